This design comes from an exercise in tuning for small area and few clock cycles on the open sky130 flow, not from production work.
Function was checked by simulation only, so behaviour that the tests miss may differ from the original.
The runs stand in the order in which they began. Some may have run side by side, so a run need not build on the results above it, and the first need not be the original design.
Not every run is shown, and edits may drop behaviour that the tests do not exercise.
Power is estimated from default activity; no workload was simulated.

## design/flow/run.sh

```bash
#!/bin/bash
# synth_recipe.tcl (not shown) runs the flow's synth.tcl, then flattens the netlist and writes it again
# the make line also repeats each setting of config.mk as NAME=value (left out here)
make -C /OpenROAD-flow-scripts/flow DESIGN_CONFIG=/design/flow/config.mk WORK_HOME=/design/flow/orfs CLKGATE_MAP_FILE= SYNTH_SCRIPT=/design/flow/synth_recipe.tcl finish
```

## design/flow/config.mk

```make
export PLATFORM = sky130hd
export DESIGN_NAME = risc14Core
export DESIGN_NICKNAME = risc14Core
export VERILOG_FILES = /design/flow/design.v
export SDC_FILE = /design/flow/constraint.sdc
export NUM_CORES = 4
export LEC_CHECK = 0
export CAP_MARGIN = 20
export CORE_MARGIN = 2
export CORE_UTILIZATION = 40
export SLEW_MARGIN = 20
```

## design/flow/constraint.sdc

```tcl
create_clock -name core_clock -period 5.0 [get_ports {Clock_not}]
set_input_delay 1.0000 -clock core_clock [delete_from_list [all_inputs] [get_ports {Clock_not}]]
set_output_delay 1.0000 -clock core_clock [all_outputs]
set_load 0.01 [all_outputs]
```

## design/flow/design.v

```verilog
module regFile (
	input  logic Clock_not,
	input  logic rstN,
	input  logic writeEn,
	input  logic [3:0] writeAddr,
	input  logic [13:0] writeData,
	input  logic [3:0] readAddrA,
	input  logic [3:0] readAddrB,
	output logic [13:0] readDataA,
	output logic [13:0] readDataB
);
	logic [13:0] regs [0:15];
	always_ff @(posedge Clock_not or negedge rstN) begin
		if (!rstN) begin
			for (int i = 0; i < 16; i++) begin
				regs[i] <= '0;
			end
		end else if (writeEn) begin
			regs[writeAddr] <= writeData;
		end
	end
	assign readDataA = (writeEn && writeAddr == readAddrA) ? writeData : regs[readAddrA];
	assign readDataB = (writeEn && writeAddr == readAddrB) ? writeData : regs[readAddrB];
endmodule
module operandStage (
	input  logic Clock_not,
	input  logic rstN,
	input  logic stall,
	input  logic instValid,
	input  logic [13:0] inst,
	input  logic [4:0] switches,
	input  logic [13:0] readDataA,
	input  logic [13:0] readDataB,
	output logic [3:0] readAddrA,
	output logic [3:0] readAddrB,
	input  logic fwdValid,
	input  logic [3:0] fwdDest,
	input  logic [13:0] fwdData,
	output logic stageValid,
	output logic [13:0] stageInst,
	output logic [13:0] stageA,
	output logic [13:0] stageB
);
	localparam logic [5:0] OpCpy  = 6'b000010;
	localparam logic [5:0] OpAdd  = 6'b000101;
	localparam logic [5:0] OpSub  = 6'b000110;
	localparam logic [5:0] OpAddc = 6'b000111;
	localparam logic [5:0] OpSubc = 6'b001000;
	localparam logic [5:0] OpNot  = 6'b001011;
	localparam logic [5:0] OpAnd  = 6'b001100;
	localparam logic [5:0] OpOr   = 6'b001101;
	localparam logic [5:0] OpXor  = 6'b001110;
	localparam logic [5:0] OpSrl  = 6'b001111;
	localparam logic [5:0] OpSra  = 6'b010000;
	localparam logic [5:0] OpRotl = 6'b010001;
	localparam logic [5:0] OpRotr = 6'b010010;
	localparam logic [5:0] OpRrc  = 6'b010101;
	localparam logic [5:0] OpVadd = 6'b010111;
	localparam logic [5:0] OpVsub = 6'b011000;
	localparam logic [5:0] OpIn   = 6'b011011;
	localparam logic [5:0] OpOut  = 6'b011100;
	localparam logic [5:0] OpNop  = 6'b011101;
	localparam int StC = 11;
	localparam int StN = 10;
	localparam int StV = 9;
	localparam int StZ = 8;
	localparam logic [13:0] NopWord = 14'h3FFF;  
	logic [5:0] opcode;
	logic [3:0] ri;
	logic [3:0] rj;
	logic [13:0] srcA;
	logic [13:0] srcB;
	logic [13:0] opA;
	logic [13:0] opB;
	assign opcode = inst[13:8];
	assign ri = inst[7:4];
	assign rj = inst[3:0];
	assign readAddrA = ri;
	assign readAddrB = rj;
	assign srcA = (fwdValid && fwdDest == ri) ? fwdData : readDataA;
	assign srcB = (fwdValid && fwdDest == rj) ? fwdData : readDataB;
	always_comb begin
		opA = srcA;
		opB = srcB;
		case (opcode)
			OpCpy: begin
				opA = srcB;  
			end
			OpAddc, OpSubc: begin
				opB = {10'b0, rj};  
			end
			OpIn: begin
				opA = {9'b0, switches};
				opB = '0;
			end
			OpNot, OpSrl, OpSra, OpRotl,
			OpRotr, OpRrc: begin
				opB = '0;
			end
			default: ;
		endcase
	end
	always_ff @(posedge Clock_not or negedge rstN) begin
		if (!rstN) begin
			stageValid <= 1'b0;
			stageInst <= NopWord;
			stageA <= '0;
			stageB <= '0;
		end else if (!stall) begin
			if (instValid) begin
				stageValid <= 1'b1;
				stageInst <= inst;
				stageA <= opA;
				stageB <= opB;
			end else begin
				stageValid <= 1'b0;
				stageInst <= NopWord;
				stageA <= '0;
				stageB <= '0;
			end
		end
	end
endmodule
module aluStage (
	input  logic Clock_not,
	input  logic rstN,
	input  logic stall,
	input  logic stageValid,
	input  logic [13:0] stageInst,
	input  logic [13:0] stageA,
	input  logic [13:0] stageB,
	input  logic [11:0] status,
	output logic fwdValid,
	output logic [3:0] fwdDest,
	output logic [13:0] fwdData,
	output logic retireValid,
	output logic retireWriteEn,
	output logic retireIsOut,
	output logic [3:0] retireDest,
	output logic [13:0] retireResult,
	output logic [11:0] retireStatus
);
	localparam logic [5:0] OpCpy  = 6'b000010;
	localparam logic [5:0] OpAdd  = 6'b000101;
	localparam logic [5:0] OpSub  = 6'b000110;
	localparam logic [5:0] OpAddc = 6'b000111;
	localparam logic [5:0] OpSubc = 6'b001000;
	localparam logic [5:0] OpNot  = 6'b001011;
	localparam logic [5:0] OpAnd  = 6'b001100;
	localparam logic [5:0] OpOr   = 6'b001101;
	localparam logic [5:0] OpXor  = 6'b001110;
	localparam logic [5:0] OpSrl  = 6'b001111;
	localparam logic [5:0] OpSra  = 6'b010000;
	localparam logic [5:0] OpRotl = 6'b010001;
	localparam logic [5:0] OpRotr = 6'b010010;
	localparam logic [5:0] OpRrc  = 6'b010101;
	localparam logic [5:0] OpVadd = 6'b010111;
	localparam logic [5:0] OpVsub = 6'b011000;
	localparam logic [5:0] OpIn   = 6'b011011;
	localparam logic [5:0] OpOut  = 6'b011100;
	localparam logic [5:0] OpNop  = 6'b011101;
	localparam int StC = 11;
	localparam int StN = 10;
	localparam int StV = 9;
	localparam int StZ = 8;
	localparam logic [13:0] NopWord = 14'h3FFF;  
	function automatic logic overflow(input logic aMsb, input logic bMsb, input logic rMsb);
		overflow = (aMsb ~^ bMsb) & (aMsb ^ rMsb);
	endfunction
	function automatic logic [10:0] laneCalc(
		input logic [6:0] x,
		input logic [6:0] y,
		input logic sub
	);
		logic [7:0] r;
		if (sub)
			r = {1'b0, x} - {1'b0, y};
		else
			r = {1'b0, x} + {1'b0, y};
		laneCalc = {r[7], r[6], overflow(x[6], y[6], r[6]), r[6:0] == 7'd0, r[6:0]};
	endfunction
	logic [5:0] opcode;
	logic [11:0] curStatus;
	logic [11:0] nextStatus;
	logic [13:0] res;
	logic [14:0] sum;
	logic [14:0] rrcIn;
	logic [14:0] rrcOut;
	logic [10:0] hiCalc;
	logic [10:0] loCalc;
	logic [1:0] shamt;
	logic writeReg;
	assign opcode = stageInst[13:8];
	assign curStatus = retireValid ? retireStatus : status;
	assign shamt = stageInst[1:0];
	always_comb begin
		res = stageA;  
		sum = '0;
		rrcIn = {curStatus[StC], stageA};
		rrcOut = '0;
		hiCalc = '0;
		loCalc = '0;
		nextStatus = curStatus;
		writeReg = 1'b1;
		case (opcode)
			OpAdd, OpAddc, OpSub, OpSubc: begin
				if (opcode == OpSub || opcode == OpSubc)
					sum = {1'b0, stageA} - {1'b0, stageB};
				else
					sum = {1'b0, stageA} + {1'b0, stageB};
				res = sum[13:0];
				nextStatus[StC] = sum[14];
				nextStatus[StN] = sum[13];
				nextStatus[StV] = overflow(stageA[13], stageB[13], sum[13]);
				nextStatus[StZ] = (sum[13:0] == 14'd0);
			end
			OpNot: res = ~stageA;
			OpAnd: res = stageA & stageB;
			OpOr: res = stageA | stageB;
			OpXor: res = stageA ^ stageB;
			OpSrl: res = stageA >> shamt;
			OpSra: res = $signed(stageA) >>> shamt;
			OpRotl: res = (stageA << shamt) | (stageA >> (5'd14 - {3'b0, shamt}));
			OpRotr: res = (stageA >> shamt) | (stageA << (5'd14 - {3'b0, shamt}));
			OpRrc: begin
				rrcOut = (rrcIn >> shamt) | (rrcIn << (5'd15 - {3'b0, shamt}));
				res = rrcOut[13:0];
				nextStatus[StC] = rrcOut[14];
			end
			OpVadd, OpVsub: begin
				hiCalc = laneCalc(stageA[13:7], stageB[13:7], opcode == OpVsub);
				loCalc = laneCalc(stageA[6:0], stageB[6:0], opcode == OpVsub);
				nextStatus[7:4] = hiCalc[10:7];
				nextStatus[3:0] = loCalc[10:7];
				res = {hiCalc[6:0], loCalc[6:0]};
			end
			OpCpy, OpIn: ;
			default: writeReg = 1'b0;  
		endcase
		if (opcode == OpNot || opcode == OpAnd ||
				opcode == OpOr || opcode == OpXor) begin
			nextStatus[StN] = res[13];
			nextStatus[StZ] = (res == 14'd0);
		end
	end
	assign fwdValid = stageValid & writeReg;
	assign fwdDest = stageInst[7:4];
	assign fwdData = res;
	always_ff @(posedge Clock_not or negedge rstN) begin
		if (!rstN) begin
			retireValid <= 1'b0;
			retireWriteEn <= 1'b0;
			retireIsOut <= 1'b0;
			retireDest <= '0;
			retireResult <= '0;
			retireStatus <= '0;
		end else if (!stall) begin
			retireValid <= stageValid;
			retireWriteEn <= writeReg;
			retireIsOut <= (opcode == OpOut);
			retireDest <= stageInst[7:4];
			retireResult <= res;
			retireStatus <= nextStatus;
		end
	end
endmodule
module retireStage (
	input  logic Clock_not,
	input  logic rstN,
	input  logic outReady,
	input  logic retireValid,
	input  logic retireWriteEn,
	input  logic retireIsOut,
	input  logic [3:0] retireDest,
	input  logic [13:0] retireResult,
	input  logic [11:0] retireStatus,
	output logic writeEn,
	output logic [3:0] writeAddr,
	output logic [13:0] writeData,
	output logic [11:0] status,
	output logic stall,
	output logic outValid,
	output logic [25:0] outBeat
);
	logic retireGo;
	logic loadBeat;
	assign stall = outValid & ~outReady;
	assign retireGo = retireValid & ~stall;
	assign loadBeat = retireGo & retireIsOut;
	assign writeEn = retireGo & retireWriteEn;
	assign writeAddr = retireDest;
	assign writeData = retireResult;
	always_ff @(posedge Clock_not or negedge rstN) begin
		if (!rstN) begin
			status <= '0;
		end else if (retireGo) begin
			status <= retireStatus;
		end
	end
	always_ff @(posedge Clock_not or negedge rstN) begin
		if (!rstN) begin
			outValid <= 1'b0;
		end else if (loadBeat) begin
			outValid <= 1'b1;
		end else if (outReady) begin
			outValid <= 1'b0;  
		end
	end
	always_ff @(posedge Clock_not) begin
		if (loadBeat) begin
			outBeat <= {retireResult, retireStatus};
		end
	end
endmodule
module risc14Core (
	input  logic Clock_not,
	input  logic rstN,
	input  logic instValid,
	input  logic [13:0] inst,
	output logic instReady,
	input  logic [4:0] switches,
	output logic outValid,
	output logic [25:0] outBeat,
	input  logic outReady
);
	logic stall;
	logic writeEn;
	logic [3:0] writeAddr;
	logic [13:0] writeData;
	logic [3:0] readAddrA;
	logic [3:0] readAddrB;
	logic [13:0] readDataA;
	logic [13:0] readDataB;
	logic fwdValid;
	logic [3:0] fwdDest;
	logic [13:0] fwdData;
	logic stageValid;
	logic [13:0] stageInst;
	logic [13:0] stageA;
	logic [13:0] stageB;
	logic retireValid;
	logic retireWriteEn;
	logic retireIsOut;
	logic [3:0] retireDest;
	logic [13:0] retireResult;
	logic [11:0] retireStatus;
	logic [11:0] status;
	assign instReady = ~stall;
	regFile regFile_inst (
		.Clock_not(Clock_not), .rstN(rstN),
		.writeEn(writeEn), .writeAddr(writeAddr), .writeData(writeData),
		.readAddrA(readAddrA), .readAddrB(readAddrB),
		.readDataA(readDataA), .readDataB(readDataB)
	);
	operandStage operandStage_inst (
		.Clock_not(Clock_not), .rstN(rstN), .stall(stall),
		.instValid(instValid), .inst(inst), .switches(switches),
		.readDataA(readDataA), .readDataB(readDataB),
		.readAddrA(readAddrA), .readAddrB(readAddrB),
		.fwdValid(fwdValid), .fwdDest(fwdDest), .fwdData(fwdData),
		.stageValid(stageValid), .stageInst(stageInst), .stageA(stageA), .stageB(stageB)
	);
	aluStage aluStage_inst (
		.Clock_not(Clock_not), .rstN(rstN), .stall(stall),
		.stageValid(stageValid), .stageInst(stageInst), .stageA(stageA), .stageB(stageB),
		.status(status),
		.fwdValid(fwdValid), .fwdDest(fwdDest), .fwdData(fwdData),
		.retireValid(retireValid), .retireWriteEn(retireWriteEn), .retireIsOut(retireIsOut),
		.retireDest(retireDest), .retireResult(retireResult), .retireStatus(retireStatus)
	);
	retireStage retireStage_inst (
		.Clock_not(Clock_not), .rstN(rstN), .outReady(outReady),
		.retireValid(retireValid), .retireWriteEn(retireWriteEn), .retireIsOut(retireIsOut),
		.retireDest(retireDest), .retireResult(retireResult), .retireStatus(retireStatus),
		.writeEn(writeEn), .writeAddr(writeAddr), .writeData(writeData),
		.status(status), .stall(stall),
		.outValid(outValid), .outBeat(outBeat)
	);
endmodule
```

==> qor.yml, run 1 <==
status: "finished clean"
instances_no_fill: 2811
fin_setup_tns_ns: 0
grt_pass1_wl_um: 123000
ys.flop_type: "dfrtp_1"
yosys.cell_types.count: 93
synth_mux_area_frac: 0.160
ys_top_cells_by_area: "dfrtp_1, mux2_2, a22oi_1, edfxtp_1, ha_1"
worstSetupStartpointType: "flop"
cts_buffer_depth: 3
syn-num-nets: 2158
finalSetupViolCount: 0
fp.dieArea_um2: 54000
worst_ep_arrival_time_ns: 5.06
grt_max_degree: 127
timing.slew.headroom: 0.254
fmax_mhz: 218
post_dp_cell_area_um2: 22700
hold_viol: 0
diodes: 0
endpoint_kind: "flop"
clk_pin_slew_ns: 0.06
drt_iter0_drc: 2896
cts_tree: "built"
wire_per_inst_um: 29.9
dp_hpwl_um: 57900
synth_top_area_share: 0.359
top_usage_layer: "met2"
pre_cts_ws_ns: 0.499
slew_violations: 0
grt_setup_unrepaired: "false"
ys_ff_latch: 337
yosysWarnings: 5
holdBufCountCts: 0
ir_worst_vdd_mv: 0.273
grt_use_met1: 0.405
coreArea_um2: 51400
final_common_cell: "dfrtp_1"
synth-xor-area-share: 0.0273
cp_data_required_time_ns: 5.47
tightest_slew_ns: 1.11
crit_type: "flop to flop"
antenna_found_initial: 1
r2r_slack_ns: 0.41
die_h_um: 232
root_buffer: "clkbuf_16"
powerDensity_nw_per_um2: 306
worst-path-max-fanout: 21
cts_resized: 0
via_per_inst: 6.72
syn-cell-area_um2: 20900
fin_nets: 2186
port_buffers: 50
via_count: 18900
initial_core_util: 0.406
synth_compound_area_frac: 0.192
finalCritPeriodShare: 0.919
htree_levels: 2
finalCriticalPeriod_ns: 4.59
post-cts-setup-buffer-count: 0
leakagePower_nw: 10.5
gr-usage-met3: 0.0831
gp_congestion: 1.02
grtUsageTotal: 0.309
insertion_delay_ns: 0.60
first_pass_iters: 7
synth_fa_ha_area_frac: 0.0377
postRouteWirelength_um: 84000
fin_area_um2: 24100
dp_cells: 2740
hp-class: "input port to async pin"
io_pins: 51
syn_avg_cell_area_um2: 10.1
drive_gt1_frac: 0.238
layout_common_cells: "dfrtp_1, mux2_2, a22oi_1, nor2_1, buf_4"
rows: 83
synth-seq-area-share: 0.411
synthSimpleGateAreaFrac: 0.124
overflow: 0
hold_ws_ns: 0.404
numCtsBuffers: 40
finalClockSkew_ns: 0.0312
grt_pass1_vias: 18500
final_antenna_net_count: 0
die_x_um: 232
drc: 0
use_met2: 0.461
ys_async_sr_fraction: 0.923
synth_comb_area_leader: "compound AO/OA/AOI/OAI gates"
cap_violations: 0
cts_sinks: 337
syn_inst: 2074
yosysTopAreaCell: "dfrtp_1"
setup_slack_ns: 0.405
layout-area-overhead-vs-synth_pct: 15.7
fill_cells: 4763
synth-edff-count: 26
## critical path: stages, from the launching register on
cell and delay, ns:
dfstp_2 0.73, nand2b_1 0.12, nor2_1 0.10, a21oi_1 0.06
or4_1 0.57, mux2i_1 0.21, fa_1 0.42, a21o_1 0.22
a22oi_1 0.21, o211ai_1 0.18, a31o_2 0.27, xor2_1 0.18
a2111oi_2 0.63, mux2_2 0.28, nor2_1 0.05, a221o_1 0.26
## cell families (layout without fill, tap and decap cells)
| group | after synthesis | count (layout) |
|---|---|---|
| AO/OA/AOI/OAI | 579 | 579 |
| AND/OR/NAND/NOR | 498 | 498 |
| flip-flops | 337 | 337 |
| multiplexers | 286 | 286 |
| buffers and inverters | 248 | 305 |
| XOR/XNOR | 65 | 65 |
| adder cells (fa/ha/maj) | 61 | 61 |
## metal layers
metal	part of all wire	routed length, µm	up-vias
met5	0	0	-
met1	0.39	32800	9326
li1	-	-	7882
met4	0.062	5220	0
met2	0.43	36400	1362
met3	0.11	9630	332
## cell type report
cell class | count | area, µm² | share of cell area
Multi-Input combinational cell | 1489 | 11600 | 0.479
Sequential cell | 337 | 8580 | 0.356
Timing Repair Buffer | 171 | 1450 | 0.0602
Clock buffer | 56 | 1150 | 0.0478
Tap cell | 680 | 851 | 0.0353
Clock inverter | 15 | 289 | 0.0120
Inverter | 63 | 236 | 0.00980
## final timing paths
| kind | start | end | depth (start not counted) |
|---|---|---|---|
| worst max-delay path | operandStage_inst.stageInst[11] | operandStage_inst.stageA[10] | 15 |
| worst min-delay path | rstN | aluStage_inst.retireStatus[11] | 1 |
| worst max register to register | operandStage_inst.stageInst[11] | operandStage_inst.stageA[10] | 15 |
| worst min register to register | aluStage_inst.retireStatus[1] | retireStage_inst.outBeat[1] | 0 |
| max in group asynchronous | rstN | regFile_inst.regs[15][7] | 2 |
| min in group core_clock | aluStage_inst.retireStatus[1] | retireStage_inst.outBeat[1] | 0 |
## cells in the mapped netlist (11+ instances only)
master,n
dfrtp_1,299
mux2_2,239
a22oi_1,170
nor2_1,142
clkbuf_1,132
nand2_1,117
a21oi_1,111
inv_1,62
o21ai_0,62
ha_1,58
o22ai_1,53
nand4_1,52
xnor2_1,45
nand3_1,37
buf_2,34
mux2i_1,33
edfxtp_1,26
nor3_1,26
a31oi_1,24
a221oi_1,22
nand2b_1,22
xor2_1,20
a22o_1,19
o211ai_1,17
a211oi_1,15
nor4bb_1,14
a21o_1,13
buf_1,13
dfstp_2,12
mux4_2,12
nor2b_1,11
nor4_1,11
## per-stage QoR
step,power [mW],utilization
floorplan,3.73,-
global placement,4.14,0.441
detailed placement,4.16,0.441
CTS,7.39,0.469
global route,7.61,0.469
finish,7.39,0.469
## report_power, final
group          switching, mW  internal [mW]
clock                   1.26           1.98
combinational          0.647          0.418
sequential             0.177           2.90
total                   2.09           5.30
## sequential cells by signal, summed over array words and instances, names as in the netlist
name / cells
aluStage_inst.retireDest: 4
aluStage_inst.retireIsOut: 1
aluStage_inst.retireResult: 14
aluStage_inst.retireStatus: 12
aluStage_inst.retireValid: 1
aluStage_inst.retireWriteEn: 1
operandStage_inst.stageA: 14
operandStage_inst.stageB: 14
operandStage_inst.stageInst: 12
operandStage_inst.stageValid: 1
regFile_inst.regs: 224
retireStage_inst.outBeat: 26
retireStage_inst.outValid: 1
retireStage_inst.status: 12
Testbench counts, summed over its fixed seeds: cycles 32,808.
==> run 2, diff against run 1 <==
==> design/flow/design.v (replaced) <==
module regFile (
	input  logic Clock_not,
	input  logic rstN,
	input  logic writeEn,
	input  logic [3:0] writeAddr,
	input  logic [13:0] writeData,
	input  logic [3:0] readAddrA,
	input  logic [3:0] readAddrB,
	output logic [13:0] readDataA,
	output logic [13:0] readDataB
);
	logic [13:0] regs [0:15];
	logic [15:0] written;
	always_ff @(posedge Clock_not or negedge rstN) begin
		if (!rstN) begin
			written <= '0;
		end else if (writeEn) begin
			written[writeAddr] <= 1'b1;
		end
	end
	always_ff @(posedge Clock_not) begin
		if (writeEn) begin
			regs[writeAddr] <= writeData;
		end
	end
	always_comb begin
		readDataA = '0;
		readDataB = '0;
		for (int i = 0; i < 16; i++) begin
			readDataA = readDataA | (regs[i] & {14{written[i] && readAddrA == 4'(i)}});
			readDataB = readDataB | (regs[i] & {14{written[i] && readAddrB == 4'(i)}});
		end
	end
endmodule
module operandStage (
	input  logic [13:0] inst,
	output logic [5:0] opcode,
	output logic [3:0] ri,
	output logic [3:0] rj,
	output logic isOut
);
	localparam logic [5:0] OpOut = 6'b011100;
	assign opcode = inst[13:8];
	assign ri = inst[7:4];
	assign rj = inst[3:0];
	assign isOut = (opcode == OpOut);
endmodule
module aluStage (
	input  logic [5:0] opcode,
	input  logic [3:0] rj,
	input  logic [13:0] a,        
	input  logic [13:0] b,        
	input  logic [4:0] switches,
	input  logic [11:0] status,
	output logic writeReg,
	output logic [13:0] res,
	output logic [11:0] nextStatus
);
	localparam logic [5:0] OpCpy  = 6'b000010;
	localparam logic [5:0] OpAdd  = 6'b000101;
	localparam logic [5:0] OpSub  = 6'b000110;
	localparam logic [5:0] OpAddc = 6'b000111;
	localparam logic [5:0] OpSubc = 6'b001000;
	localparam logic [5:0] OpNot  = 6'b001011;
	localparam logic [5:0] OpAnd  = 6'b001100;
	localparam logic [5:0] OpOr   = 6'b001101;
	localparam logic [5:0] OpXor  = 6'b001110;
	localparam logic [5:0] OpSrl  = 6'b001111;
	localparam logic [5:0] OpSra  = 6'b010000;
	localparam logic [5:0] OpRotl = 6'b010001;
	localparam logic [5:0] OpRotr = 6'b010010;
	localparam logic [5:0] OpRrc  = 6'b010101;
	localparam logic [5:0] OpVadd = 6'b010111;
	localparam logic [5:0] OpVsub = 6'b011000;
	localparam logic [5:0] OpIn   = 6'b011011;
	logic isCpy, isAdd, isSub, isAddc, isSubc, isNot, isAnd, isOr, isXor;
	logic isSrl, isSra, isRotl, isRotr, isRrc, isVadd, isVsub, isIn;
	logic isArith, isScalar, isVec, isLogic, isRight, inv;
	logic [13:0] op2;     
	logic [13:0] op2x;    
	logic [13:0] p;
	logic [13:0] g;
	logic [14:0] c;       
	logic [13:0] sum;
	logic [13:0] logicRes;
	logic [1:0] s;
	logic [16:0] wr;      
	logic [6:0] shSel;    
	logic [13:0] shRes;
	logic loC, hiC;
	assign isCpy  = (opcode == OpCpy);
	assign isAdd  = (opcode == OpAdd);
	assign isSub  = (opcode == OpSub);
	assign isAddc = (opcode == OpAddc);
	assign isSubc = (opcode == OpSubc);
	assign isNot  = (opcode == OpNot);
	assign isAnd  = (opcode == OpAnd);
	assign isOr   = (opcode == OpOr);
	assign isXor  = (opcode == OpXor);
	assign isSrl  = (opcode == OpSrl);
	assign isSra  = (opcode == OpSra);
	assign isRotl = (opcode == OpRotl);
	assign isRotr = (opcode == OpRotr);
	assign isRrc  = (opcode == OpRrc);
	assign isVadd = (opcode == OpVadd);
	assign isVsub = (opcode == OpVsub);
	assign isIn   = (opcode == OpIn);
	assign isScalar = isAdd | isSub | isAddc | isSubc;
	assign isVec = isVadd | isVsub;
	assign isArith = isScalar | isVec;
	assign isLogic = isNot | isAnd | isOr | isXor;
	assign isRight = isSrl | isSra | isRotr | isRrc;
	assign inv = isSub | isSubc | isVsub | isNot;
	assign op2 = (isAddc | isSubc) ? {10'b0, rj} : (isNot ? 14'd0 : b);
	assign op2x = op2 ^ {14{inv}};
	assign p = a ^ op2x;
	assign g = a & op2x;
	always_comb begin
		c[0] = isSub | isSubc | isVsub;
		for (int i = 0; i < 14; i++) begin
			if (i == 7)
				c[i] = isVec ? (isVsub) : (g[6] | (p[6] & c[6]));
			else if (i > 0)
				c[i] = g[i-1] | (p[i-1] & c[i-1]);
		end
		c[14] = g[13] | (p[13] & c[13]);
	end
	assign loC = g[6] | (p[6] & c[6]);
	assign hiC = c[14];
	assign sum = p ^ c[13:0];
	assign logicRes = ({14{isXor | isNot | isOr}} & p) | ({14{isAnd | isOr}} & g);
	assign s = rj[1:0];
	always_comb begin
		wr[13:0] = a;
		case (1'b1)
			isSra:  wr[16:14] = {3{a[13]}};
			isRotr: wr[16:14] = a[2:0];
			isRrc:  wr[16:14] = {a[1:0], status[11]};
			default: wr[16:14] = 3'b000;
		endcase
	end
	assign shSel[3] = (isRight | isRotl) & (s == 2'd0);
	assign shSel[4] = isRight & (s == 2'd1);
	assign shSel[5] = isRight & (s == 2'd2);
	assign shSel[6] = isRight & (s == 2'd3);
	assign shSel[2] = isRotl & (s == 2'd1);
	assign shSel[1] = isRotl & (s == 2'd2);
	assign shSel[0] = isRotl & (s == 2'd3);
	always_comb begin
		for (int i = 0; i < 14; i++) begin
			shRes[i] = (shSel[0] & a[(i + 11) % 14]) | (shSel[1] & a[(i + 12) % 14]) |
				(shSel[2] & a[(i + 13) % 14]) | (shSel[3] & a[i]) |
				(shSel[4] & wr[i + 1]) | (shSel[5] & wr[i + 2]) | (shSel[6] & wr[i + 3]);
		end
	end
	assign res = ({14{isArith}} & sum) | logicRes | shRes | ({14{isCpy}} & b) |
		{9'b0, {5{isIn}} & switches};
	assign writeReg = isArith | isLogic | isRight | isRotl | isCpy | isIn;
	always_comb begin
		nextStatus = status;
		if (isScalar) begin
			nextStatus[11] = hiC ^ c[0];
			nextStatus[10] = sum[13];
			nextStatus[9] = (a[13] ~^ op2[13]) & (a[13] ^ sum[13]);
			nextStatus[8] = (sum == 14'd0);
		end
		if (isLogic) begin
			nextStatus[10] = logicRes[13];
			nextStatus[8] = (logicRes == 14'd0);
		end
		if (isRrc) begin
			case (s)
				2'd0: nextStatus[11] = status[11];
				2'd1: nextStatus[11] = a[0];
				2'd2: nextStatus[11] = a[1];
				default: nextStatus[11] = a[2];
			endcase
		end
		if (isVec) begin
			nextStatus[7] = hiC ^ c[0];
			nextStatus[6] = sum[13];
			nextStatus[5] = (a[13] ~^ op2[13]) & (a[13] ^ sum[13]);
			nextStatus[4] = (sum[13:7] == 7'd0);
			nextStatus[3] = loC ^ c[0];
			nextStatus[2] = sum[6];
			nextStatus[1] = (a[6] ~^ op2[6]) & (a[6] ^ sum[6]);
			nextStatus[0] = (sum[6:0] == 7'd0);
		end
	end
endmodule
module retireStage (
	input  logic Clock_not,
	input  logic rstN,
	input  logic take,
	input  logic isOut,
	input  logic [13:0] outData,
	input  logic [11:0] nextStatus,
	input  logic outReady,
	output logic [11:0] status,
	output logic outValid,
	output logic [25:0] outBeat
);
	always_ff @(posedge Clock_not or negedge rstN) begin
		if (!rstN) begin
			status <= '0;
		end else if (take) begin
			status <= nextStatus;
		end
	end
	always_ff @(posedge Clock_not or negedge rstN) begin
		if (!rstN) begin
			outValid <= 1'b0;
		end else if (take && isOut) begin
			outValid <= 1'b1;
		end else if (outReady) begin
			outValid <= 1'b0;
		end
	end
	always_ff @(posedge Clock_not) begin
		if (take && isOut) begin
			outBeat <= {outData, status};
		end
	end
endmodule
module risc14Core (
	input  logic Clock_not,
	input  logic rstN,
	input  logic instValid,
	input  logic [13:0] inst,
	output logic instReady,
	input  logic [4:0] switches,
	output logic outValid,
	output logic [25:0] outBeat,
	input  logic outReady
);
	logic [5:0] opcode;
	logic [3:0] ri;
	logic [3:0] rj;
	logic isOut;
	logic take;
	logic writeReg;
	logic [13:0] readDataA;
	logic [13:0] readDataB;
	logic [13:0] res;
	logic [11:0] status;
	logic [11:0] nextStatus;
	operandStage operandStage_inst (
		.inst(inst), .opcode(opcode), .ri(ri), .rj(rj), .isOut(isOut)
	);
	assign instReady = ~(isOut & outValid & ~outReady);
	assign take = instValid & instReady;
	regFile regFile_inst (
		.Clock_not(Clock_not), .rstN(rstN),
		.writeEn(take & writeReg), .writeAddr(ri), .writeData(res),
		.readAddrA(ri), .readAddrB(rj),
		.readDataA(readDataA), .readDataB(readDataB)
	);
	aluStage aluStage_inst (
		.opcode(opcode), .rj(rj), .a(readDataA), .b(readDataB),
		.switches(switches), .status(status),
		.writeReg(writeReg), .res(res), .nextStatus(nextStatus)
	);
	retireStage retireStage_inst (
		.Clock_not(Clock_not), .rstN(rstN), .take(take), .isOut(isOut),
		.outData(readDataA), .nextStatus(nextStatus), .outReady(outReady),
		.status(status), .outValid(outValid), .outBeat(outBeat)
	);
endmodule
==> qor.yml, run 2 <==
wire_per_inst_um: 29.0  # -2.9%
yosysTopAreaCell: "edfxtp_1"
rows: 68  # -18%
syn_inst: 1096  # -47%
grtUsageTotal: 0.291  # -0.0182
io_pins: 51  # unchanged
whs_endpoint: "retireStage_inst.outBeat[7]"
drive_gt1_frac: 0.331  # +0.0926
worstSetupStartpointType: "input port"
slew_violations: 0  # unchanged
ys_top_cells_by_area: "edfxtp_1, a22oi_1, dfrtp_1, a221oi_1, a222oi_1"
grt_pass1_wl_um: 77500  # -37%
tightest_slew_ns: 1.04  # -0.0674 ns
r2r_slack_ns: -2.52  # -2.93 ns
violatedChecks: "setup timing"
synth-seq-area-share: 0.591  # +0.179
drt_iter0_drc: 2246  # -22%
grt_max_degree: 30  # -76%
overflow: 0  # unchanged
ys_ff_latch: 279  # -17%
worst_ep_arrival_time_ns: 8.16  # +3.10 ns
r2r_cells: 26  # +11
gp_congestion: 0.932  # -8.6%
hp-class: "flop to flop"
finalCriticalPeriod_ns: 7.86  # +3.27 ns
drc: 0  # unchanged
postRouteWirelength_um: 53700  # -36%
diodes: 0  # unchanged
fin_area_um2: 18500  # -23%
port_buffers: 50  # unchanged
final_common_cell: "buf_4"
r2r-start: "regFile_inst.written[3]"
final_antenna_net_count: 0  # unchanged
crit_type: "input port to flop"
coreArea_um2: 34500  # -33%
cp_slowest_cell: "or4b_4"
synth-edff-count: 250  # +860%
synth.top_cells.by_count: "edfxtp_1, a22oi_1, clkbuf_1"
root_buffer: "clkbuf_16"
endpoint_kind: "flop"
top_regs: "regFile_inst.regs (224), retireStage_inst.outBeat (26), regFile_inst.written (16)"
yosys.cell_types.count: 71  # -24%
htree_levels: 1  # -1
grt_setup_unrepaired: "true"
status: "complete, but fails checks"
crit_family: "adder cells"
path_buf_inv: 6  # +6
timing.slew.headroom: 0.307  # +0.0527
worst-path-max-fanout: 8  # -62%
fill_cells: 2879  # -40%
min_from: "retireStage_inst.status[7]"
crit_path_max_incr_delay_ns: 0.54  # -0.19 ns
top_register: "regFile_inst.regs"
antenna_found_initial: 0  # -1
powerDensity_nw_per_um2: 337  # +10%
synth_top_area_share: 0.539  # +0.180
first_pass_iters: 9  # +2
yosysWarnings: 3  # -2
finalSetupViolCount: 155  # +155
clk_pin_slew_ns: 0.06  # about the same
via_count: 12200  # -36%
leakagePower_nw: 6.95  # -34%
via_per_inst: 6.57  # -2.4%
initial_core_util: 0.405  # -0.00112
largest_reg_flops: 224  # unchanged
syn-cell-area_um2: 13900  # -33%
cts_tree: "built"
numCtsBuffers: 30  # -25%
cts_buffer_depth: 3  # unchanged
holdPathStages: 0
layout-area-overhead-vs-synth_pct: 32.9
syn_avg_cell_area_um2: 12.7  # +26%
ys.flop_type: "edfxtp_1"
setup_slack_ns: -2.86  # -3.27 ns
utilization: 0.538  # +0.0684
fmax_mhz: 127  # -42%
cap_violations: 0  # unchanged
cts_sinks: 279  # -17%
r2r_end: "regFile_inst.regs[14][12]"
die_h_um: 191  # -18%
post_dp_cell_area_um2: 16700  # -26%
finalClockSkew_ns: 0.0306  # -0.000530 ns
fp.dieArea_um2: 36400  # -33%
grt_pass1_vias: 12000  # -35%
path_common_cell: "fa_2"
holdBufCountCts: 0  # unchanged
hold_viol: 0  # unchanged
yosysMostFrequentCell: "edfxtp_1"
insertion_delay_ns: 0.60  # about the same
fin_nets: 1432  # -34%
dp_hpwl_um: 34700  # -40%
syn-num-nets: 1156  # -46%
ir_worst_vdd_mv: 0.283  # +3.7%
cp_data_required_time_ns: 5.30  # -0.17 ns
die_x_um: 191  # -18%
ys_async_sr_fraction: 0.104  # -0.819
layout_common_cells: "buf_4, edfxtp_1, a22oi_1, nor2_1, nand2_1"
finalCritPeriodShare: 1.57  # +0.654
-- run 2: power breakdown --
group          leakage, nW  switching [mW]  internal, mW  total [mW]
Clock                0.483           0.959          1.27        2.23
Sequential            2.69          0.0601          2.65        2.71
Combinational         3.78           0.687         0.611        1.30
-- run 2: what timing repair did --
action | in CTS | in global routing
resized for setup | 102 | 41
pin swaps | 53 | 44
gates cloned | 5 | 2
setup buffers | 40 | 11
endpoints found under the setup margin | 188 | 172
-- run 2: worst max-delay path by stage --
stage,endpoint,slack (ns),from,cells past startpoint
6_report,regFile_inst.regs[14][12],-2.86,inst[4],29
5_1_grt,retireStage_inst.status[8],-3.11,inst[4],33
4_1_cts,retireStage_inst.status[8],-2.88,inst[5],33
3_5_place_dp,retireStage_inst.status[8],-3.94,inst[1],35
3_3_place_gp,regFile_inst.regs[3][12],-3.79,inst[1],31
2_1_floorplan,retireStage_inst.status[8],-3.13,inst[5],34
-- run 2: through the flow --
step / hold WS [ns] / power (mW) / TNS [ns] / instances / setup WS, ns
floorplan: 0.419 / 3.26 / -323.27 / 1096 / -3.13
global placement: 0.431 / 3.82 / -468.36 / 1745 / -3.79
detailed placement: 0.432 / 3.83 / -491.99 / 1745 / -3.94
CTS: 0.445 / 6.17 / -280.96 / 1842 / -2.88
global route: 0.451 / 6.42 / -314.87 / 1851 / -3.11
finish: 0.442 / 6.24 / -275.78 / 1851 / -2.86
-- run 2: final cells by class --
| class | instances | area [µm²] | share of cell area |
|---|---|---|---|
| clock buffer | 37 | 817 | 0.0441 |
| clock inverter | 19 | 183 | 0.00986 |
| inverter | 29 | 136 | 0.00736 |
| multi-input combinational | 695 | 5770 | 0.311 |
| sequential | 279 | 8230 | 0.444 |
| tap | 455 | 569 | 0.0307 |
| timing repair buffer | 337 | 2820 | 0.152 |
-- run 2: cell families (layout without fill, tap and decap cells) --
group | count (synthesis) | count (layout) | share of synthesized area
XOR/XNOR | 14 | 14 | 0.00880
AO/OA/AOI/OAI | 355 | 356 | 0.200
flip-flops | 279 | 279 | 0.591
adder cells (fa/ha/maj) | 38 | 38 | 0.0415
AND/OR/NAND/NOR | 273 | 274 | 0.111
multiplexers | 13 | 13 | 0.00987
buffers and inverters | 124 | 422 | 0.0380
-- run 2: worst reg2reg max path: cells and delay by family, from the launching register on --
kind,cells,cell delay [ns]
fa+ha+maj,13,4.26
buf+inv,4,0.25
flops,1,0.43
compound gates,5,1.05
simple gates,4,1.23
-- run 2: routing by layer --
layer / global-route usage / part of all wire / vias up
met5: 0 / 0 / -
met4: 0.144 / 0.056 / 0
met3: 0.0650 / 0.12 / 239
met2: 0.476 / 0.46 / 985
met1: 0.364 / 0.36 / 5868
li1: - / - / 5060
Testbench counts for the RTL of run 2, summed over its fixed seeds: cycles 32,279.
==> run 3, diff against run 2 <==
--- a/design/flow/design.v
+++ b/design/flow/design.v
@@ -33,17 +33,41 @@
 	end
 endmodule
 module operandStage (
+	input  logic Clock_not,
+	input  logic rstN,
+	input  logic instValid,
 	input  logic [13:0] inst,
+	input  logic [4:0] switches,
+	input  logic outValid,
+	input  logic outReady,
+	output logic instReady,
+	output logic exec,
 	output logic [5:0] opcode,
 	output logic [3:0] ri,
 	output logic [3:0] rj,
+	output logic [4:0] sw,
 	output logic isOut
 );
 	localparam logic [5:0] OpOut = 6'b011100;
-	assign opcode = inst[13:8];
-	assign ri = inst[7:4];
-	assign rj = inst[3:0];
-	assign isOut = (opcode == OpOut);
+	logic irValid;
+	logic [13:0] ir;
+	always_ff @(posedge Clock_not or negedge rstN) begin
+		if (!rstN) begin
+			irValid <= 1'b0;
+		end else begin
+			irValid <= instValid & instReady;
+		end
+	end
+	always_ff @(posedge Clock_not) begin
+		ir <= inst;
+		sw <= switches;
+	end
+	assign exec = irValid;
+	assign opcode = ir[13:8];
+	assign ri = ir[7:4];
+	assign rj = ir[3:0];
+	assign isOut = irValid & (opcode == OpOut);
+	assign instReady = ~((inst[13:8] == OpOut) & (isOut | (outValid & ~outReady)));
 endmodule
 module aluStage (
 	input  logic [5:0] opcode,
@@ -75,19 +99,25 @@
 	localparam logic [5:0] OpIn   = 6'b011011;
 	logic isCpy, isAdd, isSub, isAddc, isSubc, isNot, isAnd, isOr, isXor;
 	logic isSrl, isSra, isRotl, isRotr, isRrc, isVadd, isVsub, isIn;
-	logic isArith, isScalar, isVec, isLogic, isRight, inv;
+	logic isArith, isScalar, isVec, isLogic, isRight, inv, cin;
 	logic [13:0] op2;     
 	logic [13:0] op2x;    
 	logic [13:0] p;
 	logic [13:0] g;
-	logic [14:0] c;       
+	logic [7:0] gl, pl;
+	logic [6:0] gh, ph;
+	logic [6:0] cHi;
+	logic [13:0] carry;
+	logic hiCin, loCout, hiCout;
 	logic [13:0] sum;
+	logic [13:0] t;       
+	logic [13:0] zb;
+	logic zLo, zHiVec, zHiScalar;
 	logic [13:0] logicRes;
 	logic [1:0] s;
 	logic [16:0] wr;      
 	logic [6:0] shSel;    
 	logic [13:0] shRes;
-	logic loC, hiC;
 	assign isCpy  = (opcode == OpCpy);
 	assign isAdd  = (opcode == OpAdd);
 	assign isSub  = (opcode == OpSub);
@@ -110,24 +140,43 @@
 	assign isArith = isScalar | isVec;
 	assign isLogic = isNot | isAnd | isOr | isXor;
 	assign isRight = isSrl | isSra | isRotr | isRrc;
-	assign inv = isSub | isSubc | isVsub | isNot;
+	assign cin = isSub | isSubc | isVsub;
+	assign inv = cin | isNot;
 	assign op2 = (isAddc | isSubc) ? {10'b0, rj} : (isNot ? 14'd0 : b);
 	assign op2x = op2 ^ {14{inv}};
 	assign p = a ^ op2x;
 	assign g = a & op2x;
 	always_comb begin
-		c[0] = isSub | isSubc | isVsub;
-		for (int i = 0; i < 14; i++) begin
-			if (i == 7)
-				c[i] = isVec ? (isVsub) : (g[6] | (p[6] & c[6]));
-			else if (i > 0)
-				c[i] = g[i-1] | (p[i-1] & c[i-1]);
-		end
-		c[14] = g[13] | (p[13] & c[13]);
-	end
-	assign loC = g[6] | (p[6] & c[6]);
-	assign hiC = c[14];
-	assign sum = p ^ c[13:0];
+		gl = {g[6:0], cin};
+		pl = {p[6:0], 1'b0};
+		gh = g[13:7];
+		ph = p[13:7];
+		for (int l = 0; l < 3; l++) begin
+			for (int i = 0; i < 8; i++) begin
+				if ((i >> l) & 1) begin
+					gl[i] = gl[i] | (pl[i] & gl[((i >> l) << l) - 1]);
+					pl[i] = pl[i] & pl[((i >> l) << l) - 1];
+				end
+			end
+			for (int i = 0; i < 7; i++) begin
+				if ((i >> l) & 1) begin
+					gh[i] = gh[i] | (ph[i] & gh[((i >> l) << l) - 1]);
+					ph[i] = ph[i] & ph[((i >> l) << l) - 1];
+				end
+			end
+		end
+	end
+	assign hiCin = isVec ? cin : gl[7];
+	assign cHi = gh | (ph & {7{hiCin}});    
+	assign carry = {cHi[5:0], hiCin, gl[6:0]};
+	assign sum = p ^ carry;
+	assign loCout = gl[7];
+	assign hiCout = cHi[6];
+	assign t = {a[12:0] | op2x[12:0], cin};
+	assign zb = ~(p ^ t);
+	assign zLo = &zb[6:0];
+	assign zHiScalar = &zb[13:7];
+	assign zHiVec = ~(p[7] ^ cin) & (&zb[13:8]);
 	assign logicRes = ({14{isXor | isNot | isOr}} & p) | ({14{isAnd | isOr}} & g);
 	assign s = rj[1:0];
 	always_comb begin
@@ -159,10 +208,10 @@
 	always_comb begin
 		nextStatus = status;
 		if (isScalar) begin
-			nextStatus[11] = hiC ^ c[0];
+			nextStatus[11] = hiCout ^ cin;
 			nextStatus[10] = sum[13];
 			nextStatus[9] = (a[13] ~^ op2[13]) & (a[13] ^ sum[13]);
-			nextStatus[8] = (sum == 14'd0);
+			nextStatus[8] = zLo & zHiScalar;
 		end
 		if (isLogic) begin
 			nextStatus[10] = logicRes[13];
@@ -177,21 +226,21 @@
 			endcase
 		end
 		if (isVec) begin
-			nextStatus[7] = hiC ^ c[0];
+			nextStatus[7] = hiCout ^ cin;
 			nextStatus[6] = sum[13];
 			nextStatus[5] = (a[13] ~^ op2[13]) & (a[13] ^ sum[13]);
-			nextStatus[4] = (sum[13:7] == 7'd0);
-			nextStatus[3] = loC ^ c[0];
+			nextStatus[4] = zHiVec;
+			nextStatus[3] = loCout ^ cin;
 			nextStatus[2] = sum[6];
 			nextStatus[1] = (a[6] ~^ op2[6]) & (a[6] ^ sum[6]);
-			nextStatus[0] = (sum[6:0] == 7'd0);
+			nextStatus[0] = zLo;
 		end
 	end
 endmodule
 module retireStage (
 	input  logic Clock_not,
 	input  logic rstN,
-	input  logic take,
+	input  logic exec,
 	input  logic isOut,
 	input  logic [13:0] outData,
 	input  logic [11:0] nextStatus,
@@ -203,21 +252,21 @@
 	always_ff @(posedge Clock_not or negedge rstN) begin
 		if (!rstN) begin
 			status <= '0;
-		end else if (take) begin
+		end else if (exec) begin
 			status <= nextStatus;
 		end
 	end
 	always_ff @(posedge Clock_not or negedge rstN) begin
 		if (!rstN) begin
 			outValid <= 1'b0;
-		end else if (take && isOut) begin
+		end else if (isOut) begin
 			outValid <= 1'b1;
 		end else if (outReady) begin
 			outValid <= 1'b0;
 		end
 	end
 	always_ff @(posedge Clock_not) begin
-		if (take && isOut) begin
+		if (isOut) begin
 			outBeat <= {outData, status};
 		end
 	end
@@ -233,11 +282,12 @@
 	output logic [25:0] outBeat,
 	input  logic outReady
 );
+	logic exec;
 	logic [5:0] opcode;
 	logic [3:0] ri;
 	logic [3:0] rj;
+	logic [4:0] sw;
 	logic isOut;
-	logic take;
 	logic writeReg;
 	logic [13:0] readDataA;
 	logic [13:0] readDataB;
@@ -245,23 +295,24 @@
 	logic [11:0] status;
 	logic [11:0] nextStatus;
 	operandStage operandStage_inst (
-		.inst(inst), .opcode(opcode), .ri(ri), .rj(rj), .isOut(isOut)
+		.Clock_not(Clock_not), .rstN(rstN), .instValid(instValid), .inst(inst),
+		.switches(switches), .outValid(outValid), .outReady(outReady),
+		.instReady(instReady), .exec(exec), .opcode(opcode), .ri(ri), .rj(rj),
+		.sw(sw), .isOut(isOut)
 	);
-	assign instReady = ~(isOut & outValid & ~outReady);
-	assign take = instValid & instReady;
 	regFile regFile_inst (
 		.Clock_not(Clock_not), .rstN(rstN),
-		.writeEn(take & writeReg), .writeAddr(ri), .writeData(res),
+		.writeEn(exec & writeReg), .writeAddr(ri), .writeData(res),
 		.readAddrA(ri), .readAddrB(rj),
 		.readDataA(readDataA), .readDataB(readDataB)
 	);
 	aluStage aluStage_inst (
 		.opcode(opcode), .rj(rj), .a(readDataA), .b(readDataB),
-		.switches(switches), .status(status),
+		.switches(sw), .status(status),
 		.writeReg(writeReg), .res(res), .nextStatus(nextStatus)
 	);
 	retireStage retireStage_inst (
-		.Clock_not(Clock_not), .rstN(rstN), .take(take), .isOut(isOut),
+		.Clock_not(Clock_not), .rstN(rstN), .exec(exec), .isOut(isOut),
 		.outData(readDataA), .nextStatus(nextStatus), .outReady(outReady),
 		.status(status), .outValid(outValid), .outBeat(outBeat)
 	);
==> qor.yml, run 3 <==
top_regs: "regFile_inst.regs (224), retireStage_inst.outBeat (26), regFile_inst.written (16)"
ys_ff_latch: 299  # +7.2%
synth_comb_area_leader: "compound AO/OA/AOI/OAI gates"
grt_use_met1: 0.366  # +0.00185
setup_slack_ns: 0.185  # +3.05 ns
yosysTopAreaCell: "edfxtp_1"
cap_violations: 0  # unchanged
drive_gt1_frac: 0.267  # -0.0638
synth_fa_ha_area_frac: 0.0363  # -0.00519
fin_nets: 1510  # +5.4%
layout-area-overhead-vs-synth_pct: 28.1
slew_violations: 0  # unchanged
gr-usage-met3: 0.0585  # -0.00644
grt_pass1_vias: 12200  # +2.2%
via_count: 12600  # +4.0%
htree_levels: 2  # +1
finalCriticalPeriod_ns: 4.81  # -3.05 ns
top_usage_layer: "met2"
cts_tree: "built"
syn_inst: 1207  # +10%
ys_async_sr_fraction: 0.100  # -0.00361
ir_worst_vdd_mv: 0.259  # -8.8%
timing.slew.headroom: 0.231  # -0.0755
instances_no_fill: 1940  # +4.8%
synth-edff-count: 250  # unchanged
antenna_found_initial: 1  # +1
postRouteWirelength_um: 56100  # +4.5%
cts_buffer_depth: 3  # unchanged
pre_cts_ws_ns: -0.374  # +3.57 ns
insertion_delay_ns: 0.54  # -0.06 ns
cts_sinks: 299  # +7.2%
path_common_cell: "buf_4"
leakagePower_nw: 7.22  # +3.8%
crit_path_max_incr_delay_ns: 0.39  # -0.15 ns
synth_top_area_share: 0.504  # -0.0347
die_h_um: 197  # +3.3%
ys.flop_type: "edfxtp_1"
cp_slowest_cell: "dfxtp_4"
yosysMostFrequentCell: "edfxtp_1"
worstSetupStartpointType: "flop"
die_x_um: 197  # +3.3%
synth.top_cells.by_count: "edfxtp_1, a22oi_1, clkbuf_1"
largest_reg_flops: 224  # unchanged
path_buf_inv: 6  # unchanged
drt_iter0_drc: 2131  # -5.1%
finalSetupViolCount: 0  # -100%
hold_ws_ns: 0.443  # +0.000948 ns
overflow: 0  # unchanged
synthSimpleGateAreaFrac: 0.120  # +0.00908
finalCritPeriodShare: 0.963  # -0.610
syn-cell-area_um2: 14900  # +6.9%
fmax_mhz: 208  # +63%
synth-seq-area-share: 0.580  # -0.0108
gp_congestion: 0.965  # +3.6%
dp_cells: 1872  # +7.3%
final_antenna_net_count: 0  # unchanged
crit_family: "simple AND/OR/NAND/NOR gates"
utilization: 0.521  # -0.0165
yosysWarnings: 4  # +1
final_common_cell: "edfxtp_1"
holdBufCountCts: 0  # unchanged
initial_core_util: 0.407  # +0.00240
hp-class: "flop to flop"
io_pins: 51  # unchanged
top_register: "regFile_inst.regs"
coreArea_um2: 36600  # +6.2%
ys_top_cells_by_area: "edfxtp_1, a22oi_1, dfrtp_1, ha_1, dfxtp_1"
numCtsBuffers: 34  # +13%
worst-path-max-fanout: 16  # +8
fp.dieArea_um2: 38800  # +6.7%
endpoint_kind: "flop"
dp_hpwl_um: 39700  # +14%
finalClockSkew_ns: 0.0232  # -0.00742 ns
worst_ep_arrival_time_ns: 5.09  # -3.07 ns
synth-xor-area-share: 0.0218  # +0.0130
port_buffers: 50  # unchanged
first_pass_iters: 12  # +3
use_met2: 0.469  # -0.00770
cp_data_required_time_ns: 5.27  # -0.03 ns
synth_mux_area_frac: 0.00630  # -0.00357
status: "finished clean"
grt_max_degree: 31  # +3.3%
yosys.cell_types.count: 77  # +8.5%
grtUsageTotal: 0.288  # -0.00333
layout_common_cells: "edfxtp_1, buf_4, a22oi_1, nand2_1, clkdlybuf4s50_1"
tightest_slew_ns: 1.15  # +0.113 ns
clk_pin_slew_ns: 0.06  # about the same
drc: 0  # unchanged
hold_viol: 0  # unchanged
grt_setup_unrepaired: "true"
fill_cells: 3158  # +9.7%
syn_avg_cell_area_um2: 12.3  # -3.0%
rows: 70  # +2.9%
grt_pass1_wl_um: 81400  # +5.1%
powerDensity_nw_per_um2: 353  # +4.8%
via_per_inst: 6.52  # -0.75%
wire_per_inst_um: 28.9  # -0.27%
crit_chain: "inv_2, ha_4, and4b_2, buf_4, buf_4, buf_4, a221oi_1, nand3_1, nor2_1, nor2_1, mux2i_1, buf_4, ha_1, a21oi_1, o21ai_1, a32oi_1, o21ai_1, nor2_1, xnor2_1, a22o_1, or3_1, buf_4"
root_buffer: "clkbuf_16"
crit_type: "flop to flop"
syn-num-nets: 1270  # +9.9%
synth_compound_area_frac: 0.199  # -0.00122
run 3: report_power, final:
part           switching [mW]  leakage [nW]  total (mW)  internal [mW]
logic                   0.724          3.82        1.29          0.564
registers              0.0678          2.85        2.90           2.83
clock network            1.02         0.546        2.55           1.53
run 3: kinds of logic after synthesis:
family,count (synthesis)
AO/OA/AOI/OAI,380
XOR/XNOR,37
adder cells (fa/ha/maj),41
buffers and inverters,132
flip-flops,299
multiplexers,9
AND/OR/NAND/NOR,309
run 3: worst reg2reg max path, cell delays in order (launching register included):
cell      delay [ns]
dfxtp_4         0.39
inv_2           0.06
ha_4            0.17
and4b_2         0.27
buf_4           0.17
buf_4           0.13
buf_4           0.17
a221oi_1        0.29
nand3_1         0.11
nor2_1          0.35
nor2_1          0.10
mux2i_1         0.28
buf_4           0.19
ha_1            0.20
a21oi_1         0.11
o21ai_1         0.35
a32oi_1         0.10
o21ai_1         0.15
nor2_1          0.08
xnor2_1         0.14
a22o_1          0.23
or3_1           0.31
buf_4           0.21
run 3: area by class of cell:
| class | count | area [µm²] | area share |
|---|---|---|---|
| antenna | 1 | 2.50 | 0.000131 |
| clock buffer | 41 | 887 | 0.0465 |
| clock inverter | 19 | 248 | 0.0130 |
| inverter | 40 | 150 | 0.00787 |
| multi-input combinational | 776 | 6090 | 0.319 |
| sequential | 299 | 8650 | 0.453 |
| tap | 468 | 586 | 0.0307 |
| timing repair buffer | 296 | 2460 | 0.129 |
run 3: per-stage QoR:
step	instance area [µm²]	TNS, ns	power, mW
global placement	17600	-8.81	4.12
CTS	18700	0	6.67
finish	19100	0	6.73
floorplan	14900	0	3.55
detailed placement	17600	-11.32	4.12
global route	19100	-2.95	6.96
run 3: routing by layer:
metal | share of wire | routed length (µm) | vias to the layer above
met3 | 0.11 | 6000 | 265
li1 | - | - | 5359
met2 | 0.46 | 25900 | 1001
met5 | 0.00028 | 16 | -
met1 | 0.37 | 20800 | 6014
met4 | 0.061 | 3450 | 2
run 3: final timing paths:
| kind | cells after the start | to | startpoint | slack [ns] |
|---|---|---|---|---|
| max in group asynchronous | 2 | regFile_inst.written[14] | rstN | 3.83 |
| min | 0 | retireStage_inst.outBeat[1] | retireStage_inst.status[1] | 0.44 |
| min in group asynchronous | 2 | regFile_inst.written[11] | rstN | 0.87 |
| min reg2reg | 0 | retireStage_inst.outBeat[1] | retireStage_inst.status[1] | 0.44 |
| max reg2reg | 22 | regFile_inst.regs[11][12] | operandStage_inst.ir[1] | 0.19 |
| max | 22 | regFile_inst.regs[11][12] | operandStage_inst.ir[1] | 0.19 |
run 3: timing repair:
item / 4_1_cts / 5_1_grt
resized for setup: 17 / 74
setup buffers: 3 / 4
pin swaps: 7 / 30
hold endpoints to repair: 0 / 0
setup endpoints to repair: 32 / 101
Testbench counts for the RTL of run 3, summed over its fixed seeds: cycles 32,614.
==> run 4, diff against run 3 <==
--- a/design/flow/design.v
+++ b/design/flow/design.v
@@ -104,10 +104,12 @@
 	logic [13:0] op2x;    
 	logic [13:0] p;
 	logic [13:0] g;
-	logic [7:0] gl, pl;
-	logic [6:0] gh, ph;
-	logic [6:0] cHi;
-	logic [13:0] carry;
+	logic [3:0] sL0;
+	logic [4:0] sL1n, sL1c, sL1;
+	logic [3:0] sH0n, sH0c;
+	logic [4:0] sH1n, sH1c;
+	logic [7:0] hiN, hiC;
+	logic [7:0] sumHi;
 	logic hiCin, loCout, hiCout;
 	logic [13:0] sum;
 	logic [13:0] t;       
@@ -146,32 +148,21 @@
 	assign op2x = op2 ^ {14{inv}};
 	assign p = a ^ op2x;
 	assign g = a & op2x;
-	always_comb begin
-		gl = {g[6:0], cin};
-		pl = {p[6:0], 1'b0};
-		gh = g[13:7];
-		ph = p[13:7];
-		for (int l = 0; l < 3; l++) begin
-			for (int i = 0; i < 8; i++) begin
-				if ((i >> l) & 1) begin
-					gl[i] = gl[i] | (pl[i] & gl[((i >> l) << l) - 1]);
-					pl[i] = pl[i] & pl[((i >> l) << l) - 1];
-				end
-			end
-			for (int i = 0; i < 7; i++) begin
-				if ((i >> l) & 1) begin
-					gh[i] = gh[i] | (ph[i] & gh[((i >> l) << l) - 1]);
-					ph[i] = ph[i] & ph[((i >> l) << l) - 1];
-				end
-			end
-		end
-	end
-	assign hiCin = isVec ? cin : gl[7];
-	assign cHi = gh | (ph & {7{hiCin}});    
-	assign carry = {cHi[5:0], hiCin, gl[6:0]};
-	assign sum = p ^ carry;
-	assign loCout = gl[7];
-	assign hiCout = cHi[6];
+	assign sL0 = {1'b0, a[2:0]} + {1'b0, op2x[2:0]} + {3'b0, cin};
+	assign sL1n = {1'b0, a[6:3]} + {1'b0, op2x[6:3]};
+	assign sL1c = {1'b0, a[6:3]} + {1'b0, op2x[6:3]} + 5'd1;
+	assign sH0n = {1'b0, a[9:7]} + {1'b0, op2x[9:7]};
+	assign sH0c = {1'b0, a[9:7]} + {1'b0, op2x[9:7]} + 4'd1;
+	assign sH1n = {1'b0, a[13:10]} + {1'b0, op2x[13:10]};
+	assign sH1c = {1'b0, a[13:10]} + {1'b0, op2x[13:10]} + 5'd1;
+	assign sL1 = sL0[3] ? sL1c : sL1n;
+	assign hiN = sH0n[3] ? {sH1c, sH0n[2:0]} : {sH1n, sH0n[2:0]};   
+	assign hiC = sH0c[3] ? {sH1c, sH0c[2:0]} : {sH1n, sH0c[2:0]};   
+	assign hiCin = isVec ? cin : sL1[4];
+	assign sumHi = hiCin ? hiC : hiN;
+	assign sum = {sumHi[6:0], sL1[3:0], sL0[2:0]};
+	assign loCout = sL1[4];
+	assign hiCout = sumHi[7];
 	assign t = {a[12:0] | op2x[12:0], cin};
 	assign zb = ~(p ^ t);
 	assign zLo = &zb[6:0];
==> design/flow/flow/run.sh (new file) <==
#!/bin/bash
# Layout flow: the standard flow (standard.sh), except that synthesis maps
# the logic with the ABC script in abc.script instead of ORFS's speed script,
# and does not extract full/half-adder cells first, so ABC maps the adders
# together with the rest of the logic. The registers, their names and cell
# types are those of the standard synthesis. The port buffers that placement
# adds start as the smallest buffer; repair sizes them up where timing needs.
set -euo pipefail
W=$(pwd)
rm -rf "$W/scripts_abc"
cp -r "$FLOW_HOME/scripts" "$W/scripts_abc"
cp "$W/flow/abc.script" "$W/scripts_abc/abc_speed.script"
bash "$W/standard.sh" SCRIPTS_DIR="$W/scripts_abc" ADDER_MAP_FILE= synth > "$W/synth.log" 2>&1
bash "$W/standard.sh" BUFFER_PORTS_ARGS="-buffer_cell sky130_fd_sc_hd__buf_1" finish > "$W/layout.log" 2>&1
==> design/flow/flow/abc.script (new file) <==
strash
ifraig
dc2
strash
&get -n
&dch -f
&nf -R 1000 -a
&put
==> design/flow/standard.sh (new file) <==
#!/bin/bash
# synth_recipe.tcl (not shown) runs the flow's synth.tcl, then flattens the netlist and writes it again
# the make line also repeats each setting of config.mk as NAME=value (left out here)
make -C /OpenROAD-flow-scripts/flow DESIGN_CONFIG=/design/flow/config.mk WORK_HOME=/design/flow/orfs CLKGATE_MAP_FILE= SYNTH_SCRIPT=/design/flow/synth_recipe.tcl "${@:-finish}"
--- a/design/flow/config.mk
+++ b/design/flow/config.mk
@@ -7,5 +7,10 @@
 export LEC_CHECK = 0
 export CAP_MARGIN = 20
 export CORE_MARGIN = 2
-export CORE_UTILIZATION = 40
+export CORE_UTILIZATION = 60
+export CTS_BUF_LIST = sky130_fd_sc_hd__clkbuf_16
+export CTS_CLUSTER_DIAMETER = 80
+export CTS_CLUSTER_SIZE = 30
+export GPL_TIMING_DRIVEN = 0
+export SETUP_SLACK_MARGIN = 0.15
 export SLEW_MARGIN = 20
removed: design/flow/run.sh
==> qor.yml, run 4 <==
pwr-share-comb: 0.179  # -0.012
hp-class: "input port to async pin"
synth_top_area_share: 0.559  # +0.0551
p_sw_frac: 0.276  # +0.00742
power.net_switching_mw: 1.45  # -20%
finalCriticalPeriod_ns: 4.81  # -0.00546 ns
top_register: "regFile_inst.regs"
tightest_slew_ns: 1.19  # +0.0411 ns
yosysWarnings: 4  # unchanged
cts_tree: "built"
io_pins: 51  # unchanged
synth-seq-area-share: 0.643  # +0.0634
powerDensity_nw_per_um2: 336  # -4.9%
r2r_slack_ns: 0.19  # about the same
worst_ep_arrival_time_ns: 5.19  # +0.10 ns
yosysTopAreaCell: "edfxtp_1"
via_count: 11200  # -12%
clk_pin_slew_ns: 0.10  # +0.04 ns
layout_common_cells: "edfxtp_1, a222oi_1, nand2_1, buf_1, buf_4"
multi_input_area_um2: 5280  # -13%
postRouteWirelength_um: 46500  # -17%
ys_async_sr_fraction: 0.100  # unchanged
via_per_inst: 7.79  # +20%
cts_buffer_depth: 3  # unchanged
grt_max_degree: 32  # +3.2%
ir_worst_vdd_mv: 0.371  # +43%
timing.slew.headroom: 0.204  # -0.0274
synth-edff-count: 250  # unchanged
hold_ws_ns: 0.304  # -0.139 ns
final_antenna_net_count: 0  # unchanged
layout-area-overhead-vs-synth_pct: 16.4
ys.flop_type: "edfxtp_1"
syn_inst: 1011  # -16%
grt_pass1_wl_um: 66600  # -18%
finalClockSkew_ns: 0.0300  # +0.00675 ns
cts_sinks: 299  # unchanged
yosysMostFrequentCell: "edfxtp_1"
grt_pass1_vias: 10600  # -13%
drive_gt1_frac: 0.168  # -0.0996
antenna_found_initial: 0  # -1
synth_compound_area_frac: 0.181  # -0.0179
grtUsageTotal: 0.384  # +0.0961
root_buffer: "clkbuf_16"
synth_fa_ha_area_frac: 0  # -0.0363
syn-num-nets: 1034  # -19%
wire_per_inst_um: 32.5  # +12%
fin_nets: 1166  # -23%
synth_mux_area_frac: 0.0133  # +0.00702
holdBufCountCts: 0  # unchanged
dp_hpwl_um: 27200  # -32%
cp_data_required_time_ns: 5.38  # +0.11 ns
clock_power_share: 0.275  # -0.104
slew_violations: 0  # unchanged
die_x_um: 154  # -22%
synth_comb_area_leader: "compound AO/OA/AOI/OAI gates"
synth-xor-area-share: 0.0222  # +0.000421
htree_levels: 1  # -1
cap_violations: 0  # unchanged
endpoint_kind: "flop"
power.total_mw: 5.25  # -22%
numCtsBuffers: 15  # -56%
gp_congestion: 0.968  # +0.26%
insertion_delay_ns: 0.52  # -0.02 ns
drc: 0  # unchanged
final_common_cell: "edfxtp_1"
pre_cts_ws_ns: -1.60  # -1.22 ns
fmax_mhz: 208  # +0.11%
leakagePower_nw: 5.41  # -25%
finalSetupViolCount: 0  # unchanged
synth.top_cells.by_count: "edfxtp_1, a222oi_1, nand2_1"
top_regs: "regFile_inst.regs (224), retireStage_inst.outBeat (26), regFile_inst.written (16)"
initial_core_util: 0.613  # +0.207
overflow: 0  # unchanged
yosys.cell_types.count: 45  # -42%
fill_cells: 1541  # -51%
status: "finished clean"
drt_iter0_drc: 2652  # +24%
coreArea_um2: 21900  # -40%
finalCritPeriodShare: 0.962  # -0.00109
grt_setup_unrepaired: "false"
die_h_um: 154  # -22%
syn-cell-area_um2: 13400  # -9.9%
port_buffers: 50  # unchanged
syn_avg_cell_area_um2: 13.3  # +7.6%
fp.dieArea_um2: 23600  # -39%
worst-path-max-fanout: 8  # -8
crit_type: "flop to flop"
ys_ff_latch: 299  # unchanged
setup_slack_ns: 0.191  # +0.00546 ns
diodes: 0  # -1
rows: 54  # -23%
synthSimpleGateAreaFrac: 0.138  # +0.0179
p_int_mw: 3.80  # -23%
seqCellArea_um2: 8650  # about the same
worstSetupStartpointType: "flop"
ys_top_cells_by_area: "edfxtp_1, a222oi_1, dfrtp_1, nand2_1, dfxtp_1"
largest_reg_flops: 224  # unchanged
pwr-share-seq: 0.545  # +0.115
hold_viol: 0  # unchanged
first_pass_iters: 13  # +1
run 4: changes by cell type in the layout (fill, tap and decap cells not counted), moves of 32 or more:
cell             change
a222oi_1            +95
a22o_1              -32
a22oi_1             -96
and3_4              +32
buf_1               +49
buf_4              -188
clkdlybuf4s50_1     -50
inv_1               -32
nand2_1             +42
run 4: layer usage:
metal  vias up  track usage  share of wire
met5         -            0              0
met4         0        0.189          0.064
met3       250       0.0902           0.15
met2      1106        0.572           0.44
met1      5222        0.537           0.35
li1       4574            -              -
run 4: final timing paths:
path / start / endpoint / cells past startpoint
max: operandStage_inst.ir[2] / regFile_inst.regs[9][12] / 22
min: rstN / retireStage_inst.status[4] / 1
min reg2reg: retireStage_inst.status[6] / retireStage_inst.outBeat[6] / 0
max reg2reg: operandStage_inst.ir[2] / regFile_inst.regs[9][12] / 22
min in group core_clock: retireStage_inst.status[6] / retireStage_inst.outBeat[6] / 0
max in group asynchronous: rstN / regFile_inst.written[15] / 2
run 4: what timing repair did:
action / in CTS / in global routing
gates resized for setup: 76 / 85
hold endpoints to repair: 0 / 0
pin swaps: 17 / 29
setup buffers: 25 / 29
gates cloned: 0 / 1
endpoints found under the setup margin: 169 / 135
run 4: area by class of cell:
| cell class | instances | share of cell area |
|---|---|---|
| well taps | 280 | 0.0224 |
| clock buffers | 16 | 0.0256 |
| inverters | 8 | 0.00192 |
| flip-flops and latches | 299 | 0.553 |
| repair buffers | 115 | 0.0534 |
| multi-input cells | 704 | 0.338 |
| clock inverters | 10 | 0.00608 |
run 4: critical path: stages, from the launching register on:
cell and delay, ns:
dfxtp_2 0.36, and2_1 0.21, and3_4 0.21, a222oi_1 0.46, nand4_1 0.15, a211o_1 0.32
a22oi_1 0.21, xor2_1 0.12, buf_4 0.15, nor2_2 0.14, o21ai_2 0.09, nor2b_2 0.17
o21a_1 0.19, o21ai_2 0.19, or2_4 0.17, nor2_1 0.05, a211oi_2 0.29, a21oi_2 0.12
nand2_1 0.11, nand2b_1 0.11, nor2b_2 0.18, o311ai_4 0.44, clkbuf_16 0.24
run 4: stage by stage:
| stage | setup TNS, ns | cells | cell area (µm²) | util |
|---|---|---|---|---|
| 6_report | 0 | 1432 | 15600 | 0.714 |
| 5_1_grt | 0 | 1432 | 15600 | 0.714 |
| 4_1_cts | 0 | 1402 | 15000 | 0.687 |
| 3_5_place_dp | -143.12 | 1351 | 14100 | 0.644 |
| 3_3_place_gp | -222.35 | 1341 | 14000 | 0.638 |
| 2_1_floorplan | 0 | 1011 | 13400 | - |
run 4: logic make-up (layout without fill, tap and decap cells):
| group | count (synthesis) | count (layout) |
|---|---|---|
| xor gates and xnor gates | 34 | 34 |
| muxes | 17 | 17 |
| AOI/OAI and AO/OA | 290 | 290 |
| DFF | 299 | 299 |
| and+or+nand+nor | 363 | 363 |
| buffers and inverters | 8 | 149 |
run 4: power by group through the flow:
stage               Sequential (mW)  Clock (mW)  Combinational [mW]
global placement               2.91           0               0.732
finish                         2.86        1.44               0.942
detailed placement             2.91           0               0.748
floorplan                      2.89           0               0.506
global route                   2.87        1.51               0.997
CTS                            2.86        1.44               0.810
Testbench counts for the RTL of run 4, summed over its fixed seeds: cycles 32,614.
==> run 5, diff against run 4 <==
--- a/design/flow/design.v
+++ b/design/flow/design.v
@@ -33,41 +33,17 @@
 	end
 endmodule
 module operandStage (
-	input  logic Clock_not,
-	input  logic rstN,
-	input  logic instValid,
 	input  logic [13:0] inst,
-	input  logic [4:0] switches,
-	input  logic outValid,
-	input  logic outReady,
-	output logic instReady,
-	output logic exec,
 	output logic [5:0] opcode,
 	output logic [3:0] ri,
 	output logic [3:0] rj,
-	output logic [4:0] sw,
 	output logic isOut
 );
 	localparam logic [5:0] OpOut = 6'b011100;
-	logic irValid;
-	logic [13:0] ir;
-	always_ff @(posedge Clock_not or negedge rstN) begin
-		if (!rstN) begin
-			irValid <= 1'b0;
-		end else begin
-			irValid <= instValid & instReady;
-		end
-	end
-	always_ff @(posedge Clock_not) begin
-		ir <= inst;
-		sw <= switches;
-	end
-	assign exec = irValid;
-	assign opcode = ir[13:8];
-	assign ri = ir[7:4];
-	assign rj = ir[3:0];
-	assign isOut = irValid & (opcode == OpOut);
-	assign instReady = ~((inst[13:8] == OpOut) & (isOut | (outValid & ~outReady)));
+	assign opcode = inst[13:8];
+	assign ri = inst[7:4];
+	assign rj = inst[3:0];
+	assign isOut = (opcode == OpOut);
 endmodule
 module aluStage (
 	input  logic [5:0] opcode,
@@ -231,7 +207,7 @@
 module retireStage (
 	input  logic Clock_not,
 	input  logic rstN,
-	input  logic exec,
+	input  logic take,
 	input  logic isOut,
 	input  logic [13:0] outData,
 	input  logic [11:0] nextStatus,
@@ -243,21 +219,21 @@
 	always_ff @(posedge Clock_not or negedge rstN) begin
 		if (!rstN) begin
 			status <= '0;
-		end else if (exec) begin
+		end else if (take) begin
 			status <= nextStatus;
 		end
 	end
 	always_ff @(posedge Clock_not or negedge rstN) begin
 		if (!rstN) begin
 			outValid <= 1'b0;
-		end else if (isOut) begin
+		end else if (take && isOut) begin
 			outValid <= 1'b1;
 		end else if (outReady) begin
 			outValid <= 1'b0;
 		end
 	end
 	always_ff @(posedge Clock_not) begin
-		if (isOut) begin
+		if (take && isOut) begin
 			outBeat <= {outData, status};
 		end
 	end
@@ -273,12 +249,11 @@
 	output logic [25:0] outBeat,
 	input  logic outReady
 );
-	logic exec;
 	logic [5:0] opcode;
 	logic [3:0] ri;
 	logic [3:0] rj;
-	logic [4:0] sw;
 	logic isOut;
+	logic take;
 	logic writeReg;
 	logic [13:0] readDataA;
 	logic [13:0] readDataB;
@@ -286,24 +261,23 @@
 	logic [11:0] status;
 	logic [11:0] nextStatus;
 	operandStage operandStage_inst (
-		.Clock_not(Clock_not), .rstN(rstN), .instValid(instValid), .inst(inst),
-		.switches(switches), .outValid(outValid), .outReady(outReady),
-		.instReady(instReady), .exec(exec), .opcode(opcode), .ri(ri), .rj(rj),
-		.sw(sw), .isOut(isOut)
-	);
+		.inst(inst), .opcode(opcode), .ri(ri), .rj(rj), .isOut(isOut)
+	);
+	assign instReady = ~(isOut & outValid & ~outReady);
+	assign take = instValid & instReady;
 	regFile regFile_inst (
 		.Clock_not(Clock_not), .rstN(rstN),
-		.writeEn(exec & writeReg), .writeAddr(ri), .writeData(res),
+		.writeEn(take & writeReg), .writeAddr(ri), .writeData(res),
 		.readAddrA(ri), .readAddrB(rj),
 		.readDataA(readDataA), .readDataB(readDataB)
 	);
 	aluStage aluStage_inst (
 		.opcode(opcode), .rj(rj), .a(readDataA), .b(readDataB),
-		.switches(sw), .status(status),
+		.switches(switches), .status(status),
 		.writeReg(writeReg), .res(res), .nextStatus(nextStatus)
 	);
 	retireStage retireStage_inst (
-		.Clock_not(Clock_not), .rstN(rstN), .exec(exec), .isOut(isOut),
+		.Clock_not(Clock_not), .rstN(rstN), .take(take), .isOut(isOut),
 		.outData(readDataA), .nextStatus(nextStatus), .outReady(outReady),
 		.status(status), .outValid(outValid), .outBeat(outBeat)
 	);
==> design/flow/flow/abc.script (replaced) <==
&get -n
&st
&dch -f
&nf -R 20
&put
--- a/design/flow/config.mk
+++ b/design/flow/config.mk
@@ -7,7 +7,7 @@
 export LEC_CHECK = 0
 export CAP_MARGIN = 20
 export CORE_MARGIN = 2
-export CORE_UTILIZATION = 60
+export CORE_UTILIZATION = 55
 export CTS_BUF_LIST = sky130_fd_sc_hd__clkbuf_16
 export CTS_CLUSTER_DIAMETER = 80
 export CTS_CLUSTER_SIZE = 30
==> qor.yml, run 5 <==
status: "complete, but fails checks"
violatedChecks: "setup timing"
antenna_found_initial: 0  # unchanged
fp.dieArea_um2: 25500  # +8.2%
ir_worst_vdd_mv: 0.286  # -23%
initial_core_util: 0.554  # -0.0597
p_int_mw: 3.96  # +4.2%
drive_gt1_frac: 0.269  # +0.102
cts_tree: "built"
power.net_switching_mw: 1.74  # +20%
ys_async_sr_fraction: 0.104  # +0.00361
p_sw_frac: 0.305  # +0.0290
worstSetupStartpointType: "input port"
drt_iter0_drc: 1877  # -29%
yosysWarnings: 3  # -1
io_pins: 51  # unchanged
overflow: 0  # unchanged
ys_top_cells_by_area: "edfxtp_1, dfrtp_1, nand2_1, a222oi_1, a22oi_1"
numCtsBuffers: 16  # +1
worst-path-max-fanout: 7  # -1
syn_avg_cell_area_um2: 12.2  # -8.2%
cap_violations: 0  # unchanged
htree_levels: 1  # unchanged
clock_power_share: 0.271  # -0.004
clk_pin_slew_ns: 0.09  # about the same
worst_ep_arrival_time_ns: 5.59  # +0.40 ns
cp_data_required_time_ns: 5.41  # +0.03 ns
yosys.cell_types.count: 48  # +6.7%
die_h_um: 160  # +4.0%
crit_type: "input port to flop"
dp_cells: 1482  # +9.7%
hold_viol: 0  # unchanged
syn-num-nets: 1118  # +8.1%
slew_violations: 0  # unchanged
wire_per_inst_um: 28.0  # -14%
timing.slew.headroom: 0.254  # +0.0501
fmax_mhz: 193  # -7.1%
yosysTopAreaCell: "edfxtp_1"
tightest_slew_ns: 1.11  # -0.0793 ns
hold_ws_ns: 0.453  # +0.150 ns
pwr-share-comb: 0.254  # +0.075
syn-cell-area_um2: 13300  # -0.61%
synth-seq-area-share: 0.617  # -0.0265
port_buffers: 50  # unchanged
ys.flop_type: "edfxtp_1"
insertion_delay_ns: 0.53  # about the same
finalSetupViolCount: 72  # +72
layout_common_cells: "edfxtp_1, nand2_1, buf_4, a22oi_1, a222oi_1"
instances_no_fill: 1642  # +15%
largest_reg_flops: 224  # unchanged
finalCriticalPeriod_ns: 5.18  # +0.370 ns
finalCritPeriodShare: 1.04  # +0.0741
dp_hpwl_um: 28100  # +3.3%
fin_area_um2: 17000  # +8.7%
pwr-share-seq: 0.474  # -0.071
root_buffer: "clkbuf_16"
post_dp_cell_area_um2: 14300  # +1.3%
leakagePower_nw: 5.83  # +7.8%
grt_pass1_wl_um: 67600  # +1.4%
via_per_inst: 7.01  # -10%
grt_max_degree: 32  # unchanged
drc: 0  # unchanged
grtUsageTotal: 0.349  # -0.0346
yosysMostFrequentCell: "edfxtp_1"
top_register: "regFile_inst.regs"
cts_buffer_depth: 3  # unchanged
ys_ff_latch: 279  # -6.7%
synth_top_area_share: 0.562  # +0.00341
final_common_cell: "edfxtp_1"
die_x_um: 160  # +4.0%
utilization: 0.705  # -0.00916
fin_nets: 1333  # +14%
power.total_mw: 5.70  # +8.5%
setup_slack_ns: -0.180  # -0.370 ns
rows: 57  # +5.6%
diodes: 0  # unchanged
top_regs: "regFile_inst.regs (224), retireStage_inst.outBeat (26), regFile_inst.written (16)"
grt_pass1_vias: 10900  # +2.4%
finalClockSkew_ns: 0.0245  # -0.00543 ns
first_pass_iters: 7  # -6
hp-class: "flop to flop"
layout-area-overhead-vs-synth_pct: 27.4
gp_congestion: 0.915  # -5.5%
coreArea_um2: 24100  # +10%
synth-edff-count: 250  # unchanged
powerDensity_nw_per_um2: 335  # -0.15%
endpoint_kind: "flop"
holdBufCountCts: 0  # unchanged
grt_setup_unrepaired: "true"
synth.top_cells.by_count: "edfxtp_1, nand2_1, nor2_1"
final_antenna_net_count: 0  # unchanged
postRouteWirelength_um: 46000  # -1.2%
syn_inst: 1095  # +8.3%
cts_sinks: 279  # -6.7%
via_count: 11500  # +3.2%
-- run 5: cell count changes after synthesis, moves of 19 or more --
cell,previous run,this run
dfxtp_1,19,0
a221o_1,2,39
and3_1,59,36
a222oi_1,128,66
nor2_1,53,73
a22oi_1,41,72
nand2_1,107,183
-- run 5: worst max-delay path, stage by stage --
cell and delay [ns]:
buf_12 0.11, nor4b_4 0.13, and2_4 0.18, buf_6 0.15
buf_4 0.15, a222oi_1 0.31, nand4_1 0.16, a221o_1 0.31
a221oi_1 0.26, nand3_1 0.15, a221oi_1 0.27, nand3_2 0.20
and2_0 0.22, or2_0 0.34, xnor2_2 0.30, nand2_1 0.19
xnor2_2 0.25, mux2i_2 0.12, mux2i_4 0.28, xnor2_2 0.16
nor2_1 0.07, mux2_4 0.25
-- run 5: cells by family (layout without fill, tap and decap cells) --
family / count (synthesis) / after routing / synth area share
AO/OA/AOI/OAI: 294 / 295 / 0.177
XOR/XNOR: 51 / 51 / 0.0335
adder cells (fa/ha/maj): 1 / 1 / 0.000750
buffers and inverters: 13 / 232 / 0.00366
flip-flops: 279 / 279 / 0.617
multiplexers: 9 / 9 / 0.00694
AND/OR/NAND/NOR: 448 / 451 / 0.161
-- run 5: worst paths after layout --
path | start | endpoint | slack, ns | depth (start not counted)
worst max register to register | regFile_inst.written[0] | retireStage_inst.status[9] | 0.04 | 19
min in group asynchronous | rstN | regFile_inst.written[6] | 0.52 | 1
worst min register to register | retireStage_inst.status[5] | retireStage_inst.outBeat[5] | 0.45 | 0
worst max-delay path | inst[4] | retireStage_inst.status[9] | -0.18 | 22
worst min-delay path | retireStage_inst.status[5] | retireStage_inst.outBeat[5] | 0.45 | 0
max in group asynchronous | rstN | retireStage_inst.status[1] | 3.99 | 1
-- run 5: per-layer routing --
metal | GRT usage | share of wire | up-vias
li1 | - | - | 4925
met1 | 0.469 | 0.39 | 5677
met2 | 0.556 | 0.46 | 760
met3 | 0.0740 | 0.10 | 152
met4 | 0.149 | 0.044 | 0
met5 | 0 | 0 | -
-- run 5: timing repair --
action	CTS	global route
setup buffers	96	30
endpoints found under the setup margin	220	184
pin swaps	51	56
cloned	5	2
gates resized for setup	188	91
-- run 5: power groups by stage --
stage          clock (mW)  combinational [mW]  sequential (mW)
3_5_place_dp            0               0.846             2.75
5_1_grt              1.64                1.53             2.71
3_3_place_gp            0               0.831             2.74
4_1_cts              1.54                1.16             2.70
2_1_floorplan           0               0.601             2.73
6_report             1.54                1.45             2.70
-- run 5: metrics by stage --
| step | setup TNS, ns | worst slack (ns) |
|---|---|---|
| floorplan | -4.14 | -0.123 |
| global placement | -385.59 | -2.20 |
| detailed placement | -337.05 | -2.23 |
| CTS | -1.57 | -0.102 |
| global route | -18.75 | -0.310 |
| finish | -5.40 | -0.180 |
-- run 5: area by class of cell --
class | instances | area, µm²
fill | 1645 | 7110
tap | 324 | 405
inverter | 13 | 50.0
sequential | 279 | 8230
timing repair buffer | 193 | 1600
multi-input combinational | 807 | 6140
clock buffer | 17 | 425
clock inverter | 9 | 140
Testbench counts for the RTL of run 5, summed over its fixed seeds: cycles 32,279.
==> run 6, diff against run 5 <==
==> design/flow/design.v: back to that of run 4 <==
==> design/flow/flow/abc.script (replaced) <==
strash
ifraig
dc2
strash
&get -n
&dch -f
&nf -R 1000 -a
&put
--- a/design/flow/config.mk
+++ b/design/flow/config.mk
@@ -7,7 +7,7 @@
 export LEC_CHECK = 0
 export CAP_MARGIN = 20
 export CORE_MARGIN = 2
-export CORE_UTILIZATION = 55
+export CORE_UTILIZATION = 40
 export CTS_BUF_LIST = sky130_fd_sc_hd__clkbuf_16
 export CTS_CLUSTER_DIAMETER = 80
 export CTS_CLUSTER_SIZE = 30
==> qor.yml, run 6 <==
status: "finished clean"
synth-seq-area-share: 0.643  # +0.0265
top_register: "regFile_inst.regs"
worst_ep_arrival_time_ns: 5.03  # -0.56 ns
drc: 0  # unchanged
timing.slew.headroom: 0.192  # -0.0623
cts_tree: "built"
grt_use_met1: 0.342  # -0.127
dp_hpwl_um: 28500  # +1.7%
slew_violations: 0  # unchanged
ys_async_sr_fraction: 0.100  # -0.00361
top_regs: "regFile_inst.regs (224), retireStage_inst.outBeat (26), regFile_inst.written (16)"
instances_no_fill: 1610  # -1.9%
cts_buffer_depth: 3  # unchanged
powerDensity_nw_per_um2: 325  # -2.9%
syn_inst: 1011  # -7.7%
hold_ws_ns: 0.286  # -0.167 ns
worstSetupStartpointType: "flop"
finalClockSkew_ns: 0.0540  # +0.0294 ns
drive_gt1_frac: 0.180  # -0.0895
syn-num-nets: 1034  # -7.5%
tightest_slew_ns: 1.21  # +0.0976 ns
grt_pass1_wl_um: 68200  # +0.84%
gr-usage-met3: 0.0732  # -0.000855
numCtsBuffers: 15  # -1
via_per_inst: 6.97  # -0.61%
final_common_cell: "edfxtp_1"
finalCriticalPeriod_ns: 4.77  # -0.409 ns
yosys.cell_types.count: 45  # -6.3%
drt_iter0_drc: 3291  # +75%
crit_chain: "nor2_1, and3_4, a222oi_1, nand4_1, a211o_1, nand2b_1, or2_1, a21o_1, nand2_2, xor2_4, nor2_4, a211oi_4, a21o_2, a221oi_2, buf_4, nand2_1, nand4_1, buf_12"
yosysTopAreaCell: "edfxtp_1"
insertion_delay_ns: 0.54  # about the same
port_buffers: 50  # unchanged
htree_levels: 1  # unchanged
gp_congestion: 0.924  # +0.99%
first_pass_iters: 13  # +6
diodes: 0  # unchanged
ir_worst_vdd_mv: 0.320  # +12%
syn_avg_cell_area_um2: 13.3  # +9.0%
die_x_um: 187  # +17%
ys.flop_type: "edfxtp_1"
cap_violations: 0  # unchanged
power.net_switching_mw: 1.46  # -16%
grt_setup_unrepaired: "false"
ys_ff_latch: 299  # +7.2%
p_sw_frac: 0.282  # -0.0226
finalSetupViolCount: 0  # -100%
synth_top_area_share: 0.559  # -0.00341
endpoint_kind: "flop"
yosysWarnings: 4  # +1
synth.top_cells.by_count: "edfxtp_1, a222oi_1, nand2_1"
yosysMostFrequentCell: "edfxtp_1"
crit_type: "flop to flop"
dp_cells: 1520  # +2.6%
ys_top_cells_by_area: "edfxtp_1, a222oi_1, dfrtp_1, nand2_1, dfxtp_1"
worst-path-max-fanout: 14  # +7
die_h_um: 187  # +17%
layout-area-overhead-vs-synth_pct: 18.6
overflow: 0  # unchanged
coreArea_um2: 33300  # +38%
fin_setup_tns_ns: 0  # +5.40 ns
fp.dieArea_um2: 35100  # +37%
top_usage_layer: "met2"
leakagePower_nw: 5.43  # -6.9%
pwr-share-comb: 0.182  # -0.072
crit_family: "simple AND/OR/NAND/NOR gates"
path_buf_inv: 2  # -1
wire_per_inst_um: 30.5  # +9.1%
syn-cell-area_um2: 13400  # +0.61%
pwr-share-seq: 0.555  # +0.081
p_int_mw: 3.72  # -6.1%
rows: 67  # +18%
hp-class: "input port to async pin"
clk_pin_slew_ns: 0.11  # +0.02 ns
final_antenna_net_count: 0  # unchanged
via_count: 11200  # -2.5%
grtUsageTotal: 0.263  # -0.0858
root_buffer: "clkbuf_16"
layout_common_cells: "edfxtp_1, a222oi_1, nand2_1, buf_4, buf_1"
antenna_found_initial: 0  # unchanged
cp_data_required_time_ns: 5.26  # -0.15 ns
grt_max_degree: 32  # unchanged
clock_power_share: 0.263  # -0.008
crit_path_max_incr_delay_ns: 0.53  # +0.19 ns
fin_nets: 1176  # -12%
finalCritPeriodShare: 0.954  # -0.0817
path_common_cell: "nand4_1"
initial_core_util: 0.404  # -0.150
power.total_mw: 5.18  # -9.1%
fmax_mhz: 210  # +8.6%
cp_slowest_cell: "and3_4"
cts_sinks: 299  # +7.2%
utilization: 0.478  # -0.227
hold_viol: 0  # unchanged
grt_pass1_vias: 10300  # -5.7%
io_pins: 51  # unchanged
postRouteWirelength_um: 49200  # +7.0%
largest_reg_flops: 224  # unchanged
synth-edff-count: 250  # unchanged
use_met2: 0.411  # -0.145
run 6: changes by cell type after synthesis, sizes merged, moves of 19 or more:
cell and change:
dfxtp +19, a221o -37, a222oi +62, nor2 -20
and3 +23, nand2 -76, a22oi -31
run 6: final timing paths:
path / startpoint / to / slack [ns] / depth (start not counted)
worst min-delay path: rstN / retireStage_inst.status[2] / 0.29 / 1
worst max-delay path: operandStage_inst.ir[4] / regFile_inst.regs[8][13] / 0.23 / 18
min in group core_clock: retireStage_inst.status[3] / retireStage_inst.outBeat[3] / 0.45 / 0
worst max register to register: operandStage_inst.ir[4] / regFile_inst.regs[8][13] / 0.23 / 18
max in group asynchronous: rstN / retireStage_inst.outValid / 4.37 / 2
worst min register to register: retireStage_inst.status[3] / retireStage_inst.outBeat[3] / 0.45 / 0
run 6: cell type report:
class,count,area [µm²]
fill,2909,17400
multi-input combinational,707,5380
timing repair buffer,122,860
tap,448,561
clock buffer,15,375
inverter,8,30.0
sequential,299,8650
clock inverter,11,68.8
run 6: power groups by stage:
stage               logic, mW  registers (mW)  clock network [mW]
finish                  0.942            2.88                1.36
detailed placement      0.749            2.91                   0
floorplan               0.506            2.89                   0
global placement        0.734            2.91                   0
global route             1.00            2.88                1.46
CTS                     0.802            2.86                1.36
run 6: stage by stage:
step | setup slack (ns) | area, µm²
2_1_floorplan | 0.237 | 13400
3_3_place_gp | -1.55 | 14200
3_5_place_dp | -1.49 | 14300
4_1_cts | 0.150 | 15200
5_1_grt | 0.0550 | 15900
6_report | 0.229 | 15900
run 6: repair_timing:
action / in CTS / in global routing
setup endpoints to repair: 169 / 133
gates resized for setup: 85 / 88
gates cloned: 0 / 4
hold buffers: 0 / 0
setup buffers: 17 / 42
pin swaps: 13 / 44
endpoints found under the hold margin: 0 / 0
run 6: logic make-up (layout without fill, tap and decap cells):
family	count (synthesis)	in the layout	share of synthesized area
AOI/OAI and AO/OA	290	290	0.181
xor gates and xnor gates	34	34	0.0222
muxes	17	17	0.0133
buffers and inverters	8	156	0.00224
and+or+nand+nor	363	366	0.138
DFF	299	299	0.643
run 6: metal layers:
layer	vias up	part of all wire
met1	5392	0.37
met5	-	0
met4	0	0.053
li1	4608	-
met2	1015	0.45
met3	206	0.13
run 6: worst register-to-register path, stage by stage (launching register included):
cell	delay, ns
dfxtp_1	0.35
nor2_1	0.45
and3_4	0.53
a222oi_1	0.16
nand4_1	0.13
a211o_1	0.48
nand2b_1	0.20
or2_1	0.30
a21o_1	0.19
nand2_2	0.13
xor2_4	0.20
nor2_4	0.07
a211oi_4	0.26
a21o_2	0.22
a221oi_2	0.07
buf_4	0.16
nand2_1	0.07
nand4_1	0.27
buf_12	0.25
Testbench counts for the RTL of run 6, summed over its fixed seeds: cycles 32,614.
==> run 7, diff against run 6 <==
--- a/design/flow/design.v
+++ b/design/flow/design.v
@@ -112,9 +112,7 @@
 	logic [7:0] sumHi;
 	logic hiCin, loCout, hiCout;
 	logic [13:0] sum;
-	logic [13:0] t;       
-	logic [13:0] zb;
-	logic zLo, zHiVec, zHiScalar;
+	logic zLo, zHi;
 	logic [13:0] logicRes;
 	logic [1:0] s;
 	logic [16:0] wr;      
@@ -163,11 +161,6 @@
 	assign sum = {sumHi[6:0], sL1[3:0], sL0[2:0]};
 	assign loCout = sL1[4];
 	assign hiCout = sumHi[7];
-	assign t = {a[12:0] | op2x[12:0], cin};
-	assign zb = ~(p ^ t);
-	assign zLo = &zb[6:0];
-	assign zHiScalar = &zb[13:7];
-	assign zHiVec = ~(p[7] ^ cin) & (&zb[13:8]);
 	assign logicRes = ({14{isXor | isNot | isOr}} & p) | ({14{isAnd | isOr}} & g);
 	assign s = rj[1:0];
 	always_comb begin
@@ -196,17 +189,19 @@
 	assign res = ({14{isArith}} & sum) | logicRes | shRes | ({14{isCpy}} & b) |
 		{9'b0, {5{isIn}} & switches};
 	assign writeReg = isArith | isLogic | isRight | isRotl | isCpy | isIn;
+	assign zLo = (res[6:0] == 7'd0);
+	assign zHi = (res[13:7] == 7'd0);
 	always_comb begin
 		nextStatus = status;
 		if (isScalar) begin
 			nextStatus[11] = hiCout ^ cin;
 			nextStatus[10] = sum[13];
 			nextStatus[9] = (a[13] ~^ op2[13]) & (a[13] ^ sum[13]);
-			nextStatus[8] = zLo & zHiScalar;
+			nextStatus[8] = zLo & zHi;
 		end
 		if (isLogic) begin
-			nextStatus[10] = logicRes[13];
-			nextStatus[8] = (logicRes == 14'd0);
+			nextStatus[10] = res[13];
+			nextStatus[8] = zLo & zHi;
 		end
 		if (isRrc) begin
 			case (s)
@@ -220,7 +215,7 @@
 			nextStatus[7] = hiCout ^ cin;
 			nextStatus[6] = sum[13];
 			nextStatus[5] = (a[13] ~^ op2[13]) & (a[13] ^ sum[13]);
-			nextStatus[4] = zHiVec;
+			nextStatus[4] = zHi;
 			nextStatus[3] = loCout ^ cin;
 			nextStatus[2] = sum[6];
 			nextStatus[1] = (a[6] ~^ op2[6]) & (a[6] ^ sum[6]);
--- a/design/flow/config.mk
+++ b/design/flow/config.mk
@@ -7,7 +7,7 @@
 export LEC_CHECK = 0
 export CAP_MARGIN = 20
 export CORE_MARGIN = 2
-export CORE_UTILIZATION = 40
+export CORE_UTILIZATION = 60
 export CTS_BUF_LIST = sky130_fd_sc_hd__clkbuf_16
 export CTS_CLUSTER_DIAMETER = 80
 export CTS_CLUSTER_SIZE = 30
==> qor.yml, run 7 <==
power.total_mw: 5.31  # +2.6%
setup_slack_ns: -0.0610  # -0.290 ns
crit_path_max_incr_delay_ns: 0.39  # -0.14 ns
insertion_delay_ns: 0.54  # about the same
clock_power_share: 0.269  # +0.006
leakagePower_nw: 5.51  # +1.5%
finalCritPeriodShare: 1.01  # +0.0580
yosys.cell_types.count: 48  # +6.7%
largest_reg_flops: 224  # unchanged
synth-seq-area-share: 0.653  # +0.00930
finalCriticalPeriod_ns: 5.06  # +0.290 ns
port_buffers: 50  # unchanged
drc: 0  # unchanged
layout_common_cells: "edfxtp_1, a222oi_1, buf_4, nand2_1, buf_1"
hold_viol: 0  # unchanged
final_antenna_net_count: 0  # unchanged
ys_async_sr_fraction: 0.100  # unchanged
cp_slowest_cell: "dfxtp_4"
status: "complete, but fails checks"
grtUsageTotal: 0.412  # +0.148
path_common_cell: "buf_4"
post_dp_cell_area_um2: 13900  # -3.0%
fin_setup_tns_ns: -0.161  # -0.161 ns
grt_pass1_wl_um: 70000  # +2.7%
dp_hpwl_um: 26500  # -7.0%
worst_ep_arrival_time_ns: 5.49  # +0.46 ns
path_buf_inv: 7  # +5
finalClockSkew_ns: 0.0477  # -0.00628 ns
yosysTopAreaCell: "edfxtp_1"
finalSetupViolCount: 4  # +4
first_pass_iters: 14  # +1
utilization: 0.737  # +0.259
cp_data_required_time_ns: 5.43  # +0.17 ns
ir_worst_vdd_mv: 0.475  # +49%
top_register: "regFile_inst.regs"
fp.dieArea_um2: 23300  # -34%
top_regs: "regFile_inst.regs (224), retireStage_inst.outBeat (26), regFile_inst.written (16)"
root_buffer: "clkbuf_16"
grt_max_degree: 32  # unchanged
syn-cell-area_um2: 13200  # -1.4%
power.net_switching_mw: 1.54  # +5.1%
yosysMostFrequentCell: "edfxtp_1"
worstSetupStartpointType: "flop"
pwr-share-comb: 0.190  # +0.008
die_h_um: 153  # -19%
clk_pin_slew_ns: 0.10  # about the same
via_count: 11600  # +3.0%
overflow: 0  # unchanged
ys.flop_type: "edfxtp_1"
endpoint_kind: "flop"
dp_cells: 1309  # -14%
layout-area-overhead-vs-synth_pct: 21.1
holdBufCountCts: 0  # unchanged
pwr-share-seq: 0.542  # -0.013
numCtsBuffers: 15  # unchanged
die_x_um: 153  # -19%
worst-path-max-fanout: 5  # -9
timing.slew.headroom: 0.185  # -0.00646
p_sw_frac: 0.289  # +0.00691
ys_ff_latch: 299  # unchanged
cap_violations: 0  # unchanged
drt_iter0_drc: 2990  # -9.1%
synth_top_area_share: 0.567  # +0.00808
antenna_found_initial: 1  # +1
grt_pass1_vias: 10700  # +3.9%
powerDensity_nw_per_um2: 331  # +1.9%
fin_area_um2: 16000  # +0.71%
crit_family: "compound AO/OA/AOI/OAI gates"
hold_ws_ns: 0.453  # +0.167 ns
io_pins: 51  # unchanged
grt_setup_unrepaired: "true"
wire_per_inst_um: 34.4  # +13%
syn_inst: 972  # -3.9%
crit_type: "flop to flop"
synth-edff-count: 250  # unchanged
syn_avg_cell_area_um2: 13.6  # +2.5%
pre_cts_ws_ns: -2.33  # -0.838 ns
final_common_cell: "edfxtp_1"
cts_sinks: 299  # unchanged
syn-num-nets: 995  # -3.8%
drive_gt1_frac: 0.240  # +0.0598
cts_buffer_depth: 3  # unchanged
ys_top_cells_by_area: "edfxtp_1, a222oi_1, dfrtp_1, dfxtp_1, a22oi_1"
tightest_slew_ns: 1.22  # +0.00968 ns
fill_cells: 1438  # -51%
hp-class: "flop to flop"
fmax_mhz: 198  # -5.7%
rows: 54  # -19%
initial_core_util: 0.608  # +0.205
cts_tree: "built"
synth.top_cells.by_count: "edfxtp_1, a222oi_1, nand2_1"
gp_congestion: 0.930  # +0.66%
postRouteWirelength_um: 49700  # +1.1%
instances_no_fill: 1445  # -10%
coreArea_um2: 21800  # -35%
p_int_mw: 3.78  # +1.6%
via_per_inst: 8.00  # +15%
slew_violations: 0  # unchanged
fin_nets: 1178  # +0.17%
violatedChecks: "setup timing"
htree_levels: 1  # unchanged
yosysWarnings: 4  # unchanged
==> run 7: changes by cell type after synthesis, sizes merged, moves of 8 or more <==
cell    change
nand2      -21
and4        +8
nor2       -11
o211ai      +8
nand4      -14
a22oi       +8
a21oi      +13
==> run 7: kinds of logic (layout without fill, tap and decap cells) <==
family                   after synthesis  count (layout)  synth area share
AND/OR/NAND/NOR                      310             310             0.122
adder cells (fa/ha/maj)                2               2           0.00151
multiplexers                          10              10           0.00785
other                                  0               1                 0
XOR/XNOR                              33              33            0.0218
buffers and inverters                 10             202           0.00284
flip-flops                           299             299             0.653
AO/OA/AOI/OAI                        308             308             0.191
==> run 7: worst register-to-register path: cells and delay by family (launching register included) <==
family,cells,cell delay [ns]
flops,1,0.39
buf+inv,7,1.01
xor+xnor,2,0.55
simple gates,8,1.24
compound gates,9,1.77
==> run 7: final cells by class <==
class | instances | area, µm² | area share
inverter | 10 | 38.8 | 0.00242
multi-input combinational | 663 | 5370 | 0.335
tap | 280 | 350 | 0.0218
clock buffer | 15 | 375 | 0.0234
timing repair buffer | 166 | 1140 | 0.0712
antenna | 1 | 2.50 | 0.000156
sequential | 299 | 8660 | 0.540
clock inverter | 11 | 97.6 | 0.00609
==> run 7: path summary, 6_finish.rpt <==
kind	to	slack, ns	from	cells past startpoint
hold reg to reg	retireStage_inst.outBeat[6]	0.45	retireStage_inst.status[6]	0
hold / removal	retireStage_inst.outBeat[6]	0.45	retireStage_inst.status[6]	0
setup / recovery	retireStage_inst.status[9]	-0.06	operandStage_inst.ir[0]	26
max in group asynchronous	retireStage_inst.outValid	4.02	rstN	1
min in group asynchronous	regFile_inst.written[15]	0.51	rstN	1
setup reg to reg	retireStage_inst.status[9]	-0.06	operandStage_inst.ir[0]	26
==> run 7: per-layer routing <==
layer | GRT usage | share of wire | up-vias
met5 | 0 | 0 | -
met1 | 0.548 | 0.33 | 5383
met2 | 0.611 | 0.42 | 1307
li1 | - | - | 4561
met3 | 0.134 | 0.17 | 305
met4 | 0.213 | 0.078 | 0
==> run 7: power groups by stage <==
stage,sequential [mW],clock [mW],combinational (mW)
after floorplan,2.91,0,0.446
after global placement,2.92,0,0.655
after detailed placement,2.92,0,0.677
after CTS,2.87,1.41,0.830
after global routing,2.89,1.50,1.04
final,2.88,1.43,1.01
==> run 7: what timing repair did <==
item | 4_1_cts | 5_1_grt
setup endpoints to repair | 188 | 120
pin swaps | 53 | 28
gates cloned | 0 | 1
setup buffers | 83 | 25
resized for setup | 156 | 61
Testbench counts for the RTL of run 7, summed over its fixed seeds: cycles 32,614.
==> run 8, diff against run 7 <==
--- a/design/flow/config.mk
+++ b/design/flow/config.mk
@@ -12,5 +12,5 @@
 export CTS_CLUSTER_DIAMETER = 80
 export CTS_CLUSTER_SIZE = 30
 export GPL_TIMING_DRIVEN = 0
-export SETUP_SLACK_MARGIN = 0.15
+export SETUP_SLACK_MARGIN = 0.1
 export SLEW_MARGIN = 20
==> qor.yml, run 8 <==
crit_chain: "and2_4, and3_4, a222oi_1, nand3_4, a22oi_2, xor2_2, xor2_2, nand2_1, nand2_2, nand2_2, a21o_1, a21oi_2, and2_4, nand2_4, o211ai_1, buf_4, o32ai_4, a211oi_2, a211oi_4, a211o_4, buf_6, buf_6, clkbuf_16"
tightest_slew_ns: 1.20  # -0.0207 ns
diodes: 0  # -1
crit_path_max_incr_delay_ns: 0.55  # +0.16 ns
slew_violations: 0  # unchanged
cp_slowest_cell: "a222oi_1"
fin_setup_tns_ns: -1.70  # -1.54 ns
worst-path-max-fanout: 8  # +3
crit_type: "flop to flop"
gp_congestion: 0.967  # +4.0%
fill_cells: 1434  # -0.28%
synth-edff-count: 250  # unchanged
utilization: 0.720  # -0.0168
cts_tree: "built"
grt_pass1_wl_um: 68000  # -2.8%
finalClockSkew_ns: 0.0267  # -0.0210 ns
grt_max_degree: 32  # unchanged
status: "complete, but fails checks"
endpoint_kind: "flop"
multi_input_area_um2: 5200  # -3.2%
via_count: 11300  # -2.2%
ir_worst_vdd_mv: 0.288  # -39%
layout_common_cells: "edfxtp_1, a222oi_1, nand2_1, buf_4, buf_1"
io_pins: 51  # unchanged
hp-class: "flop to flop"
synth.top_cells.by_count: "edfxtp_1, a222oi_1, nand2_1"
initial_core_util: 0.608  # unchanged
cap_violations: 0  # unchanged
coreArea_um2: 21800  # unchanged
ys_ff_latch: 299  # unchanged
syn_avg_cell_area_um2: 13.6  # unchanged
pre_cts_ws_ns: -2.25  # +0.0790 ns
r2r_slack_ns: -0.11  # -0.05 ns
post_dp_cell_area_um2: 13900  # about the same
yosysWarnings: 4  # unchanged
insertion_delay_ns: 0.52  # -0.02 ns
path_buf_inv: 4  # -3
numCtsBuffers: 15  # unchanged
antenna_found_initial: 1  # unchanged
yosysMostFrequentCell: "edfxtp_1"
grt_pass1_vias: 10500  # -1.3%
synth-seq-area-share: 0.653  # unchanged
clk_pin_slew_ns: 0.11  # about the same
first_pass_iters: 10  # -4
syn_inst: 972  # unchanged
rows: 54  # unchanged
cts_buffer_depth: 3  # unchanged
ys_top_cells_by_area: "edfxtp_1, a222oi_1, dfrtp_1, dfxtp_1, a22oi_1"
worst_ep_arrival_time_ns: 5.39  # -0.10 ns
power.total_mw: 5.21  # -2.0%
ys_async_sr_fraction: 0.100  # unchanged
cts_sinks: 299  # unchanged
port_buffers: 50  # unchanged
crit_family: "compound AO/OA/AOI/OAI gates"
finalCritPeriodShare: 1.02  # +0.00936
top_regs: "regFile_inst.regs (224), retireStage_inst.outBeat (26), regFile_inst.written (16)"
syn-num-nets: 995  # unchanged
fp.dieArea_um2: 23300  # unchanged
wire_per_inst_um: 33.9  # -1.4%
cp_data_required_time_ns: 5.29  # -0.14 ns
top_register: "regFile_inst.regs"
worstSetupStartpointType: "flop"
grt_setup_unrepaired: "true"
dp_hpwl_um: 26300  # -0.93%
overflow: 0  # unchanged
htree_levels: 1  # unchanged
final_common_cell: "edfxtp_1"
drive_gt1_frac: 0.204  # -0.0360
syn-cell-area_um2: 13200  # unchanged
timing.slew.headroom: 0.199  # +0.0138
fin_nets: 1148  # -2.5%
holdBufCountCts: 0  # unchanged
fin_area_um2: 15700  # -2.3%
postRouteWirelength_um: 48000  # -3.5%
yosysTopAreaCell: "edfxtp_1"
yosys.cell_types.count: 48  # unchanged
ys.flop_type: "edfxtp_1"
final_antenna_net_count: 0  # unchanged
seqCellArea_um2: 8660  # unchanged
drc: 0  # unchanged
violatedChecks: "setup timing"
die_x_um: 153  # unchanged
finalCriticalPeriod_ns: 5.11  # +0.0468 ns
hold_viol: 0  # unchanged
grtUsageTotal: 0.398  # -0.0133
leakagePower_nw: 5.32  # -3.5%
finalSetupViolCount: 20  # +16
setup_slack_ns: -0.108  # -0.0468 ns
layout-area-overhead-vs-synth_pct: 18.4
fmax_mhz: 196  # -0.92%
via_per_inst: 8.00  # about the same
die_h_um: 153  # unchanged
drt_iter0_drc: 2917  # -2.4%
synth_top_area_share: 0.567  # unchanged
root_buffer: "clkbuf_16"
powerDensity_nw_per_um2: 332  # +0.25%
largest_reg_flops: 224  # unchanged
run 8: power breakdown:
group / internal (mW) / switching (mW) / total [mW]
clock network: 0.589 / 0.823 / 1.41
registers: 2.82 / 0.0640 / 2.88
logic: 0.326 / 0.589 / 0.915
run 8: worst paths after layout:
path | startpoint | cells after the start | endpoint
setup / recovery | operandStage_inst.ir[1] | 23 | regFile_inst.regs[6][13]
hold / removal | retireStage_inst.status[0] | 0 | retireStage_inst.outBeat[0]
setup reg to reg | operandStage_inst.ir[1] | 23 | regFile_inst.regs[6][13]
hold reg to reg | retireStage_inst.status[0] | 0 | retireStage_inst.outBeat[0]
max in group asynchronous | rstN | 1 | operandStage_inst.irValid
min in group asynchronous | rstN | 1 | regFile_inst.written[3]
run 8: area by class of cell:
cell class	instances	area share
clock inverter	11	0.00671
multi-input combinational	663	0.332
clock buffer	15	0.0240
inverter	10	0.00248
timing repair buffer	136	0.0600
sequential	299	0.552
tap	280	0.0224
run 8: layer usage:
metal  global-route usage  wire length (µm)
met4                0.210              3230
met3                0.142              8050
met1                0.510             16100
met2                0.603             20600
met5                    0                12
run 8: worst reg2reg max path, cell delays in order, from the launching register on:
cell       delay, ns
dfxtp_4         0.40
and2_4          0.18
and3_4          0.25
a222oi_1        0.56
nand3_4         0.21
a22oi_2         0.24
xor2_2          0.22
xor2_2          0.19
nand2_1         0.11
nand2_2         0.13
nand2_2         0.07
a21o_1          0.22
a21oi_2         0.19
and2_4          0.19
nand2_4         0.06
o211ai_1        0.19
buf_4           0.16
o32ai_4         0.14
a211oi_2        0.27
a211oi_4        0.10
a211o_4         0.39
buf_6           0.12
buf_6           0.13
clkbuf_16       0.16
run 8: kinds of logic after synthesis:
family | synth area share
compound gates | 0.191
xor+xnor | 0.0218
fa+ha+maj | 0.00151
buf+inv | 0.00284
flops | 0.653
mux | 0.00785
simple gates | 0.122
run 8: through the flow:
| step | cells | hold WS, ns |
|---|---|---|
| after global routing | 1414 | 0.467 |
| final | 1414 | 0.457 |
| after CTS | 1390 | 0.454 |
| after detailed placement | 1308 | 0.435 |
| after floorplan | 972 | 0.418 |
| after global placement | 1302 | 0.427 |
run 8: repair_timing:
| item | in CTS | in global routing |
|---|---|---|
| hold endpoints to repair | 0 | 0 |
| cloned | 0 | 1 |
| resized for setup | 138 | 42 |
| endpoints found under the setup margin | 188 | 121 |
| pin swaps | 37 | 31 |
| setup buffers | 56 | 23 |
==> run 9, diff against run 8 <==
--- a/design/flow/design.v
+++ b/design/flow/design.v
@@ -112,7 +112,9 @@
 	logic [7:0] sumHi;
 	logic hiCin, loCout, hiCout;
 	logic [13:0] sum;
-	logic zLo, zHi;
+	logic [13:0] t;       
+	logic [13:0] zb;
+	logic zLo, zHiVec, zHiScalar;
 	logic [13:0] logicRes;
 	logic [1:0] s;
 	logic [16:0] wr;      
@@ -161,6 +163,11 @@
 	assign sum = {sumHi[6:0], sL1[3:0], sL0[2:0]};
 	assign loCout = sL1[4];
 	assign hiCout = sumHi[7];
+	assign t = {a[12:0] | op2x[12:0], cin};
+	assign zb = ~(p ^ t);
+	assign zLo = &zb[6:0];
+	assign zHiScalar = &zb[13:7];
+	assign zHiVec = ~(p[7] ^ cin) & (&zb[13:8]);
 	assign logicRes = ({14{isXor | isNot | isOr}} & p) | ({14{isAnd | isOr}} & g);
 	assign s = rj[1:0];
 	always_comb begin
@@ -172,7 +179,7 @@
 			default: wr[16:14] = 3'b000;
 		endcase
 	end
-	assign shSel[3] = (isRight | isRotl) & (s == 2'd0);
+	assign shSel[3] = ((isRight | isRotl) & (s == 2'd0)) | ~writeReg;
 	assign shSel[4] = isRight & (s == 2'd1);
 	assign shSel[5] = isRight & (s == 2'd2);
 	assign shSel[6] = isRight & (s == 2'd3);
@@ -189,19 +196,17 @@
 	assign res = ({14{isArith}} & sum) | logicRes | shRes | ({14{isCpy}} & b) |
 		{9'b0, {5{isIn}} & switches};
 	assign writeReg = isArith | isLogic | isRight | isRotl | isCpy | isIn;
-	assign zLo = (res[6:0] == 7'd0);
-	assign zHi = (res[13:7] == 7'd0);
 	always_comb begin
 		nextStatus = status;
 		if (isScalar) begin
 			nextStatus[11] = hiCout ^ cin;
 			nextStatus[10] = sum[13];
 			nextStatus[9] = (a[13] ~^ op2[13]) & (a[13] ^ sum[13]);
-			nextStatus[8] = zLo & zHi;
+			nextStatus[8] = zLo & zHiScalar;
 		end
 		if (isLogic) begin
-			nextStatus[10] = res[13];
-			nextStatus[8] = zLo & zHi;
+			nextStatus[10] = logicRes[13];
+			nextStatus[8] = (logicRes == 14'd0);
 		end
 		if (isRrc) begin
 			case (s)
@@ -215,7 +220,7 @@
 			nextStatus[7] = hiCout ^ cin;
 			nextStatus[6] = sum[13];
 			nextStatus[5] = (a[13] ~^ op2[13]) & (a[13] ^ sum[13]);
-			nextStatus[4] = zHi;
+			nextStatus[4] = zHiVec;
 			nextStatus[3] = loCout ^ cin;
 			nextStatus[2] = sum[6];
 			nextStatus[1] = (a[6] ~^ op2[6]) & (a[6] ^ sum[6]);
@@ -288,7 +293,7 @@
 	);
 	regFile regFile_inst (
 		.Clock_not(Clock_not), .rstN(rstN),
-		.writeEn(exec & writeReg), .writeAddr(ri), .writeData(res),
+		.writeEn(exec), .writeAddr(ri), .writeData(res),
 		.readAddrA(ri), .readAddrB(rj),
 		.readDataA(readDataA), .readDataB(readDataB)
 	);
--- a/design/flow/config.mk
+++ b/design/flow/config.mk
@@ -12,5 +12,5 @@
 export CTS_CLUSTER_DIAMETER = 80
 export CTS_CLUSTER_SIZE = 30
 export GPL_TIMING_DRIVEN = 0
-export SETUP_SLACK_MARGIN = 0.1
+export SETUP_SLACK_MARGIN = 0.25
 export SLEW_MARGIN = 20
==> qor.yml, run 9 <==
die_x_um: 153  # +0.56%
drc: 0  # unchanged
final_antenna_net_count: 0  # unchanged
drive_gt1_frac: 0.184  # -0.0202
worst-path-max-fanout: 5  # -3
layout_common_cells: "edfxtp_1, a222oi_1, nand2_1, buf_4"
yosys.cell_types.count: 46  # -4.2%
slew_violations: 0  # unchanged
fin_setup_tns_ns: 0  # +1.70 ns
path_common_cell: "nand2_2"
r2r_slack_ns: 0.11  # +0.22 ns
p_sw_frac: 0.303  # +0.0195
postRouteWirelength_um: 48900  # +1.8%
clk_pin_slew_ns: 0.10  # about the same
cp_data_required_time_ns: 5.36  # +0.07 ns
syn-cell-area_um2: 13400  # +1.2%
yosysWarnings: 4  # unchanged
r2r_end: "retireStage_inst.status[9]"
coreArea_um2: 21900  # +0.62%
fmax_mhz: 205  # +4.5%
grt_pass1_vias: 10900  # +3.3%
leakagePower_nw: 5.30  # -0.35%
root_buffer: "clkbuf_16"
r2r-start: "operandStage_inst.ir[1]"
yosysTopAreaCell: "edfxtp_1"
finalClockSkew_ns: 0.0305  # +0.00372 ns
gp_congestion: 0.931  # -3.7%
syn-num-nets: 1031  # +3.6%
finalCriticalPeriod_ns: 4.89  # -0.220 ns
fp.dieArea_um2: 23500  # +1.1%
power.net_switching_mw: 1.70  # +15%
pwr-share-seq: 0.530  # -0.023
htree_levels: 1  # unchanged
fill_cells: 1529  # +6.6%
power.total_mw: 5.62  # +8.0%
ys_ff_latch: 299  # unchanged
synth_top_area_share: 0.561  # -0.00652
ys_async_sr_fraction: 0.100  # unchanged
hold_ws_ns: 0.298  # -0.159 ns
finalSetupViolCount: 0  # -100%
drt_iter0_drc: 2921  # +0.14%
powerDensity_nw_per_um2: 359  # +8.0%
crit_type: "flop to flop"
synth-edff-count: 250  # unchanged
fin_nets: 1180  # +2.8%
grtUsageTotal: 0.399  # +0.00103
layout-area-overhead-vs-synth_pct: 17.0
finalCritPeriodShare: 0.978  # -0.0440
via_per_inst: 7.95  # -0.61%
top_register: "regFile_inst.regs"
cp_slowest_cell: "dfxtp_4"
cap_violations: 0  # unchanged
worst_ep_arrival_time_ns: 5.25  # -0.14 ns
cts_buffer_depth: 3  # unchanged
ir_worst_vdd_mv: 0.291  # +1.1%
status: "finished clean"
r2r_cells: 28  # +22%
timing.slew.headroom: 0.199  # -0.000288
cts_sinks: 299  # unchanged
antenna_found_initial: 1  # unchanged
rows: 54  # unchanged
syn_inst: 1008  # +3.7%
port_buffers: 50  # unchanged
ys.flop_type: "edfxtp_1"
p_int_mw: 3.92  # +5.0%
worstSetupStartpointType: "flop"
cts_tree: "built"
endpoint_kind: "flop"
largest_reg_flops: 224  # unchanged
grt_max_degree: 32  # unchanged
die_h_um: 153  # +0.56%
pwr-share-comb: 0.217  # +0.041
insertion_delay_ns: 0.54  # +0.02 ns
clock_power_share: 0.253  # -0.018
synth-seq-area-share: 0.645  # -0.00750
tightest_slew_ns: 1.20  # +0.000432 ns
ys_top_cells_by_area: "edfxtp_1, a222oi_1, dfrtp_1, dfxtp_1, a22oi_1"
io_pins: 51  # unchanged
synth.top_cells.by_count: "edfxtp_1, a222oi_1, nand2_1"
overflow: 0  # unchanged
hp-class: "input port to async pin"
first_pass_iters: 10  # unchanged
final_common_cell: "edfxtp_1"
via_count: 11500  # +1.7%
crit_path_max_incr_delay_ns: 0.38  # -0.17 ns
syn_avg_cell_area_um2: 13.3  # -2.5%
grt_pass1_wl_um: 68800  # +1.2%
grt_setup_unrepaired: "true"
holdBufCountCts: 0  # unchanged
dp_hpwl_um: 27500  # +4.6%
wire_per_inst_um: 33.8  # -0.49%
top_regs: "regFile_inst.regs (224), retireStage_inst.outBeat (26), regFile_inst.written (16)"
hold_viol: 0  # unchanged
initial_core_util: 0.612  # +0.00327
yosysMostFrequentCell: "edfxtp_1"
numCtsBuffers: 15  # unchanged
-- run 9: power groups by stage --
stage / clock (mW) / combinational (mW) / sequential (mW)
after global routing: 1.51 / 1.28 / 2.99
after CTS: 1.41 / 1.07 / 2.98
after floorplan: 0 / 0.622 / 3.01
final: 1.42 / 1.22 / 2.98
after global placement: 0 / 0.905 / 3.03
after detailed placement: 0 / 0.946 / 3.03
-- run 9: through the flow --
step                      instance area [µm²]  utilization  worst slack, ns  cells
after floorplan                         13400            -            0.264   1008
after global placement                  14000        0.638            -1.66   1338
after detailed placement                14100        0.644            -1.82   1349
after CTS                               15300        0.700            0.256   1422
after global routing                    15700        0.716          -0.0458   1447
final                                   15700        0.716            0.112   1447
-- run 9: critical path, delay by kind of cell, from the launching register on --
family / cells / cell delay, ns
AO/OA/AOI/OAI: 9 / 1.96
flip-flops: 1 / 0.38
XOR/XNOR: 2 / 0.30
AND/OR/NAND/NOR: 14 / 1.89
buffers and inverters: 3 / 0.18
-- run 9: how the worst max path moves through the flow --
stage                             from                    endpoint  depth (start not counted)
2_1_floorplan  operandStage_inst.ir[1]  retireStage_inst.status[9]                         28
3_3_place_gp   operandStage_inst.ir[1]  retireStage_inst.status[9]                         26
3_5_place_dp   operandStage_inst.ir[1]  retireStage_inst.status[9]                         26
4_1_cts        operandStage_inst.ir[0]  retireStage_inst.status[9]                         27
5_1_grt        operandStage_inst.ir[1]  retireStage_inst.status[9]                         28
6_report       operandStage_inst.ir[1]  retireStage_inst.status[9]                         28
-- run 9: area by class of cell --
cell class                 count  area (µm²)  share of cell area
antenna                        1        2.50            0.000160
clock buffer                  15         375              0.0240
clock inverter                11        93.8             0.00599
inverter                      11        46.3             0.00295
multi-input combinational    699        5330               0.340
sequential                   299        8650               0.552
tap                          280         350              0.0224
timing repair buffer         131         820              0.0523
-- run 9: metal layers --
metal,vias up,wire length (µm),global-route usage
li1,4616,-,-
met5,-,0,0
met3,261,8360,0.123
met2,1201,20300,0.558
met4,0,3200,0.195
met1,5421,17000,0.572
-- run 9: cell families (layout without fill, tap and decap cells) --
group                  count (synthesis)  in the layout  share of synthesized area
buffers and inverters                 11            168                    0.00308
AO/OA/AOI/OAI                        300            301                      0.187
XOR/XNOR                              39             39                     0.0255
AND/OR/NAND/NOR                      353            353                      0.135
other                                  0              1                          0
flip-flops                           299            299                      0.645
multiplexers                           6              6                    0.00458
-- run 9: repair_timing --
action,4_1_cts,5_1_grt
setup buffers,47,22
hold endpoints to repair,0,0
gates resized for setup,125,31
gates cloned,0,1
pin swaps,32,23
endpoints found under the setup margin,186,102
Testbench counts for the RTL of run 9, summed over its fixed seeds: cycles 32,614.
==> run 10, diff against run 9 <==
--- a/design/flow/design.v
+++ b/design/flow/design.v
@@ -179,7 +179,7 @@
 			default: wr[16:14] = 3'b000;
 		endcase
 	end
-	assign shSel[3] = ((isRight | isRotl) & (s == 2'd0)) | ~writeReg;
+	assign shSel[3] = (isRight | isRotl) & (s == 2'd0);
 	assign shSel[4] = isRight & (s == 2'd1);
 	assign shSel[5] = isRight & (s == 2'd2);
 	assign shSel[6] = isRight & (s == 2'd3);
@@ -293,7 +293,7 @@
 	);
 	regFile regFile_inst (
 		.Clock_not(Clock_not), .rstN(rstN),
-		.writeEn(exec), .writeAddr(ri), .writeData(res),
+		.writeEn(exec & writeReg), .writeAddr(ri), .writeData(res),
 		.readAddrA(ri), .readAddrB(rj),
 		.readDataA(readDataA), .readDataB(readDataB)
 	);
--- a/design/flow/config.mk
+++ b/design/flow/config.mk
@@ -12,5 +12,6 @@
 export CTS_CLUSTER_DIAMETER = 80
 export CTS_CLUSTER_SIZE = 30
 export GPL_TIMING_DRIVEN = 0
-export SETUP_SLACK_MARGIN = 0.25
+export SETUP_SLACK_MARGIN = 0.15
 export SLEW_MARGIN = 20
+export TNS_END_PERCENT = 50
==> qor.yml, run 10 <==
tightest_slew_ns: 1.27  # +0.0666 ns
syn-num-nets: 1034  # +0.29%
cp_data_required_time_ns: 5.26  # -0.10 ns
top_regs: "regFile_inst.regs (224), retireStage_inst.outBeat (26), regFile_inst.written (16)"
numCtsBuffers: 15  # unchanged
ys_top_cells_by_area: "edfxtp_1, a222oi_1, dfrtp_1, nand2_1, dfxtp_1"
via_count: 11300  # -1.8%
synth_fa_ha_area_frac: 0  # unchanged
port_buffers: 50  # unchanged
ir_worst_vdd_mv: 0.427  # +47%
top_register: "regFile_inst.regs"
finalCriticalPeriod_ns: 4.81  # -0.0776 ns
power.total_mw: 5.23  # -7.0%
finalCritPeriodShare: 0.962  # -0.0155
cts_tree: "built"
yosysTopAreaCell: "edfxtp_1"
finalSetupViolCount: 0  # unchanged
cts_sinks: 299  # unchanged
postRouteWirelength_um: 47200  # -3.4%
yosys.cell_types.count: 45  # -2.2%
grt_pass1_wl_um: 66500  # -3.4%
synthSimpleGateAreaFrac: 0.138  # +0.00260
worst_ep_arrival_time_ns: 5.07  # -0.18 ns
gp_congestion: 0.951  # +2.1%
grtUsageTotal: 0.382  # -0.0170
synth_mux_area_frac: 0.0133  # +0.00875
yosysWarnings: 4  # unchanged
ys_async_sr_fraction: 0.100  # unchanged
powerDensity_nw_per_um2: 332  # -7.5%
insertion_delay_ns: 0.53  # about the same
synth-seq-area-share: 0.643  # -0.00180
root_buffer: "clkbuf_16"
synth_top_area_share: 0.559  # -0.00157
fp.dieArea_um2: 23600  # +0.27%
synth-edff-count: 250  # unchanged
fin_nets: 1184  # +0.34%
final_common_cell: "edfxtp_1"
synth_comb_area_leader: "compound AO/OA/AOI/OAI gates"
largest_reg_flops: 224  # unchanged
endpoint_kind: "flop"
die_x_um: 154  # +0.14%
synth-xor-area-share: 0.0222  # -0.00333
fmax_mhz: 208  # +1.6%
hp-class: "input port to async pin"
utilization: 0.720  # +0.00417
grt_setup_unrepaired: "false"
ys_ff_latch: 299  # unchanged
synth_compound_area_frac: 0.181  # -0.00537
finalClockSkew_ns: 0.0431  # +0.0127 ns
htree_levels: 1  # unchanged
grt_pass1_vias: 10700  # -1.3%
status: "finished clean"
overflow: 0  # unchanged
die_h_um: 154  # +0.14%
io_pins: 51  # unchanged
drt_iter0_drc: 3061  # +4.8%
coreArea_um2: 21900  # unchanged
syn_avg_cell_area_um2: 13.3  # about the same
synth.top_cells.by_count: "edfxtp_1, a222oi_1, nand2_1"
syn_inst: 1011  # +0.30%
hold_viol: 0  # unchanged
first_pass_iters: 13  # +3
cap_violations: 0  # unchanged
layout_common_cells: "edfxtp_1, a222oi_1, nand2_1, buf_4, buf_1"
grt_max_degree: 32  # unchanged
clk_pin_slew_ns: 0.10  # about the same
via_per_inst: 7.78  # -2.1%
antenna_found_initial: 0  # -1
cts_buffer_depth: 3  # unchanged
drc: 0  # unchanged
worstSetupStartpointType: "flop"
drive_gt1_frac: 0.185  # +0.00108
crit_type: "flop to flop"
rows: 54  # unchanged
leakagePower_nw: 5.48  # +3.4%
syn-cell-area_um2: 13400  # +0.28%
timing.slew.headroom: 0.154  # -0.0444
dp_hpwl_um: 27100  # -1.3%
wire_per_inst_um: 32.5  # -3.7%
initial_core_util: 0.613  # +0.00171
yosysMostFrequentCell: "edfxtp_1"
layout-area-overhead-vs-synth_pct: 17.4
worst-path-max-fanout: 14  # +9
fill_cells: 1514  # -0.98%
final_antenna_net_count: 0  # unchanged
slew_violations: 0  # unchanged
ys.flop_type: "edfxtp_1"
run 10: cell types whose count changed in the layout (fill, tap and decap cells not counted), sizes merged, moves of 6 or more:
| cell | delta |
|---|---|
| nor2 | -6 |
| a22oi | -9 |
| nand4 | +13 |
| a21boi | +9 |
| mux2 | +6 |
| nand2 | +10 |
run 10: where the power goes:
group | internal, mW | switching, mW
Sequential | 2.81 | 0.0555
Clock | 0.588 | 0.828
Combinational | 0.351 | 0.601
run 10: cell families (layout without fill, tap and decap cells):
| family | Yosys count | count (layout) |
|---|---|---|
| other | 0 | 1 |
| xor gates and xnor gates | 34 | 34 |
| DFF | 299 | 299 |
| AOI/OAI and AO/OA | 290 | 290 |
| buffers and inverters | 8 | 167 |
| and+or+nand+nor | 363 | 363 |
| muxes | 17 | 17 |
run 10: worst paths after layout:
check	slack [ns]	cells past startpoint	to	startpoint
setup / recovery	0.19	22	regFile_inst.regs[15][13]	operandStage_inst.ir[2]
setup reg to reg	0.19	22	regFile_inst.regs[15][13]	operandStage_inst.ir[2]
max in group asynchronous	4.32	2	retireStage_inst.status[7]	rstN
min in group core_clock	0.46	0	retireStage_inst.outBeat[1]	retireStage_inst.status[1]
hold reg to reg	0.46	0	retireStage_inst.outBeat[1]	retireStage_inst.status[1]
hold / removal	0.30	1	retireStage_inst.status[0]	rstN
run 10: cell type report:
type,instances,area [µm²],share of cell area
diodes,1,2.50,0.000159
clock buffers,15,375,0.0238
clock inverters,11,91.3,0.00580
inverters,8,30.0,0.00191
multi-input cells,704,5300,0.336
flip-flops and latches,299,8650,0.549
well taps,280,350,0.0222
repair buffers,133,957,0.0607
run 10: layer usage:
layer  share of wire  GRT usage  vias to the layer above
met5               0          0                        -
met4           0.052      0.197                        0
met3            0.17      0.117                      212
met2            0.42      0.539                     1196
met1            0.35      0.540                     5260
li1                -          -                     4619
run 10: metrics by stage:
step | worst slack [ns] | setup TNS (ns) | std cells | hold WS, ns | instance area (µm²)
2_1_floorplan | 0.0344 | 0 | 1011 | 0.421 | 13400
3_3_place_gp | -2.16 | -229.07 | 1341 | 0.429 | 14000
3_5_place_dp | -1.63 | -159.36 | 1354 | 0.434 | 14100
4_1_cts | 0.157 | 0 | 1405 | 0.302 | 15000
5_1_grt | 0.0417 | 0 | 1450 | 0.305 | 15800
6_report | 0.190 | 0 | 1451 | 0.302 | 15800
run 10: what timing repair did:
action | CTS | global route
resized for setup | 73 | 95
hold buffers | 0 | 0
setup buffers | 25 | 43
endpoints found under the setup margin | 170 | 132
pin swaps | 14 | 36
cloned | 0 | 1
run 10: worst max-delay path, cell delays in order, from the launching register on:
cell and delay [ns]:
dfxtp_4 0.38, nor2b_2 0.18, and3_4 0.31, a222oi_1 0.32, nand4_1 0.14, a211o_1 0.41, a22oi_2 0.17, xor2_1 0.27
nor2_2 0.10, or2_4 0.26, nor2b_2 0.15, o21a_1 0.20, o21ai_2 0.10, or2_4 0.27, nor2_2 0.09, a211oi_2 0.07
a21o_2 0.26, nor2_2 0.10, a221oi_2 0.05, buf_4 0.16, nand2_1 0.07, nand4_1 0.27, buf_12 0.24
Testbench counts for the RTL of run 10, summed over its fixed seeds: cycles 32,614.
==> run 11, diff against run 10 <==
--- a/design/flow/config.mk
+++ b/design/flow/config.mk
@@ -12,6 +12,5 @@
 export CTS_CLUSTER_DIAMETER = 80
 export CTS_CLUSTER_SIZE = 30
 export GPL_TIMING_DRIVEN = 0
-export SETUP_SLACK_MARGIN = 0.15
+export SETUP_SLACK_MARGIN = 0.1
 export SLEW_MARGIN = 20
-export TNS_END_PERCENT = 50
==> qor.yml, run 11 <==
status: "finished clean"
power.total_mw: 5.22  # about the same
overflow: 0  # unchanged
cp_slowest_cell: "and3_2"
synth.top_cells.by_count: "edfxtp_1, a222oi_1, nand2_1"
diodes: 0  # -1
drt_iter0_drc: 2762  # -9.8%
cts_tree: "built"
initial_core_util: 0.613  # unchanged
yosysMostFrequentCell: "edfxtp_1"
grt_setup_unrepaired: "true"
fin_nets: 1151  # -2.8%
via_count: 11100  # -1.4%
hp-class: "input port to async pin"
cp_data_required_time_ns: 5.36  # +0.10 ns
synth-seq-area-share: 0.643  # unchanged
yosysWarnings: 4  # unchanged
drc: 0  # unchanged
ir_worst_vdd_mv: 0.382  # -10%
powerDensity_nw_per_um2: 339  # +2.1%
syn_avg_cell_area_um2: 13.3  # unchanged
finalCritPeriodShare: 0.960  # -0.00160
crit_type: "flop to flop"
ys_async_sr_fraction: 0.100  # unchanged
yosysTopAreaCell: "edfxtp_1"
hold_viol: 0  # unchanged
grt_pass1_vias: 10600  # -1.1%
ys_ff_latch: 299  # unchanged
cts_buffer_depth: 3  # unchanged
slew_violations: 0  # unchanged
synth_top_area_share: 0.559  # unchanged
r2r_cells: 18  # -18%
worst_ep_arrival_time_ns: 5.17  # +0.10 ns
syn_inst: 1011  # unchanged
syn-num-nets: 1034  # unchanged
finalCriticalPeriod_ns: 4.80  # -0.00799 ns
finalSetupViolCount: 0  # unchanged
rows: 54  # unchanged
hold_ws_ns: 0.303  # +0.00113 ns
grt_max_degree: 32  # unchanged
gp_congestion: 0.968  # +1.7%
insertion_delay_ns: 0.52  # about the same
antenna_found_initial: 0  # unchanged
port_buffers: 50  # unchanged
timing.slew.headroom: 0.205  # +0.0506
fill_cells: 1561  # +3.1%
cap_violations: 0  # unchanged
fp.dieArea_um2: 23600  # unchanged
r2r_end: "regFile_inst.regs[15][12]"
crit_path_max_incr_delay_ns: 0.47  # +0.06 ns
die_h_um: 154  # unchanged
r2r-start: "operandStage_inst.ir[5]"
crit_chain: "and2_0, and3_2, a222oi_1, and4_1, nand3_2, xnor2_2, or2_0, a21o_1, nand2_2, xor2_2, nor2_1, a211oi_2, a21oi_2, nand2_1, nand2b_1, nor2b_2, o311ai_4, buf_12"
cts_sinks: 299  # unchanged
top_regs: "regFile_inst.regs (224), retireStage_inst.outBeat (26), regFile_inst.written (16)"
top_register: "regFile_inst.regs"
coreArea_um2: 21900  # unchanged
crit_family: "simple AND/OR/NAND/NOR gates"
postRouteWirelength_um: 46200  # -2.1%
endpoint_kind: "flop"
ys_top_cells_by_area: "edfxtp_1, a222oi_1, dfrtp_1, nand2_1, dfxtp_1"
r2r_slack_ns: 0.20  # about the same
htree_levels: 1  # unchanged
layout-area-overhead-vs-synth_pct: 14.9
tightest_slew_ns: 1.19  # -0.0759 ns
synth-edff-count: 250  # unchanged
io_pins: 51  # unchanged
clk_pin_slew_ns: 0.09  # about the same
first_pass_iters: 13  # unchanged
path_buf_inv: 1  # -1
wire_per_inst_um: 32.6  # +0.28%
layout_common_cells: "edfxtp_1, a222oi_1, nand2_1, nor2_1, buf_1"
drive_gt1_frac: 0.148  # -0.0369
leakagePower_nw: 5.30  # -3.2%
largest_reg_flops: 224  # unchanged
grtUsageTotal: 0.382  # -0.000682
worstSetupStartpointType: "flop"
yosys.cell_types.count: 45  # unchanged
ys.flop_type: "edfxtp_1"
dp_hpwl_um: 27200  # +0.11%
grt_pass1_wl_um: 66200  # -0.37%
finalClockSkew_ns: 0.0307  # -0.0125 ns
final_antenna_net_count: 0  # unchanged
holdBufCountCts: 0  # unchanged
syn-cell-area_um2: 13400  # unchanged
fmax_mhz: 208  # +0.17%
root_buffer: "clkbuf_16"
final_common_cell: "edfxtp_1"
die_x_um: 154  # unchanged
worst-path-max-fanout: 16  # +2
via_per_inst: 7.85  # +0.94%
numCtsBuffers: 15  # unchanged
-- run 11: metrics by stage --
step | std cells | utilization | TNS, ns | setup slack (ns) | area, µm²
2_1_floorplan | 1011 | - | 0 | 0.237 | 13400
3_3_place_gp | 1341 | 0.638 | -222.35 | -1.68 | 14000
3_5_place_dp | 1351 | 0.644 | -143.12 | -1.60 | 14100
4_1_cts | 1392 | 0.683 | 0 | 0.102 | 14900
5_1_grt | 1417 | 0.705 | 0 | 0.0453 | 15400
6_report | 1417 | 0.705 | 0 | 0.198 | 15400
-- run 11: worst max-delay path by stage --
stage / to / depth (start not counted) / from
after floorplan: regFile_inst.regs[0][12] / 20 / operandStage_inst.ir[1]
after global placement: regFile_inst.regs[4][8] / 19 / operandStage_inst.ir[0]
after detailed placement: regFile_inst.regs[10][10] / 20 / operandStage_inst.ir[0]
after CTS: retireStage_inst.status[9] / 20 / operandStage_inst.ir[0]
after global routing: regFile_inst.regs[4][10] / 22 / operandStage_inst.ir[1]
final: regFile_inst.regs[15][12] / 18 / operandStage_inst.ir[5]
-- run 11: cell type report --
class | count | area [µm²] | share of cell area
flip-flops and latches | 299 | 8650 | 0.561
repair buffers | 100 | 683 | 0.0443
clock inverters | 10 | 95.1 | 0.00616
well taps | 280 | 350 | 0.0227
inverters | 8 | 30.0 | 0.00195
clock buffers | 16 | 400 | 0.0260
multi-input cells | 704 | 5220 | 0.338
-- run 11: cells by family (layout without fill, tap and decap cells) --
logic type | after synthesis | in the layout | share of synthesized area
compound gates | 290 | 290 | 0.181
xor+xnor | 34 | 34 | 0.0222
buf+inv | 8 | 134 | 0.00224
flops | 299 | 299 | 0.643
mux | 17 | 17 | 0.0133
simple gates | 363 | 363 | 0.138
-- run 11: worst reg2reg max path, cell delays in order, from the launching register on --
cell      delay [ns]
dfxtp_1         0.34
and2_0          0.29
and3_2          0.47
a222oi_1        0.40
and4_1          0.26
nand3_2         0.33
xnor2_2         0.30
or2_0           0.28
a21o_1          0.22
nand2_2         0.11
xor2_2          0.19
nor2_1          0.08
a211oi_2        0.30
a21oi_2         0.13
nand2_1         0.12
nand2b_1        0.14
nor2b_2         0.20
o311ai_4        0.32
buf_12          0.18
-- run 11: repair_timing --
action	CTS	global route
setup buffers	15	25
setup endpoints to repair	168	134
resized for setup	74	65
pin swaps	11	24
-- run 11: power breakdown --
group / internal [mW] / total, mW / switching (mW)
registers: 2.81 / 2.86 / 0.0549
clock network: 0.654 / 1.46 / 0.802
logic: 0.318 / 0.906 / 0.588
total: 3.78 / 5.22 / 1.45
-- run 11: metal layers --
metal	share of wire	track usage	wire length [µm]
met1	0.35	0.531	16200
met2	0.44	0.568	20200
met3	0.16	0.0919	7240
met4	0.056	0.192	2570
met5	0	0	0
==> run 12, diff against run 11 <==
--- a/design/flow/config.mk
+++ b/design/flow/config.mk
@@ -12,5 +12,5 @@
 export CTS_CLUSTER_DIAMETER = 80
 export CTS_CLUSTER_SIZE = 30
 export GPL_TIMING_DRIVEN = 0
-export SETUP_SLACK_MARGIN = 0.1
+export SETUP_SLACK_MARGIN = 0.05
 export SLEW_MARGIN = 20
==> qor.yml, run 12 <==
diodes: 0  # unchanged
fmax_mhz: 206  # -1.3%
root_buffer: "clkbuf_16"
io_pins: 51  # unchanged
grt_pass1_wl_um: 66200  # -0.12%
final_common_cell: "edfxtp_1"
finalClockSkew_ns: 0.0320  # +0.00139 ns
fin_area_um2: 15400  # -0.18%
yosysTopAreaCell: "edfxtp_1"
layout-area-overhead-vs-synth_pct: 14.7
crit_type: "flop to flop"
layout_common_cells: "edfxtp_1, a222oi_1, nand2_1, nor2_1, buf_1"
cp_data_required_time_ns: 5.36  # about the same
synth_top_area_share: 0.559  # unchanged
syn_avg_cell_area_um2: 13.3  # unchanged
pre_cts_ws_ns: -1.60  # unchanged
wire_per_inst_um: 32.7  # +0.14%
power.total_mw: 5.22  # about the same
leakagePower_nw: 5.28  # -0.38%
largest_reg_flops: 224  # unchanged
syn-cell-area_um2: 13400  # unchanged
finalCritPeriodShare: 0.973  # +0.0127
ir_worst_vdd_mv: 0.372  # -2.8%
coreArea_um2: 21900  # unchanged
cts_buffer_depth: 3  # unchanged
worstSetupStartpointType: "flop"
overflow: 0  # unchanged
top_regs: "regFile_inst.regs (224), retireStage_inst.outBeat (26), regFile_inst.written (16)"
hold_viol: 0  # unchanged
fp.dieArea_um2: 23600  # unchanged
worst_ep_arrival_time_ns: 5.23  # +0.06 ns
worst-path-max-fanout: 16  # unchanged
grt_pass1_vias: 10600  # -0.094%
via_count: 11100  # -0.61%
insertion_delay_ns: 0.52  # about the same
setup_slack_ns: 0.134  # -0.0636 ns
grt_setup_unrepaired: "true"
drt_iter0_drc: 2842  # +2.9%
via_per_inst: 7.80  # -0.61%
drc: 0  # unchanged
final_antenna_net_count: 0  # unchanged
timing.slew.headroom: 0.190  # -0.0149
grtUsageTotal: 0.381  # -0.000495
status: "finished clean"
syn_inst: 1011  # unchanged
syn-num-nets: 1034  # unchanged
ys_top_cells_by_area: "edfxtp_1, a222oi_1, dfrtp_1, nand2_1, dfxtp_1"
cap_violations: 0  # unchanged
post_dp_cell_area_um2: 14100  # unchanged
die_h_um: 154  # unchanged
finalSetupViolCount: 0  # unchanged
r2r_slack_ns: 0.13  # -0.06 ns
fill_cells: 1573  # +0.77%
numCtsBuffers: 15  # unchanged
synth-edff-count: 250  # unchanged
initial_core_util: 0.613  # unchanged
postRouteWirelength_um: 46300  # +0.14%
gp_congestion: 0.968  # unchanged
fin_nets: 1151  # unchanged
ys.flop_type: "edfxtp_1"
ys_ff_latch: 299  # unchanged
hp-class: "input port to async pin"
rows: 54  # unchanged
synth.top_cells.by_count: "edfxtp_1, a222oi_1, nand2_1"
yosysWarnings: 4  # unchanged
setup.worst_path.end: "regFile_inst.regs[15][12]"
htree_levels: 1  # unchanged
port_buffers: 50  # unchanged
finalCriticalPeriod_ns: 4.87  # +0.0636 ns
r2r-start: "operandStage_inst.ir[2]"
endpoint_kind: "flop"
slew_violations: 0  # unchanged
startpoint: "operandStage_inst.ir[2]"
dp_hpwl_um: 27200  # unchanged
top_register: "regFile_inst.regs"
yosysMostFrequentCell: "edfxtp_1"
ys_async_sr_fraction: 0.100  # unchanged
r2r_end: "regFile_inst.regs[15][12]"
die_x_um: 154  # unchanged
yosys.cell_types.count: 45  # unchanged
drive_gt1_frac: 0.143  # -0.00440
synth-seq-area-share: 0.643  # unchanged
powerDensity_nw_per_um2: 339  # +0.16%
holdBufCountCts: 0  # unchanged
antenna_found_initial: 0  # unchanged
grt_max_degree: 32  # unchanged
first_pass_iters: 10  # -3
cts_sinks: 299  # unchanged
cts_tree: "built"
clk_pin_slew_ns: 0.09  # about the same
r2r_cells: 21  # +3
tightest_slew_ns: 1.21  # +0.0224 ns
-- run 12: changes by cell type in the layout (fill, tap and decap cells not counted), moves of 2 or more --
cell	previous run	this run
buf_4	35	37
nand3_1	18	20
nand3_2	9	7
or2_4	3	1
-- run 12: cell families (layout without fill, tap and decap cells) --
kind of cell | count (synthesis) | count (layout) | synth area share
multiplexers | 17 | 17 | 0.0133
buffers and inverters | 8 | 134 | 0.00224
flip-flops | 299 | 299 | 0.643
AO/OA/AOI/OAI | 290 | 290 | 0.181
XOR/XNOR | 34 | 34 | 0.0222
AND/OR/NAND/NOR | 363 | 363 | 0.138
-- run 12: worst min-delay path by stage --
stage / start / to / slack, ns / cells after the start
4_1_cts: rstN / retireStage_inst.status[5] / 0.31 / 1
2_1_floorplan: retireStage_inst.status[0] / retireStage_inst.outBeat[0] / 0.42 / 0
5_1_grt: rstN / retireStage_inst.status[2] / 0.31 / 1
3_5_place_dp: retireStage_inst.status[6] / retireStage_inst.outBeat[6] / 0.43 / 0
6_report: rstN / retireStage_inst.status[4] / 0.31 / 1
3_3_place_gp: retireStage_inst.status[6] / retireStage_inst.outBeat[6] / 0.43 / 0
-- run 12: what timing repair did --
| action | in CTS | in global routing |
|---|---|---|
| gates cloned | 0 | 0 |
| endpoints found under the setup margin | 168 | 134 |
| gates resized for setup | 69 | 62 |
| pin swaps | 10 | 18 |
| setup buffers | 11 | 29 |
-- run 12: routing by layer --
layer	vias to the layer above	GRT usage	wire, µm
li1	4540	-	-
met1	5219	0.527	16200
met2	1081	0.564	20200
met3	218	0.0986	7200
met4	0	0.194	2680
met5	-	0	0
-- run 12: power breakdown --
group          switching (mW)  internal [mW]  leakage [nW]
logic                   0.595          0.321          2.18
registers              0.0550           2.81          2.85
clock network           0.792          0.654         0.251
total                    1.44           3.78          5.28
-- run 12: final cells by class --
type,instances,area [µm²],area share
clock buffers,16,400,0.0260
clock inverters,10,95.1,0.00617
flip-flops and latches,299,8650,0.562
repair buffers,100,667,0.0433
inverters,8,30.0,0.00195
multi-input cells,704,5210,0.338
well taps,280,350,0.0227
-- run 12: metrics by stage --
| step | TNS, ns | hold WS [ns] | instances | util |
|---|---|---|---|---|
| 3_5_place_dp | -143.12 | 0.432 | 1351 | 0.644 |
| 2_1_floorplan | 0 | 0.421 | 1011 | - |
| 4_1_cts | 0 | 0.307 | 1388 | 0.681 |
| 6_report | 0 | 0.307 | 1417 | 0.704 |
| 5_1_grt | -0.137 | 0.308 | 1417 | 0.704 |
| 3_3_place_gp | -222.35 | 0.429 | 1341 | 0.638 |
-- run 12: critical path, stage by stage (launching register included) --
cell      delay (ns)
dfxtp_2         0.37
and2_0          0.23
and3_4          0.23
buf_4           0.16
a222oi_1        0.35
and4_1          0.26
nand3_1         0.23
a22oi_2         0.27
xnor2_1         0.12
nand2b_1        0.19
or2_0           0.28
a21o_1          0.22
nand2_2         0.11
xor2_2          0.18
nor2_1          0.08
a211oi_2        0.31
a21oi_2         0.13
nand2_1         0.13
nand2b_2        0.15
nor2b_2         0.21
o311ai_4        0.32
buf_12          0.18

==> static timing again, ports no longer ideal <==
The flow's constraints put no driver on any port. The routed layouts listed below were extracted and timed again, unchanged, in two steps.
Step 1 sets driving cells, clkbuf_16 on the clock port and buf_2 on the other inputs (assumed; they add their load-dependent delay and slew).
Step 2 moves the port delays by t, midway between the first and last clock arrival at a register: inputs arrive t later, outputs are due t later. That takes back most of the time a late clock gives input paths.
Slacks: ideal / step 1 / step 2; pairs: ideal / step 1.
run	t, ns	setup WS [ns]	pins driven straight from the clock port
run 1	0.646	0.405 / 0.405 / 0.405	1
run 2	0.637	-2.863 / -2.853 / -3.490	1
run 3	0.587	0.185 / 0.185 / 0.185	1
run 4	0.558	0.191 / 0.191 / 0.191	1
run 5	0.565	-0.180 / -0.184 / -0.749	1
run 6	0.571	0.229 / 0.229 / 0.229	1
run 7	0.569	-0.061 / -0.061 / -0.061	1
run 8	0.560	-0.108 / -0.108 / -0.108	1
run 9	0.572	0.112 / 0.112 / 0.112	1
run 10	0.561	0.190 / 0.190 / 0.190	1
run 11	0.560	0.198 / 0.198 / 0.198	1
run 12	0.558	0.134 / 0.134 / 0.134	1
The setup slack of run 2, which loses most, moves by +0.010 ns with the drivers and by -0.627 ns with both steps.
